Background: an optimization exercise with open tools, aiming at small area, a short achievable clock period and few clock cycles per item. Do not read the settings as production practice. At most, simulation tests tie the RTL to the original design; equivalence was not proved. The runs stand in the order in which they began. Some may have run side by side, so a run need not build on the results above it, and the first need not be the original design. Some runs may be left out. An edit can pass the tests and still lose a function that they never use. Only the layout flow was run in runs 4 to 6; the RTL was not checked for function there. Power figures rest on the tool's default switching activity, not on a simulated workload.

### flow/config.mk
export PLATFORM = sky130hd
export DESIGN_NAME = execute_pipe
export DESIGN_NICKNAME = execute_pipe
export VERILOG_FILES = /design/flow/design.v
export SDC_FILE = /design/flow/constraint.sdc
export NUM_CORES = 4
export LEC_CHECK = 0
export CAP_MARGIN = 20
export CORE_MARGIN = 2
export CORE_UTILIZATION = 35
export SLEW_MARGIN = 20
### flow/constraint.sdc
create_clock -name core_clock -period 7.0 [get_ports {clock}]
set_input_delay 1.4000 -clock core_clock [delete_from_list [all_inputs] [get_ports {clock}]]
set_output_delay 1.4000 -clock core_clock [all_outputs]
set_load 0.01 [all_outputs]
### flow/design.v
package exec_pkg;
  localparam logic [3:0] IHALT   = 4'h0;
  localparam logic [3:0] INOP    = 4'h1;
  localparam logic [3:0] IRRMOVQ = 4'h2;
  localparam logic [3:0] IIRMOVQ = 4'h3;
  localparam logic [3:0] IRMMOVQ = 4'h4;
  localparam logic [3:0] IMRMOVQ = 4'h5;
  localparam logic [3:0] IOPQ    = 4'h6;
  localparam logic [3:0] IJXX    = 4'h7;
  localparam logic [3:0] ICALL   = 4'h8;
  localparam logic [3:0] IRET    = 4'h9;
  localparam logic [3:0] IPUSHQ  = 4'hA;
  localparam logic [3:0] IPOPQ   = 4'hB;
  localparam logic [3:0] ALUADD = 4'h0;
  localparam logic [3:0] ALUSUB = 4'h1;
  localparam logic [3:0] ALUAND = 4'h2;
  localparam logic [3:0] ALUXOR = 4'h3;
  localparam logic [3:0] ALUMUL = 4'h4;
  localparam logic [3:0] C_YES = 4'h0;
  localparam logic [3:0] C_LE  = 4'h1;
  localparam logic [3:0] C_L   = 4'h2;
  localparam logic [3:0] C_E   = 4'h3;
  localparam logic [3:0] C_NE  = 4'h4;
  localparam logic [3:0] C_GE  = 4'h5;
  localparam logic [3:0] C_G   = 4'h6;
  localparam logic [3:0] RNONE = 4'hF;
  typedef enum logic [1:0] {S_IDLE, S_MUL, S_DONE} mul_state_e;
  typedef struct packed {
    logic zf;
    logic sf;
    logic of;
  } cc_t;
  function automatic logic cond_eval(input logic [3:0] fn, input cc_t cc);
    logic lt;
    lt = cc.sf ^ cc.of;
    case (fn)
      C_YES:   cond_eval = 1'b1;
      C_LE:    cond_eval = lt | cc.zf;
      C_L:     cond_eval = lt;
      C_E:     cond_eval = cc.zf;
      C_NE:    cond_eval = !cc.zf;
      C_GE:    cond_eval = !lt;
      C_G:     cond_eval = !lt && !cc.zf;
      default: cond_eval = 1'b0;
    endcase
  endfunction
endpackage
module seq_mul #(
  parameter int WIDTH = 64
) (
  input  logic               clock,
  input  logic               reset,
  input  logic               start,
  input  logic [WIDTH-1:0]   a,
  input  logic [WIDTH-1:0]   b,
  output logic               done,
  output logic [2*WIDTH-1:0] product
);
  localparam int CW = $clog2(WIDTH);
  logic [2*WIDTH-1:0] mcand;
  logic [2*WIDTH-1:0] acc;
  logic [WIDTH-1:0]   mplier;
  logic [CW-1:0]      cnt;
  logic               running;
  assign done    = running && (cnt == CW'(WIDTH - 1));
  assign product = acc;
  always_ff @(posedge clock or posedge reset) begin
    if (reset) begin
      mcand   <= '0;
      acc     <= '0;
      mplier  <= '0;
      cnt     <= '0;
      running <= 1'b0;
    end else if (start) begin
      mcand   <= {{WIDTH{1'b0}}, a};
      mplier  <= b;
      acc     <= '0;
      cnt     <= '0;
      running <= 1'b1;
    end else if (running) begin
      if (mplier[0]) acc <= acc + mcand;
      mcand  <= mcand << 1;
      mplier <= mplier >> 1;
      cnt    <= cnt + 1'b1;
      if (done) running <= 1'b0;
    end
  end
endmodule
import exec_pkg::*;
module execute_pipe #(
  parameter int WIDTH  = 64,
  parameter bit MUL_EN = 1'b1
) (
  input  logic             clock,
  input  logic             reset,
  input  logic             in_valid,
  input  logic [3:0]       icode,
  input  logic [3:0]       ifun,
  input  logic [WIDTH-1:0] valA,
  input  logic [WIDTH-1:0] valB,
  input  logic [WIDTH-1:0] valC,
  input  logic [3:0]       dstE,
  input  logic [3:0]       dstM,
  input  logic             m_exc,
  input  logic             stall,
  input  logic             bubble,
  output logic             busy,
  output logic             out_valid,
  output logic [3:0]       e_icode,
  output logic             e_cnd,
  output logic [WIDTH-1:0] e_valE,
  output logic [WIDTH-1:0] e_valA,
  output logic [3:0]       e_dstE,
  output logic [3:0]       e_dstM,
  output logic             zf,
  output logic             sf,
  output logic             of
);
  localparam logic [WIDTH-1:0] EIGHT = WIDTH'(8);
  exec_pkg::mul_state_e state, state_nxt;
  logic               cc_zf, cc_sf, cc_of;
  logic               is_mul, mul_start, mul_done, capture, load, cc_we, cnd;
  logic               alu_ok, alu_of;
  logic [WIDTH-1:0]   alu_res, val_e;
  logic [3:0]         dst_e;
  logic [2*WIDTH-1:0] product;
  function automatic logic cond_eval(input logic [3:0] fn, input logic z, input logic s,
                                     input logic o);
    logic lt;
    lt = s ^ o;
    case (fn)
      C_YES:   cond_eval = 1'b1;
      C_LE:    cond_eval = lt | z;
      C_L:     cond_eval = lt;
      C_E:     cond_eval = z;
      C_NE:    cond_eval = !z;
      C_GE:    cond_eval = !lt;
      C_G:     cond_eval = !lt && !z;
      default: cond_eval = 1'b0;
    endcase
  endfunction
  assign is_mul    = MUL_EN && in_valid && (icode == IOPQ) && (ifun == ALUMUL);
  assign mul_start = (state == S_IDLE) && is_mul;
  assign busy      = !reset && (mul_start || (state == S_MUL));
  assign capture   = in_valid && !busy;
  assign load      = capture && !bubble;
  seq_mul #(.WIDTH(WIDTH)) u_mul (
    .clock   (clock),
    .reset   (reset),
    .start   (mul_start),
    .a       (valA),
    .b       (valB),
    .done    (mul_done),
    .product (product)
  );
  always_ff @(posedge clock or posedge reset) begin
    if (reset) state <= S_IDLE;
    else       state <= state_nxt;
  end
  always_comb begin
    state_nxt = state;
    case (state)
      S_IDLE:  if (mul_start) state_nxt = S_MUL;
      S_MUL:   if (mul_done) state_nxt = S_DONE;
      S_DONE:  if (!stall) state_nxt = S_IDLE;
      default: state_nxt = S_IDLE;
    endcase
  end
  always_comb begin
    alu_res = '0;
    alu_of  = 1'b0;
    alu_ok  = 1'b1;
    case (ifun)
      ALUADD: begin
        alu_res = valB + valA;
        alu_of  = (valA[WIDTH-1] == valB[WIDTH-1]) && (alu_res[WIDTH-1] != valB[WIDTH-1]);
      end
      ALUSUB: begin
        alu_res = valB - valA;
        alu_of  = (valA[WIDTH-1] != valB[WIDTH-1]) && (alu_res[WIDTH-1] != valB[WIDTH-1]);
      end
      ALUAND: alu_res = valB & valA;
      ALUXOR: alu_res = valB ^ valA;
      ALUMUL: begin
        if (MUL_EN) begin
          alu_res = product[WIDTH-1:0];
          alu_of  = |product[2*WIDTH-1:WIDTH];
        end else begin
          alu_ok = 1'b0;
        end
      end
      default: alu_ok = 1'b0;
    endcase
  end
  always_comb begin
    val_e = '0;
    case (icode)
      IHALT, INOP:      val_e = '0;
      IRRMOVQ:          val_e = valA;
      IIRMOVQ:          val_e = valC;
      IRMMOVQ, IMRMOVQ: val_e = valB + valC;
      IPUSHQ, ICALL:    val_e = valB - EIGHT;
      IPOPQ, IRET:      val_e = valB + EIGHT;
      IOPQ:             val_e = alu_res;
      default:          val_e = '0;
    endcase
  end
  assign cnd   = ((icode == IJXX) || (icode == IRRMOVQ)) ? cond_eval(ifun, cc_zf, cc_sf, cc_of) : 1'b0;
  assign dst_e = ((icode == IRRMOVQ) && !cnd) ? RNONE : dstE;
  assign cc_we = capture && !stall && !m_exc && (icode == IOPQ) && alu_ok;
  always_ff @(posedge clock or posedge reset) begin
    if (reset) begin
      cc_zf <= 1'b1;
      cc_sf <= 1'b0;
      cc_of <= 1'b0;
    end else if (cc_we) begin
      cc_zf <= (alu_res == '0);
      cc_sf <= alu_res[WIDTH-1];
      cc_of <= alu_of;
    end
  end
  assign zf = cc_zf;
  assign sf = cc_sf;
  assign of = cc_of;
  always_ff @(posedge clock or posedge reset) begin
    if (reset) begin
      out_valid <= 1'b0;
      e_icode   <= INOP;
      e_cnd     <= 1'b0;
      e_valE    <= '0;
      e_valA    <= '0;
      e_dstE    <= RNONE;
      e_dstM    <= RNONE;
    end else if (!stall) begin
      out_valid <= load;
      e_icode   <= load ? icode : INOP;
      e_cnd     <= load ? cnd : 1'b0;
      e_valE    <= load ? val_e : '0;
      e_valA    <= load ? valA : '0;
      e_dstE    <= load ? dst_e : RNONE;
      e_dstM    <= load ? dstM : RNONE;
    end
  end
endmodule
### flow/run.sh
#!/bin/bash
# synth_recipe.tcl (not shown) runs the flow's synth.tcl, then flattens the netlist and writes it again
# the make line also repeats each setting of config.mk as NAME=value (left out here)
make -C /OpenROAD-flow-scripts/flow DESIGN_CONFIG=/design/flow/config.mk WORK_HOME=/design/flow/orfs CLKGATE_MAP_FILE= SYNTH_SCRIPT=/design/flow/synth_recipe.tcl finish
==> summary.txt, run 1 <==
distinct cell type count after synthesis=107; reg-to-reg slack, setup=1.69 ns; CTS tree=done; Crit path arrival time=7.09 ns; Worst Clk Skew=0.0311 ns; sequential share of power=24.8%; Synth Instances=5750; share of post-route cells with drive strength above 1=7.15%; Startpoint Class=primary input; worst hold slack=0.461 ns; combinational share of power=56.6%; DIE AREA=131000 µm²; DRT Pass-1 Iters=10; core area=128000 µm²; Least-Margin Pin Slew=1.14 ns; xor/xnor share of the synthesized area=5.12%; dpl ws=0.0509 ns; Peak VDD IR=0.301 mV; worst rel slew slack=23.6%; ys flop type=dfrtp_1; largest net degree at the start of global routing=124; clock sink total=474; post_cts resized=0; Setup crit end kind=register; row count=131; post-route ant nets=0; sw frac=46.5%; Die H=363 µm; PwrDens=334 nW/µm²; # Post-CTS Setup Buffers=0; final net count=6663; global-route usage over all layers=30.1%; GRT met2 Usage=45.7%; worst-path cell chain=clkdlybuf4s50_1 -> ha_1 -> fa_1 -> mux4_2 -> a2111oi_0 -> nand4b_1 -> nor4_1 -> o2111ai_1 -> nor4_1 -> nand4_1 -> nor4_1 -> nand4_1 -> nor4_1 -> nand4_1 -> o21ai_1; Hold WC Path Type=register to register; slowest CP cell=clkdlybuf4s50_1; io pins=360; fmax=155 MHz; mux cell area share after synthesis=4.70%; CP Data Required Time=7.63 ns; IO buf count=359; largest family of logic cells by synthesized area=compound AO/OA/AOI/OAI gates; final core area utilization=41.9%; vias in the first global route=45.7k; H-tree levels=2; Syn-to-layout area delta=18.6%; initial DRC count=5607; status=complete, no violations; Die X=363 µm; GRT met1 Usage=42.4%; deepest clock path buffer count=3; Lkg Pwr=21.6 nW; GPL Wtd Cong=1.04; Seq/Total Area, Yosys=26.4%; flops & latches, synth=474; FF-to-FF path depth=18; Clk pwr share=18.7%; total internal power=9.55 mW; worst-path maximum fanout=6; first-pass GRT wire length=304 mm; yosys warns=2; WS Path Type=primary input to register; Avg Cell Area, Syn=7.83 µm²; post-DP HPWL=160 mm; number of vias per cell=6.16; total CTS buffers=59; Routed WL=205 mm; initial antenna violation count=8; Final Critical Period=6.46 ns; Max Slew Vio Count=0; Skew-Pair Late Insertion Delay=0.72 ns; Worst-path clk slew=0.07 ns; grt total ovfl=0; Compound-Gate Fraction of Synth Area=30.3%; RR Startpoint=u_mul.acc[0]$_DFFE_PP0P_; Tcrit/Tclk final=92.3%; Hold Buf Count CTS=0; clk root buf=clkbuf_16; final setup margin=0.541 ns; per-cell routed wire length=26.4 µm; setup TNS=0 ns; max-cap violations=0; RSZ-0062 raised after global routing=no; GR peak layer=met2; Worst Hold Launch=e_dstE[0]$_DFFE_PP1N_; synthesized cell area=45000 µm²; EDFF count, synth=0; post-synthesis adder-cell area fraction=10.8%; fraction of the mapped netlist area in simple logic gates=18.0%; Net Sw Power=8.30 mW; Setup violations, final=0; Hold Crit Depth=2; via count=47.9k; CP most frequent cell=nor4_1; Post-Syn Nets=6347; DRC violations left=0; post-synthesis async set-or-reset flop share=100%; R2R Path End=u_mul.acc[126]$_DFFE_PP0P_; Starting Density=35.3%; Hold Path End=e_dstE[0]$_DFFE_PP1N_; final hold viol count=0; met3 GRT Util=6.47%; max incr delay on CP=0.73 ns
==> state kept, by name, indices dropped and copies added, names as in the netlist, 2 cells and up <==
register      count
u_mul.acc       128
u_mul.mcand     128
e_valA           64
e_valE           64
u_mul.mplier     64
u_mul.cnt         6
e_dstE            4
e_dstM            4
e_icode           4
state             2
==> cell usage after synthesis (40+ instances only) <==
cell      count  area, µm²
inv_1       217        815
dfrtp_1     464      11600
ha_1        378       4730
a31oi_1      53        332
nand3_1     119        596
a22oi_1      64        480
nor2b_1      43        269
nand4_1      89        557
and3_1       49        307
o31ai_1      43        323
a211oi_1     63        473
nor4_1       60        375
o21ai_0     515       2580
nor2_1      380       1430
mux2i_1     201       2010
xnor2_1     154       1350
a22o_1       45        394
a21oi_1     608       3040
o21bai_1     90        676
nand2_1     746       2800
nand2b_1     40        250
clkbuf_1    284       1070
xor2_1      109        955
nor3_1       88        440
o211ai_1     65        488
a222oi_1     59        591
a21o_1      163       1220
==> stage by stage <==
step                cells  power [mW]  cell area [µm²]
finish               7779        17.8            53400
global route         7775        19.2            53400
CTS                  7774        17.7            53300
detailed placement   7666        14.3            51300
global placement     7666        14.2            51300
floorplan            5750        11.4            45000
==> worst max-delay path by stage <==
| stage | startpoint | end | slack, ns | cells after the start |
|---|---|---|---|---|
| global placement | valA[8] | e_valE[45]$_DFFE_PP0N_ | 0.11 | 20 |
| CTS | valA[0] | cc_zf$_DFFE_PP1P_ | 0.78 | 15 |
| global route | valA[8] | e_valE[45]$_DFFE_PP0N_ | 0.36 | 20 |
| detailed placement | valA[0] | cc_zf$_DFFE_PP1P_ | 0.05 | 15 |
| floorplan | reset | cc_of$_DFFE_PP0P_ | -0.81 | 1 |
| finish | valA[0] | cc_zf$_DFFE_PP1P_ | 0.54 | 15 |
==> layout make-up <==
class / instances / area, µm²
Antenna cell: 4 / 10.0
Clock buffer: 82 / 1680
Clock inverter: 26 / 379
Fill cell: 13028 / 74100
Inverter: 220 / 830
Multi-Input combinational cell: 4728 / 31100
Sequential cell: 474 / 11900
Tap cell: 1662 / 2080
Timing Repair Buffer: 583 / 5370
==> layer usage <==
metal	vias to the layer above	part of all wire (%)
li1	21955	-
met1	23351	44
met2	2235	43
met3	365	9.8
met4	8	3.3
met5	-	0.023
==> kinds of logic after synthesis <==
logic type                 Yosys count
AOI/OAI and AO/OA                 2108
and+or+nand+nor                   1764
buffers and inverters              548
DFF                                474
adders and majority gates          384
xor gates and xnor gates           263
muxes                              209
==> power by group through the flow <==
| stage | Clock [mW] | Sequential (mW) | Combinational, mW |
|---|---|---|---|
| after floorplan | 0 | 4.02 | 7.39 |
| after global placement | 0 | 4.41 | 9.84 |
| after detailed placement | 0 | 4.43 | 9.88 |
| after CTS | 3.40 | 4.39 | 9.94 |
| after global routing | 3.50 | 4.49 | 11.2 |
| final | 3.33 | 4.42 | 10.1 |
==> placed cells by master, fill, tap and decap left out, drive strengths merged, types with 30 or more instances in the layout <==
cell	instances
a31oi	53
inv	220
o21bai	91
xor2	109
nand2	747
o21a	36
mux2i	201
nand2b	40
a21o	163
and2	30
a221oi	34
o211ai	66
a21oi	609
o21ai	527
xnor2	154
o31ai	44
a22o	45
nor3	89
clkbuf	82
or3	32
nor4	60
nor2b	43
nor2	380
and3	49
nand3	119
buf	226
a222oi	59
a211oi	64
dfrtp	464
a22oi	64
clkdlybuf4s50	357
nand4	89
ha	378
==> critical path: cells and delay by family <==
kind	cells	cell delay (ns)
AO/OA/AOI/OAI	3	1.04
adder cells (fa/ha/maj)	2	0.77
AND/OR/NAND/NOR	8	2.66
multiplexers	1	0.49
buffers and inverters	1	0.73
Testbench counts, summed over its fixed seeds: cycles 85,079, items 16,000.
==> inputs of run 2 (changes only) <==
==> flow/design.v (replaced) <==
package exec_pkg;
  localparam logic [3:0] IHALT   = 4'h0;
  localparam logic [3:0] INOP    = 4'h1;
  localparam logic [3:0] IRRMOVQ = 4'h2;
  localparam logic [3:0] IIRMOVQ = 4'h3;
  localparam logic [3:0] IRMMOVQ = 4'h4;
  localparam logic [3:0] IMRMOVQ = 4'h5;
  localparam logic [3:0] IOPQ    = 4'h6;
  localparam logic [3:0] IJXX    = 4'h7;
  localparam logic [3:0] ICALL   = 4'h8;
  localparam logic [3:0] IRET    = 4'h9;
  localparam logic [3:0] IPUSHQ  = 4'hA;
  localparam logic [3:0] IPOPQ   = 4'hB;
  localparam logic [3:0] ALUADD = 4'h0;
  localparam logic [3:0] ALUSUB = 4'h1;
  localparam logic [3:0] ALUAND = 4'h2;
  localparam logic [3:0] ALUXOR = 4'h3;
  localparam logic [3:0] ALUMUL = 4'h4;
  localparam logic [3:0] C_YES = 4'h0;
  localparam logic [3:0] C_LE  = 4'h1;
  localparam logic [3:0] C_L   = 4'h2;
  localparam logic [3:0] C_E   = 4'h3;
  localparam logic [3:0] C_NE  = 4'h4;
  localparam logic [3:0] C_GE  = 4'h5;
  localparam logic [3:0] C_G   = 4'h6;
  localparam logic [3:0] RNONE = 4'hF;
  typedef enum logic [1:0] {S_IDLE, S_MUL, S_DONE} mul_state_e;
  typedef struct packed {
    logic zf;
    logic sf;
    logic of;
  } cc_t;
  function automatic logic cond_eval(input logic [3:0] fn, input cc_t cc);
    logic lt;
    lt = cc.sf ^ cc.of;
    case (fn)
      C_YES:   cond_eval = 1'b1;
      C_LE:    cond_eval = lt | cc.zf;
      C_L:     cond_eval = lt;
      C_E:     cond_eval = cc.zf;
      C_NE:    cond_eval = !cc.zf;
      C_GE:    cond_eval = !lt;
      C_G:     cond_eval = !lt && !cc.zf;
      default: cond_eval = 1'b0;
    endcase
  endfunction
endpackage
module seq_mul #(
  parameter int WIDTH = 64,
  parameter int K     = 4
) (
  input  logic             clock,
  input  logic             load,
  input  logic             hold,
  input  logic [WIDTH-1:0] a,
  input  logic [WIDTH-1:0] b,
  input  logic [WIDTH-1:0] t_hi,
  output logic [WIDTH-1:0] cs_s,
  output logic [WIDTH-1:0] cs_c,
  output logic             cs_cin,
  output logic [WIDTH-1:0] p_lo
);
  logic [WIDTH-1:0]   mcand, hi, lo;
  logic [WIDTH+K-1:0] s, c;
  logic [K:0]         t_lo;
  always_comb begin
    s = {{K{1'b0}}, hi};
    c = {{K{1'b0}}, mcand & {WIDTH{lo[0]}}};
    for (int i = 1; i < K; i++) begin
      logic [WIDTH+K-1:0] pp;
      pp = ({{K{1'b0}}, mcand & {WIDTH{lo[i]}}}) << i;
      {s, c} = {s ^ c ^ pp, ((s & c) | (s & pp) | (c & pp)) << 1};
    end
  end
  assign t_lo   = {1'b0, s[K-1:0]} + {1'b0, c[K-1:0]};
  assign cs_s   = s[WIDTH+K-1:K];
  assign cs_c   = c[WIDTH+K-1:K];
  assign cs_cin = t_lo[K];
  assign p_lo   = {t_lo[K-1:0], lo[WIDTH-1:K]};
  always_ff @(posedge clock) begin
    mcand <= a;
    if (load) begin
      hi <= '0;
      lo <= b;
    end else if (!hold) begin
      hi <= t_hi;
      lo <= {t_lo[K-1:0], lo[WIDTH-1:K]};
    end
  end
endmodule
import exec_pkg::*;
module execute_pipe #(
  parameter int WIDTH  = 64,
  parameter bit MUL_EN = 1'b1
) (
  input  logic             clock,
  input  logic             reset,
  input  logic             in_valid,
  input  logic [3:0]       icode,
  input  logic [3:0]       ifun,
  input  logic [WIDTH-1:0] valA,
  input  logic [WIDTH-1:0] valB,
  input  logic [WIDTH-1:0] valC,
  input  logic [3:0]       dstE,
  input  logic [3:0]       dstM,
  input  logic             m_exc,
  input  logic             stall,
  input  logic             bubble,
  output logic             busy,
  output logic             out_valid,
  output logic [3:0]       e_icode,
  output logic             e_cnd,
  output logic [WIDTH-1:0] e_valE,
  output logic [WIDTH-1:0] e_valA,
  output logic [3:0]       e_dstE,
  output logic [3:0]       e_dstM,
  output logic             zf,
  output logic             sf,
  output logic             of
);
  localparam int MUL_K = 4;
  localparam int STEPS = (WIDTH + MUL_K - 1) / MUL_K;
  localparam int CW    = $clog2(STEPS + 1);
  logic               cc_zf, cc_sf, cc_of;
  logic               is_opq, is_mul, mul_ready, capture, load, cc_we, cnd;
  logic               op_add, op_sub, op_and, op_xor, op_mul;
  logic               m_act, y_a, y_inv, y_c, y_p8, y_m8, cin;
  logic [WIDTH-1:0]   x, y, p, g, sum, val_e;
  logic               sum_zero, alu_zf, alu_of;
  logic [3:0]         dst_e;
  logic [WIDTH-1:0]   cs_s, cs_c, prod_lo;
  logic               cs_cin;
  logic [CW-1:0]      mcnt;    
  function automatic logic cond_eval(input logic [3:0] fn, input logic z, input logic s,
                                     input logic o);
    logic lt;
    lt = s ^ o;
    case (fn)
      C_YES:   cond_eval = 1'b1;
      C_LE:    cond_eval = lt | z;
      C_L:     cond_eval = lt;
      C_E:     cond_eval = z;
      C_NE:    cond_eval = !z;
      C_GE:    cond_eval = !lt;
      C_G:     cond_eval = !lt && !z;
      default: cond_eval = 1'b0;
    endcase
  endfunction
  assign is_opq    = (icode == IOPQ);
  assign op_add    = is_opq && (ifun == ALUADD);
  assign op_sub    = is_opq && (ifun == ALUSUB);
  assign op_and    = is_opq && (ifun == ALUAND);
  assign op_xor    = is_opq && (ifun == ALUXOR);
  assign op_mul    = MUL_EN && is_opq && (ifun == ALUMUL);
  assign is_mul    = in_valid && op_mul;
  assign mul_ready = (mcnt == CW'(STEPS));
  assign busy      = !reset && is_mul && !mul_ready;
  assign capture   = in_valid && !busy;
  assign load      = capture && !bubble;
  always_ff @(posedge clock or posedge reset) begin
    if (reset)           mcnt <= '0;
    else if (!is_mul)    mcnt <= '0;
    else if (!mul_ready) mcnt <= mcnt + 1'b1;
    else if (!stall)     mcnt <= '0;
  end
  always_ff @(posedge clock or posedge reset) begin
    if (reset) m_act <= 1'b0;
    else       m_act <= is_mul && !(mul_ready && !stall);
  end
  seq_mul #(.WIDTH(WIDTH), .K(MUL_K)) u_mul (
    .clock  (clock),
    .load   (mcnt == '0),
    .hold   (mul_ready),
    .a      (valA),
    .b      (valB),
    .t_hi   (sum),
    .cs_s   (cs_s),
    .cs_c   (cs_c),
    .cs_cin (cs_cin),
    .p_lo   (prod_lo)
  );
  assign y_a   = is_opq;
  assign y_inv = op_sub;
  assign y_c   = (icode == IRMMOVQ) || (icode == IMRMOVQ);
  assign y_p8  = (icode == IRET) || (icode == IPOPQ);
  assign y_m8  = (icode == ICALL) || (icode == IPUSHQ);
  assign cin   = m_act ? cs_cin : y_inv;
  always_comb begin
    for (int i = 0; i < WIDTH; i++) begin
      x[i] = m_act ? cs_s[i] : valB[i];
      y[i] = m_act ? cs_c[i] : (((y_a && valA[i]) ^ y_inv) || (y_c && valC[i]) ||
                                (y_m8 && i >= 3) || (y_p8 && i == 3));
    end
  end
  assign p   = x ^ y;
  assign g   = x & y;
  assign sum = x + y + WIDTH'(cin);
  assign sum_zero = ((x ^ y) == {x[WIDTH-2:0] | y[WIDTH-2:0], cin});
  always_comb begin
    val_e  = '0;
    alu_zf = sum_zero;
    alu_of = (x[WIDTH-1] == y[WIDTH-1]) && (sum[WIDTH-1] != x[WIDTH-1]);
    case (icode)
      IRRMOVQ:                          val_e = valA;
      IIRMOVQ:                          val_e = valC;
      IRMMOVQ, IMRMOVQ, ICALL, IPUSHQ,
      IRET, IPOPQ:                      val_e = sum;
      IOPQ:
        case (ifun)
          ALUADD, ALUSUB: val_e = sum;
          ALUAND: begin
            val_e  = g;
            alu_zf = (g == '0);
            alu_of = 1'b0;
          end
          ALUXOR: begin
            val_e  = p;
            alu_zf = (p == '0);
            alu_of = 1'b0;
          end
          ALUMUL: begin
            val_e  = prod_lo;
            alu_zf = (prod_lo == '0);
            alu_of = !sum_zero;
          end
          default: ;
        endcase
      default: ;
    endcase
  end
  assign cnd   = ((icode == IJXX) || (icode == IRRMOVQ)) ? cond_eval(ifun, cc_zf, cc_sf, cc_of) : 1'b0;
  assign dst_e = ((icode == IRRMOVQ) && !cnd) ? RNONE : dstE;
  assign cc_we = capture && !stall && !m_exc && (op_add || op_sub || op_and || op_xor || op_mul);
  always_ff @(posedge clock or posedge reset) begin
    if (reset) begin
      cc_zf <= 1'b1;
      cc_sf <= 1'b0;
      cc_of <= 1'b0;
    end else if (cc_we) begin
      cc_zf <= alu_zf;
      cc_sf <= val_e[WIDTH-1];
      cc_of <= alu_of;
    end
  end
  assign zf = cc_zf;
  assign sf = cc_sf;
  assign of = cc_of;
  always_ff @(posedge clock or posedge reset) begin
    if (reset) begin
      out_valid <= 1'b0;
      e_icode   <= INOP;
      e_cnd     <= 1'b0;
      e_valE    <= '0;
      e_valA    <= '0;
      e_dstE    <= RNONE;
      e_dstM    <= RNONE;
    end else if (!stall) begin
      out_valid <= load;
      e_icode   <= load ? icode : INOP;
      e_cnd     <= load ? cnd : 1'b0;
      e_valE    <= load ? val_e : '0;
      e_valA    <= load ? valA : '0;
      e_dstE    <= load ? dst_e : RNONE;
      e_dstM    <= load ? dstM : RNONE;
    end
  end
endmodule
--- a/flow/config.mk
+++ b/flow/config.mk
@@ -8,4 +8,5 @@
 export CAP_MARGIN = 20
 export CORE_MARGIN = 2
 export CORE_UTILIZATION = 35
+export SETUP_SLACK_MARGIN = 2
 export SLEW_MARGIN = 20
==> run 2 against run 1 <==
Worst setup slack improved by 0.87 ns. Power decreased by 60%. Flip-flop and latch count decreased by 131. Synthesized cell count decreased by 41%. Routed wire length decreased by 39%. Sequential share of layout area decreased by 1.1 points. Global-route usage decreased by 1.9 points. Area after synthesis decreased by 34%. Clock skew increased by 0.00082 ns. Core utilization increased by 4.8 points. Non-clock buffer count decreased by 53. Cell count decreased by 37%. Critical path type is now register to register. Largest cell class unchanged.
==> summary.txt, run 2 <==
status=complete, no violations; post-synthesis async set-or-reset flop share=44.0%; Skew-Pair Late Insertion Delay=0.61 ns; placement-stage cell area=34700 µm²; max-cap violations=0; largest net degree at the start of global routing=93; top cell type by total area after synthesis=fa_1; Hold Buf Count CTS=0; Commonest cells post-synth=inv_1, nand2_1, a21oi_1, o21ai_0, fa_1; sequential share of power=30.8%; # fillers=8092; Starting Density=35.5%; per-cell routed wire length=25.5 µm; core area=83800 µm²; Crit path arrival time=6.09 ns; GR peak layer=met2; initial antenna violation count=10; clock sink total=343; grt total ovfl=0; Peak VDD IR=0.143 mV; yosys warns=2; DIE AREA=87300 µm²; DRT Pass-1 Iters=9; post-route ant nets=0; Final Critical Period=5.58 ns; CP top delay family=adder cells; most common cell after layout, fill and taps aside=inv_1; slowest CP cell=fa_1; GPL Wtd Cong=1.05; Worst Clk Skew=0.0320 ns; post-DP HPWL=94.1 mm; row count=106; number of vias per cell=5.63; largest cells by area after synthesis=fa_1, dfrtp_1, dfxtp_1, edfxtp_1, ha_1; RR Startpoint=u_mul.lo[1]$_DFFE_PP_; CTS tree=done; worst-path maximum fanout=31; GRT met1 Usage=36.9%; IO buf count=359; vias in the first global route=27.2k; io pins=360; final setup margin=1.42 ns; commonest cells after routing, fill and taps aside=inv_1, clkdlybuf4s50_1, nand2_1; flops & latches, synth=343; setup TNS=0 ns; Worst Setup SP=u_mul.lo[1]$_DFFE_PP_; CP most frequent cell=fa_1; distinct cell type count after synthesis=94; dpl ws=0.378 ns; share of post-route cells with drive strength above 1=18.6%; post-synth top area share=12.9%; combinational share of power=32.3%; Lkg Pwr=16.4 nW; Seq/Total Area, Yosys=27.8%; GRT met2 Usage=46.2%; Max Slew Vio Count=0; fmax=179 MHz; WS Path Type=register to register; CP Data Required Time=7.51 ns; Clk pwr share=36.9%; total CTS buffers=47; global-route usage over all layers=28.2%; Die X=295 µm; worst-path cell chain=buf_6 -> buf_12 -> and2_1 -> fa_1 -> inv_1 -> fa_1 -> inv_1 -> fa_1 -> mux2_2 -> ha_4 -> nand2_1 -> o21ai_2 -> a211oi_1 -> nor2_1 -> nor4_2 -> o31a_1 -> a211oi_4 -> o21ai_1 -> xnor2_1 -> buf_4 -> a22o_1; Least-Margin Pin Slew=1.12 ns; Setup violations, final=0; first-pass GRT wire length=184 mm; Worst-path clk slew=0.07 ns; DRC violations left=0; Setup crit end kind=register; synthesized cell area=29700 µm²; total internal power=4.66 mW; Worst Hold Launch=u_mul.hi[0]$_SDFFE_PP0N_; Syn-to-layout area delta=31.4%; Tcrit/Tclk final=79.8%; Net Sw Power=2.42 mW; Hold WC Path Type=register to register; sw frac=34.2%; Critical path buffers and inverters=5; via count=27.6k; ys flop type=dfrtp_1; Post-Syn Nets=3913; initial DRC count=2782; worst rel slew slack=25.3%; Die H=295 µm; final net count=4254; Startpoint Class=register; deepest clock path buffer count=3; max incr delay on CP=0.51 ns; Routed WL=125 mm; EDFF count, synth=64; PwrDens=181 nW/µm²; fin area=39100 µm²; Avg Cell Area, Syn=8.81 µm²; final hold viol count=0; top-count cell post-synth=inv_1; clk root buf=clkbuf_16; H-tree levels=2; RSZ-0062 raised after global routing=yes; Synth Instances=3375; met3 GRT Util=4.47%
[run 2: tightest hold or removal path: cells and delay by family, from the launching register on]
family,cells,cell delay [ns]
flip-flops,1,0.31
AND/OR/NAND/NOR,2,0.12
[run 2: what timing repair did]
| item | CTS | global route |
|---|---|---|
| pin swaps | 109 | 101 |
| gates cloned | 1 | 0 |
| setup buffers | 48 | 23 |
| resized for setup | 264 | 161 |
| setup endpoints to repair | 105 | 111 |
[run 2: cell type report]
cell class / count / area, µm² / share of cell area [%]
multi-input cells: 2395 / 21100 / 53.9
flip-flops and latches: 343 / 8280 / 21.2
repair buffers: 530 / 5150 / 13.2
inverters: 399 / 1500 / 3.84
well taps: 1134 / 1420 / 3.63
clock buffers: 62 / 1370 / 3.50
clock inverters: 24 / 278 / 0.711
diodes: 7 / 17.5 / 0.0448
[run 2: layer usage]
| metal | wire length, µm | vias to the layer above | share of wire, % |
|---|---|---|---|
| met3 | 9330 | 316 | 7.5 |
| met2 | 58400 | 1281 | 47 |
| met1 | 51000 | 13799 | 41 |
| met4 | 6120 | 4 | 4.9 |
| met5 | 21 | - | 0.017 |
| li1 | - | 12163 | - |
[run 2: kinds of logic after synthesis]
kind of cell               synth area share (%)
AOI/OAI and AO/OA                          18.1
and+or+nand+nor                            14.4
xor gates and xnor gates                   5.51
adders and majority gates                  18.5
buffers and inverters                      8.49
muxes                                      7.22
DFF                                        27.8
[run 2: metrics by stage]
step	utilization, %	hold slack (ns)	std cells	power [mW]
global placement	41.3	0.464	4727	4.10
floorplan	-	0.451	3375	3.30
CTS	45.4	0.482	4863	6.95
detailed placement	41.4	0.471	4728	4.10
finish	46.6	0.478	4894	7.08
global route	46.6	0.509	4893	7.36
[run 2: power groups by stage]
stage	registers (mW)	clock network, mW	logic [mW]
after global placement	2.21	0	1.89
after CTS	2.17	2.65	2.13
after detailed placement	2.21	0	1.89
final	2.18	2.61	2.29
after global routing	2.18	2.73	2.44
after floorplan	2.20	0	1.10
[run 2: worst paths after layout]
path,slack [ns],endpoint,cells past startpoint
worst max-delay path,1.42,u_mul.hi[58]$_SDFFE_PP0N_,21
worst min-delay path,0.48,u_mul.hi[0]$_SDFFE_PP0N_,2
worst max register to register,1.42,u_mul.hi[58]$_SDFFE_PP0N_,21
worst min register to register,0.48,u_mul.hi[0]$_SDFFE_PP0N_,2
max in group asynchronous,4.77,e_valE[34]$_DFFE_PP0N_,3
min in group asynchronous,1.12,mcnt[2]$_DFFE_PP0P_,2
Testbench counts for the RTL of run 2, summed over its fixed seeds: cycles 34,715, items 16,000.
==> inputs of run 3 (changes only) <==
--- a/flow/config.mk
+++ b/flow/config.mk
@@ -8,5 +8,4 @@
 export CAP_MARGIN = 20
 export CORE_MARGIN = 2
 export CORE_UTILIZATION = 35
-export SETUP_SLACK_MARGIN = 2
 export SLEW_MARGIN = 20
==> run 3 against run 2 <==
Flip-flop and latch count did not move. Global-route usage fell by 1.1 points. Clock power fell by 5%. Core utilization fell by 3.5 points. Still clean. Fmax fell by 9.0%. Via count fell by 3.4%. Clock-buffer cell count rose by 7. Critical path type is now primary input to register.
==> summary.txt, run 3 <==
placed cell count=4725; final setup margin=0.866 ns; # Post-CTS Setup Buffers=0; Synth Instances=3375; slowest CP cell=nor3_1; row count=106; io pins=360; ys flop type=dfrtp_1; register area=8280 µm²; commonest cells after routing, fill and taps aside=inv_1, clkdlybuf4s50_1, nand2_1; Starting Density=35.5%; Die H=295 µm; total power=6.58 mW; deepest clock path buffer count=3; multi-input logic area=19000 µm²; Setup crit end kind=register; EDFF count, synth=64; Crit path arrival time=6.60 ns; max incr delay on CP=0.63 ns; CTS tree=done; Final Critical Period=6.13 ns; Commonest cells post-synth=inv_1, nand2_1, a21oi_1, o21ai_0, fa_1; Least-Margin Pin Slew=1.12 ns; initial antenna violation count=5; most common cell after layout, fill and taps aside=inv_1; fin area=36200 µm²; dpl ws=0.420 ns; Hold WC Path Type=register to register; worst hold slack=0.484 ns; status=complete, no violations; worst-path maximum fanout=29; clk root buf=clkbuf_16; final net count=4177; initial DRC count=2378; fmax=163 MHz; top-count cell post-synth=inv_1; max-cap violations=0; Hold Path End=e_valE[14]$_DFFE_PP0N_; H-tree levels=2; DRT Pass-1 Iters=6; largest net degree at the start of global routing=72; post_cts resized=0; Peak VDD IR=0.122 mV; RR Startpoint=u_mul.lo[1]$_DFFE_PP_; worst rel slew slack=25.2%; per-cell routed wire length=24.9 µm; vias in the first global route=26.3k; Skew-Pair Late Insertion Delay=0.62 ns; Worst Clk Skew=0.0419 ns; Post-Syn Nets=3913; IO buf count=359; setup TNS=0 ns; CP Data Required Time=7.47 ns; R2R Path End=e_valE[40]$_DFFE_PP0N_; yosys warns=2; GPL Wtd Cong=1.03; FF-to-FF path depth=23; largest cells by area after synthesis=fa_1, dfrtp_1, dfxtp_1, edfxtp_1, ha_1; DIE AREA=87300 µm²; Hold Crit Depth=2; Worst Hold Launch=e_valE[14]$_DFFE_PP0N_; Max Slew Vio Count=0; synthesized cell area=29700 µm²; reg-to-reg slack, setup=0.96 ns; Hold Buf Count CTS=0; RSZ-0062 raised after global routing=no; Seq/Total Area, Yosys=27.8%; Tcrit/Tclk final=87.6%; final hold viol count=0; core area=83800 µm²; first-pass GRT wire length=177 mm; share of post-route cells with drive strength above 1=10.2%; Routed WL=120 mm; Startpoint Class=primary input; WS Path Type=primary input to register; CP top delay family=compound AO/OA/AOI/OAI gates; grt total ovfl=0; # fillers=8354; post-route ant nets=0; DRC violations left=0; clock sink total=343; placement-stage cell area=34600 µm²; Avg Cell Area, Syn=8.81 µm²; Die X=295 µm; distinct cell type count after synthesis=94; Syn-to-layout area delta=21.7%; post-DP HPWL=92.9 mm; Lkg Pwr=15.4 nW; Setup violations, final=0; via count=26.6k; number of vias per cell=5.53; Worst-path clk slew=0.06 ns; total CTS buffers=46; fin cells=4816; post-synthesis async set-or-reset flop share=44.0%; final core area utilization=43.2%; PwrDens=182 nW/µm²; global-route usage over all layers=27.1%; Critical path buffers and inverters=2; post-synth top area share=12.9%; flops & latches, synth=343; worst-path cell chain=clkdlybuf4s50_1 -> nor3_1 -> and2_4 -> buf_12 -> xnor2_1 -> o21ai_0 -> o21a_1 -> ha_1 -> and3_4 -> a221o_1 -> a21o_1 -> a211o_1 -> a21oi_2 -> o21ai_2 -> a31oi_4 -> o21ba_2 -> nor4_1 -> or3_1; top cell type by total area after synthesis=fa_1
[run 3: per-layer routing]
metal  track usage (%)  vias up  part of all wire, %
met5                 0        -               0.0092
met4              9.88        2                  3.8
met3              3.74      241                  6.8
met2              45.5     1122                   48
met1              35.6    13263                   41
li1                  -    12008                    -
[run 3: kinds of logic (layout without fill, tap and decap cells)]
kind of cell,after synthesis,after routing,synth area share (%)
flip-flops,343,343,27.8
AND/OR/NAND/NOR,845,845,14.4
multiplexers,198,198,7.22
other,0,5,0
AO/OA/AOI/OAI,840,840,18.1
adder cells (fa/ha/maj),324,324,18.5
XOR/XNOR,187,187,5.51
buffers and inverters,638,940,8.49
[run 3: report_power, final]
group	switching [mW]	internal, mW
sequential	0.0700	2.11
combinational	1.14	0.773
clock	1.02	1.47
total	2.23	4.35
[run 3: worst max path at each step]
| stage | end | from | cells past startpoint | slack [ns] |
|---|---|---|---|---|
| final | e_valE[49]$_DFFE_PP0N_ | ifun[3] | 18 | 0.87 |
| after global placement | e_valE[61]$_DFFE_PP0N_ | icode[3] | 16 | 0.43 |
| after global routing | u_mul.hi[62]$_SDFFE_PP0N_ | u_mul.lo[1]$_DFFE_PP_ | 21 | 0.60 |
| after floorplan | e_valE[40]$_DFFE_PP0N_ | icode[3] | 20 | 1.29 |
| after CTS | e_valE[40]$_DFFE_PP0N_ | u_mul.lo[1]$_DFFE_PP_ | 23 | 0.99 |
| after detailed placement | e_valE[49]$_DFFE_PP0N_ | ifun[2] | 18 | 0.42 |
[run 3: final cells by class]
cell class	instances	share of cell area, %
flip-flops and latches	343	22.9
inverters	399	4.15
clock buffers	69	3.87
repair buffers	455	12.1
clock inverters	17	0.484
multi-input cells	2394	52.6
well taps	1134	3.92
diodes	5	0.0346
[run 3: worst reg2reg max path, cell delays in order (launching register included)]
cell      delay, ns
edfxtp_1       0.42
buf_4          0.26
and2_1         0.21
fa_1           0.38
inv_1          0.08
fa_1           0.46
fa_1           0.50
inv_1          0.04
ha_1           0.19
nand2_1        0.07
nand2_1        0.08
fa_1           0.47
inv_1          0.11
fa_1           0.26
nor2b_4        0.06
o31a_1         0.27
or2_4          0.29
a221o_1        0.37
o211a_1        0.38
o31ai_2        0.27
a21boi_1       0.11
or3_1          0.35
a31oi_1        0.18
o21ai_1        0.07
==> inputs of run 4 (changes only) <==
--- a/flow/design.v
+++ b/flow/design.v
@@ -47,7 +47,8 @@
 endpackage
 module seq_mul #(
   parameter int WIDTH = 64,
-  parameter int K     = 4
+  parameter int K     = 5,
+  parameter int STEPS = (WIDTH + K - 1) / K
 ) (
   input  logic             clock,
   input  logic             load,
@@ -57,34 +58,50 @@
   input  logic [WIDTH-1:0] t_hi,
   output logic [WIDTH-1:0] cs_s,
   output logic [WIDTH-1:0] cs_c,
-  output logic             cs_cin,
+  output logic             p_cy,
+  output logic             p_top,
   output logic [WIDTH-1:0] p_lo
 );
-  logic [WIDTH-1:0]   mcand, hi, lo;
-  logic [WIDTH+K-1:0] s, c;
-  logic [K:0]         t_lo;
+  localparam int LW = STEPS * K;       
+  localparam int TW = WIDTH + K;       
+  logic [WIDTH-1:0] mcand, hi;
+  logic [LW-1:0]    lo;
+  logic             cy;
+  logic [TW-1:0]    pp [K];
+  logic [TW-1:0]    s1, c1, s2, c2, s3, c3, s4, c4;
+  logic [K:0]       t_lo;
+  logic [LW-1:0]    prod;
+  function automatic void csa(input logic [TW-1:0] x, input logic [TW-1:0] y,
+                              input logic [TW-1:0] z, output logic [TW-1:0] s,
+                              output logic [TW-1:0] c);
+    s = x ^ y ^ z;
+    c = ((x & y) | (x & z) | (y & z)) << 1;
+  endfunction
   always_comb begin
-    s = {{K{1'b0}}, hi};
-    c = {{K{1'b0}}, mcand & {WIDTH{lo[0]}}};
-    for (int i = 1; i < K; i++) begin
-      logic [WIDTH+K-1:0] pp;
-      pp = ({{K{1'b0}}, mcand & {WIDTH{lo[i]}}}) << i;
-      {s, c} = {s ^ c ^ pp, ((s & c) | (s & pp) | (c & pp)) << 1};
-    end
-  end
-  assign t_lo   = {1'b0, s[K-1:0]} + {1'b0, c[K-1:0]};
-  assign cs_s   = s[WIDTH+K-1:K];
-  assign cs_c   = c[WIDTH+K-1:K];
-  assign cs_cin = t_lo[K];
-  assign p_lo   = {t_lo[K-1:0], lo[WIDTH-1:K]};
+    for (int i = 0; i < K; i++) pp[i] = TW'(mcand & {WIDTH{lo[i]}}) << i;
+    pp[1][0] = cy;    
+    csa(TW'(hi), pp[0], pp[1], s1, c1);
+    csa(pp[2], pp[3], pp[4], s2, c2);
+    csa(s1, c1, s2, s3, c3);
+    csa(s3, c3, c2, s4, c4);
+  end
+  assign t_lo  = {1'b0, s4[K-1:0]} + {1'b0, c4[K-1:0]};
+  assign cs_s  = s4[K +: WIDTH];
+  assign cs_c  = c4[K +: WIDTH];
+  assign p_cy  = t_lo[K];
+  assign prod  = {t_lo[K-1:0], lo[LW-1:K]};
+  assign p_lo  = prod[WIDTH-1:0];
+  assign p_top = |prod[LW-1:WIDTH];
   always_ff @(posedge clock) begin
     mcand <= a;
     if (load) begin
       hi <= '0;
-      lo <= b;
+      lo <= LW'(b);
+      cy <= 1'b0;
     end else if (!hold) begin
       hi <= t_hi;
-      lo <= {t_lo[K-1:0], lo[WIDTH-1:K]};
+      lo <= {t_lo[K-1:0], lo[LW-1:K]};
+      cy <= t_lo[K];
     end
   end
 endmodule
@@ -118,18 +135,18 @@
   output logic             sf,
   output logic             of
 );
-  localparam int MUL_K = 4;
+  localparam int MUL_K = 5;
   localparam int STEPS = (WIDTH + MUL_K - 1) / MUL_K;
   localparam int CW    = $clog2(STEPS + 1);
   logic               cc_zf, cc_sf, cc_of;
   logic               is_opq, is_mul, mul_ready, capture, load, cc_we, cnd;
   logic               op_add, op_sub, op_and, op_xor, op_mul;
-  logic               m_act, y_a, y_inv, y_c, y_p8, y_m8, cin;
+  logic               y_a, y_inv, y_c, y_pm8, y_m8, cin;
   logic [WIDTH-1:0]   x, y, p, g, sum, val_e;
   logic               sum_zero, alu_zf, alu_of;
   logic [3:0]         dst_e;
-  logic [WIDTH-1:0]   cs_s, cs_c, prod_lo;
-  logic               cs_cin;
+  logic [WIDTH-1:0]   prod_lo, cs_s, cs_c;
+  logic               prod_cy, prod_top, prod_hi_nz, m_act;
   logic [CW-1:0]      mcnt;    
   function automatic logic cond_eval(input logic [3:0] fn, input logic z, input logic s,
                                      input logic o);
@@ -167,35 +184,38 @@
     if (reset) m_act <= 1'b0;
     else       m_act <= is_mul && !(mul_ready && !stall);
   end
-  seq_mul #(.WIDTH(WIDTH), .K(MUL_K)) u_mul (
+  seq_mul #(.WIDTH(WIDTH), .K(MUL_K), .STEPS(STEPS)) u_mul (
     .clock  (clock),
-    .load   (mcnt == '0),
+    .load   (!m_act),
     .hold   (mul_ready),
     .a      (valA),
     .b      (valB),
     .t_hi   (sum),
     .cs_s   (cs_s),
     .cs_c   (cs_c),
-    .cs_cin (cs_cin),
+    .p_cy   (prod_cy),
+    .p_top  (prod_top),
     .p_lo   (prod_lo)
   );
-  assign y_a   = is_opq;
-  assign y_inv = op_sub;
-  assign y_c   = (icode == IRMMOVQ) || (icode == IMRMOVQ);
-  assign y_p8  = (icode == IRET) || (icode == IPOPQ);
-  assign y_m8  = (icode == ICALL) || (icode == IPUSHQ);
-  assign cin   = m_act ? cs_cin : y_inv;
+  assign prod_hi_nz = prod_top || !sum_zero;
+  assign y_a     = !icode[3] && icode[2] && icode[1];                         
+  assign y_inv   = y_a && ifun[0] && !ifun[1];                                
+  assign y_c     = !icode[3] && icode[2] && !icode[1];                        
+  assign y_pm8   = icode[3] && !icode[2];                                     
+  assign y_m8    = y_pm8 && !icode[0];                                        
+  assign cin     = m_act ? 1'b0 : y_inv;
   always_comb begin
     for (int i = 0; i < WIDTH; i++) begin
       x[i] = m_act ? cs_s[i] : valB[i];
-      y[i] = m_act ? cs_c[i] : (((y_a && valA[i]) ^ y_inv) || (y_c && valC[i]) ||
-                                (y_m8 && i >= 3) || (y_p8 && i == 3));
+      y[i] = m_act ? cs_c[i] :
+             (((y_a && valA[i]) ^ y_inv) || (y_c && valC[i]) || (y_m8 && i >= 4) ||
+              (y_pm8 && i == 3));
     end
   end
   assign p   = x ^ y;
   assign g   = x & y;
   assign sum = x + y + WIDTH'(cin);
-  assign sum_zero = ((x ^ y) == {x[WIDTH-2:0] | y[WIDTH-2:0], cin});
+  assign sum_zero = ((x ^ y) == {x[WIDTH-2:0] | y[WIDTH-2:0], cin | (m_act && prod_cy)});
   always_comb begin
     val_e  = '0;
     alu_zf = sum_zero;
@@ -221,7 +241,7 @@
           ALUMUL: begin
             val_e  = prod_lo;
             alu_zf = (prod_lo == '0);
-            alu_of = !sum_zero;
+            alu_of = prod_hi_nz;
           end
           default: ;
         endcase
==> run 4 against run 3 <==
Still clean on timing, DRC and antenna. Flip-flop and latch count increased by 1. Die area up 4.2%. Worst hold slack worse by 0.023 ns. Sequential share of layout area shrank 0.80 points. Register-to-register slack worse by 0.26 ns. First-iteration DRC count up 21%. Cell count is 9.1% higher.
==> summary.txt, run 4 <==
DRT Pass-1 Iters=9; Crit path arrival time=6.75 ns; placed cell count=5169; most flop-heavy register=u_mul.lo; Hold WC Path Type=register to register; commonest cells after routing, fill and taps aside=nand2_1, inv_1, clkdlybuf4s50_1; per-cell routed wire length=23.6 µm; Startpoint Class=register; initial DRC count=2878; crit path to=e_valE[63]$_DFFE_PP0N_; Setup crit end kind=register; setup TNS=0 ns; top cell type by total area after synthesis=fa_1; distinct cell type count after synthesis=71; DRC violations left=0; Worst Setup SP=u_mul.lo[4]$_DFFE_PP_; PwrDens=182 nW/µm²; IO buf count=359; global-route usage over all layers=26.9%; worst-path maximum fanout=33; worst hold slack=0.461 ns; FF-to-FF path depth=21; clk root buf=clkbuf_16; Hold Buf Count CTS=0; fin cells=5256; largest cells by area after synthesis=fa_1, dfrtp_1, nand2_1, dfxtp_1, edfxtp_1; clock sink total=344; Final Critical Period=6.30 ns; max FFs per register=65; Worst-path clk slew=0.06 ns; # Post-CTS Setup Buffers=0; Syn-to-layout area delta=21.3%; Clk pwr share=34.6%; Post-Syn Nets=4385; final core area utilization=42.7%; total power=6.85 mW; Die X=302 µm; max-cap violations=0; WS Path Type=register to register; Die H=302 µm; fmax=159 MHz; synthesized cell area=31000 µm²; Commonest cells post-synth=nand2_1, inv_1, a21oi_1, fa_1, o21ai_0; row count=109; final net count=4656; flops & latches, synth=344; Tcrit/Tclk final=90.0%; core area=88100 µm²; Worst Clk Skew=0.0453 ns; Synth Instances=3780; grt total ovfl=0; worst rel slew slack=13.2%; sequential share of power=32.0%; io pins=360; EDFF count, synth=64; status=complete, no violations; via count=28.8k; sw frac=36.0%; Lkg Pwr=16.7 nW; reg-to-reg slack, setup=0.70 ns; RR Startpoint=u_mul.lo[4]$_DFFE_PP_; Seq/Total Area, Yosys=26.8%; CTS tree=done; GPL Wtd Cong=0.991; RSZ-0062 raised after global routing=no; Routed WL=124 mm; post-route ant nets=0; yosys warns=3; DIE AREA=90900 µm²; CP Data Required Time=7.45 ns; combinational share of power=33.3%; post-synth top area share=16.4%; largest net degree at the start of global routing=81; most common cell after layout, fill and taps aside=nand2_1; share of post-route cells with drive strength above 1=5.82%; vias in the first global route=28.6k; first-pass GRT wire length=186 mm; Setup violations, final=0; total CTS buffers=45; Peak VDD IR=0.154 mV; number of vias per cell=5.47; Skew-Pair Late Insertion Delay=0.61 ns; Net Sw Power=2.46 mW; ys flop type=dfrtp_1; deepest clock path buffer count=3; H-tree levels=2; post-synthesis async set-or-reset flop share=43.6%; Avg Cell Area, Syn=8.20 µm²; post_cts resized=0; Starting Density=35.2%; Max Slew Vio Count=0; top-count cell post-synth=nand2_1; Least-Margin Pin Slew=1.29 ns; total internal power=4.39 mW; initial antenna violation count=4; R2R Path End=e_valE[63]$_DFFE_PP0N_; final hold viol count=0; post-DP HPWL=96.3 mm
run 4: logic make-up (layout without fill, tap and decap cells):
kind of cell,after synthesis,after routing,share of synthesized area [%]
adder cells (fa/ha/maj),391,391,21.9
other,0,3,0
buffers and inverters,717,1025,8.83
XOR/XNOR,190,190,5.37
AO/OA/AOI/OAI,842,842,17.1
AND/OR/NAND/NOR,1228,1228,17.7
flip-flops,344,344,26.8
multiplexers,68,68,2.20
run 4: routing by layer:
layer	routed length, µm	track usage [%]	up-vias
met4	4500	9.29	0
li1	-	-	12961
met3	9350	3.71	232
met2	57800	43.8	1335
met1	52400	36.6	14232
met5	0	0	-
run 4: worst min-delay path by stage:
stage                             start                       end  slack [ns]  depth (start not counted)
6_report          e_dstE[3]$_DFFE_PP1N_     e_dstE[3]$_DFFE_PP1N_        0.46                          2
5_1_grt           e_dstE[3]$_DFFE_PP1N_     e_dstE[3]$_DFFE_PP1N_        0.49                          2
4_1_cts           e_dstE[3]$_DFFE_PP1N_     e_dstE[3]$_DFFE_PP1N_        0.46                          2
3_5_place_dp      e_dstE[3]$_DFFE_PP1N_     e_dstE[3]$_DFFE_PP1N_        0.45                          2
3_3_place_gp      e_dstM[0]$_DFFE_PP1N_     e_dstM[0]$_DFFE_PP1N_        0.45                          2
2_1_floorplan  u_mul.hi[2]$_SDFFE_PN0N_  u_mul.hi[2]$_SDFFE_PN0N_        0.45                          2
run 4: worst max-delay path: stages, from the launching register on:
cell,delay [ns]
edfxtp_1,0.45
buf_4,0.41
nand2_1,0.18
fa_1,0.54
fa_1,0.56
inv_1,0.05
fa_1,0.43
nand2_1,0.08
nand2_1,0.10
ha_1,0.46
a21oi_1,0.24
o21a_1,0.17
o2bb2ai_1,0.10
or3_1,0.34
o21ai_0,0.52
o311ai_1,0.20
buf_4,0.19
o31a_1,0.43
a31oi_2,0.18
buf_4,0.17
xor2_1,0.15
o221ai_1,0.13
run 4: cell type report:
cell class	count	area, µm²
antenna	3	7.51
clock buffer	68	1340
clock inverter	16	145
fill	9031	50500
inverter	458	1730
multi-input combinational	2719	20000
sequential	344	8290
tap	1165	1460
timing repair buffer	483	4570
run 4: metrics by stage:
step	cell area (µm²)	setup slack (ns)
2_1_floorplan	31000	1.22
3_3_place_gp	36100	0.807
3_5_place_dp	36100	0.696
4_1_cts	37600	0.836
5_1_grt	37600	0.466
6_report	37600	0.697
run 4: power groups by stage:
stage | logic (mW) | clock network (mW) | registers [mW]
2_1_floorplan | 1.31 | 0 | 2.22
3_3_place_gp | 2.24 | 0 | 2.23
5_1_grt | 2.50 | 2.50 | 2.20
3_5_place_dp | 2.25 | 0 | 2.23
6_report | 2.29 | 2.37 | 2.19
4_1_cts | 2.27 | 2.43 | 2.19
==> inputs of run 5 (changes only) <==
--- a/flow/config.mk
+++ b/flow/config.mk
@@ -7,5 +7,5 @@
 export LEC_CHECK = 0
 export CAP_MARGIN = 20
 export CORE_MARGIN = 2
-export CORE_UTILIZATION = 35
+export CORE_UTILIZATION = 55
 export SLEW_MARGIN = 20
==> run 5 against run 4 <==
Global-route usage rose by 14 points. Fmax fell by 5.7%. Clock-buffer cell count fell by 6. Sequential share of layout area rose by 0.59 points. Core utilization rose by 23 points. Sequential power barely moved. Cell count fell by 9.0%. Register-to-register slack got worse by 0.38 ns.
==> summary.txt, run 5 <==
most common cell after layout, fill and taps aside=nand2_1; worst-path maximum fanout=30; Routed WL=120 mm; Synth Instances=3780; Die X=241 µm; DIE AREA=58200 µm²; post-route ant nets=0; # Post-CTS Setup Buffers=0; Avg Cell Area, Syn=8.20 µm²; Least-Margin Pin Slew=1.16 ns; Critical path buffers and inverters=3; Startpoint Class=register; initial DRC count=4096; DRT Pass-1 Iters=7; CP Data Required Time=7.48 ns; vias in the first global route=29.9k; io pins=360; number of cells on the critical path=19; fin cells=4785; FF-to-FF path depth=19; EDFF count, synth=64; Commonest cells post-synth=nand2_1, inv_1, a21oi_1, fa_1, o21ai_0; Starting Density=55.9%; H-tree levels=2; Hold WC Path Type=register to register; initial antenna violation count=1; top cell type by total area after synthesis=fa_1; synthesized cell area=31000 µm²; per-cell routed wire length=25.2 µm; post_cts resized=0; GPL Wtd Cong=1.03; Peak VDD IR=0.230 mV; distinct cell type count after synthesis=71; # fillers=4496; Hold Buf Count CTS=0; slowest CP cell=o311ai_1; Max Slew Vio Count=0; deepest clock path buffer count=3; Final Critical Period=6.69 ns; Die H=241 µm; largest net degree at the start of global routing=82; WS Path Type=register to register; core area=55400 µm²; first-pass GRT wire length=181 mm; Setup violations, final=0; top-count cell post-synth=nand2_1; setup TNS=0 ns; DRC violations left=0; R2R Path End=e_valE[63]$_DFFE_PP0N_; max FFs per register=65; largest cells by area after synthesis=fa_1, dfrtp_1, nand2_1, dfxtp_1, edfxtp_1; Clk pwr share=33.0%; max-cap violations=0; post-synth top area share=16.4%; dpl ws=0.205 ns; reg-to-reg slack, setup=0.31 ns; clock sink total=344; share of post-route cells with drive strength above 1=4.63%; max incr delay on CP=0.81 ns; yosys warns=3; most flop-heavy register=u_mul.lo; Seq/Total Area, Yosys=26.8%; Lkg Pwr=16.5 nW; Post-Syn Nets=4385; number of vias per cell=6.30; commonest cells after routing, fill and taps aside=nand2_1, inv_1, clkdlybuf4s50_1; Worst Clk Skew=0.0286 ns; RR Startpoint=u_mul.lo[3]$_DFFE_PP_; CTS tree=done; final hold viol count=0; crit path to=e_valE[63]$_DFFE_PP0N_; worst-path cell chain=buf_4 -> nand2_1 -> fa_1 -> fa_1 -> inv_1 -> fa_1 -> nand2_1 -> nand2_1 -> ha_1 -> nand4_1 -> or3_1 -> a21oi_1 -> o21ai_0 -> buf_4 -> o311ai_1 -> o31a_1 -> a31oi_2 -> xor2_1 -> o221ai_1; sw frac=36.0%; row count=86; ys flop type=dfrtp_1; post-synthesis async set-or-reset flop share=43.6%; clk root buf=clkbuf_16; status=complete, no violations; placed cell count=4711; grt total ovfl=0; flops & latches, synth=344; final core area utilization=66.1%; fmax=150 MHz; total CTS buffers=41; post-DP HPWL=91.6 mm; Skew-Pair Late Insertion Delay=0.59 ns; CP top delay family=compound AO/OA/AOI/OAI gates; RSZ-0062 raised after global routing=no; worst rel slew slack=21.9%; combinational share of power=34.0%; total internal power=4.26 mW; global-route usage over all layers=41.0%; PwrDens=182 nW/µm²; final net count=4611; Setup crit end kind=register; Worst-path clk slew=0.07 ns; IO buf count=359; Tcrit/Tclk final=95.5%; Crit path arrival time=7.17 ns; final setup margin=0.314 ns; Syn-to-layout area delta=18.1%; via count=30.1k; Worst Setup SP=u_mul.lo[3]$_DFFE_PP_; sequential share of power=33.0%; Net Sw Power=2.39 mW
run 5: cell counts after synthesis:
No cell type changed its count.
run 5: area by class of cell:
cell class              count  area [µm²]  area share (%)
well taps                 748         936            2.56
clock buffers              62        1250            3.41
flip-flops and latches    344        8290            22.7
inverters                 458        1730            4.72
repair buffers            442        4260            11.6
diodes                      1        2.50         0.00684
clock inverters            11        93.8           0.256
multi-input cells        2719       20000            54.7
run 5: metrics by stage:
step	total power, mW	instance area [µm²]	hold slack, ns
3_3_place_gp	4.39	35300	0.451
4_1_cts	6.61	36600	0.465
2_1_floorplan	3.53	31000	0.454
3_5_place_dp	4.42	35300	0.454
5_1_grt	6.91	36600	0.485
6_report	6.66	36600	0.463
run 5: how the worst min path moves through the flow:
| stage | startpoint | cells after the start | slack [ns] | endpoint |
|---|---|---|---|---|
| after floorplan | u_mul.hi[2]$_SDFFE_PN0N_ | 2 | 0.45 | u_mul.hi[2]$_SDFFE_PN0N_ |
| after global placement | e_dstE[1]$_DFFE_PP1N_ | 2 | 0.45 | e_dstE[1]$_DFFE_PP1N_ |
| after detailed placement | e_dstE[0]$_DFFE_PP1N_ | 2 | 0.45 | e_dstE[0]$_DFFE_PP1N_ |
| after CTS | e_dstE[1]$_DFFE_PP1N_ | 2 | 0.47 | e_dstE[1]$_DFFE_PP1N_ |
| after global routing | e_dstM[3]$_DFFE_PP1N_ | 2 | 0.48 | e_dstM[3]$_DFFE_PP1N_ |
| final | e_dstE[1]$_DFFE_PP1N_ | 2 | 0.46 | e_dstE[1]$_DFFE_PP1N_ |
run 5: power groups by stage:
stage                     clock [mW]  combinational [mW]  sequential [mW]
after floorplan                    0                1.31             2.22
after global placement             0                2.16             2.22
after detailed placement           0                2.20             2.23
after CTS                       2.20                2.22             2.19
after global routing            2.27                2.44             2.20
final                           2.20                2.26             2.19
run 5: kinds of logic (layout without fill, tap and decap cells):
kind of cell	Yosys count	in the layout	synth area share (%)
buffers and inverters	717	973	8.83
xor gates and xnor gates	190	190	5.37
and+or+nand+nor	1228	1228	17.7
AOI/OAI and AO/OA	842	842	17.1
adders and majority gates	391	391	21.9
other	0	1	0
DFF	344	344	26.8
muxes	68	68	2.20
run 5: tightest hold or removal path, stage by stage (launching register included):
cell,delay (ns)
dfstp_2,0.37
inv_1,0.04
a21oi_1,0.05
run 5: per-layer routing:
layer  up-vias  track usage (%)  wire, µm
met3       412             6.77     13600
met2      2230             66.2     55300
met1     14630             55.7     46500
met4         0             15.2      5130
met5         -                0         0
li1      12865                -         -
==> inputs of run 6 (changes only) <==
==> flow/flow/run.sh (new file) <==
#!/bin/bash
# The standard layout, with plain buffers (buf_2) on the ports in place of the delay buffers
# buffer_ports picks by default. Each tool's full output is in orfs/logs; standard.sh's own
# output goes to standard.log.
set -euo pipefail
export BUFFER_PORTS_ARGS="-buffer_cell sky130_fd_sc_hd__buf_2"
bash standard.sh > standard.log 2>&1
==> flow/standard.sh (new file) <==
#!/bin/bash
# synth_recipe.tcl (not shown) runs the flow's synth.tcl, then flattens the netlist and writes it again
# the make line also repeats each setting of config.mk as NAME=value (left out here)
make -C /OpenROAD-flow-scripts/flow DESIGN_CONFIG=/design/flow/config.mk WORK_HOME=/design/flow/orfs CLKGATE_MAP_FILE= SYNTH_SCRIPT=/design/flow/synth_recipe.tcl "${@:-finish}"
--- a/flow/config.mk
+++ b/flow/config.mk
@@ -7,5 +7,5 @@
 export LEC_CHECK = 0
 export CAP_MARGIN = 20
 export CORE_MARGIN = 2
-export CORE_UTILIZATION = 55
+export CORE_UTILIZATION = 35
 export SLEW_MARGIN = 20
removed: flow/run.sh
==> run 6 against run 5 <==
Cell area shrank 2.8%. Routed wire length grew 2.7%. Register-to-register slack gained 0.07 ns. Worst hold slack lost 0.0039 ns. Fmax grew 1.1%. Sequential power is essentially flat. Highest routed layer is now met5.
==> summary.txt, run 6 <==
Critical path buffers and inverters=3; total CTS buffers=46; uppermost layer routed=met5; Commonest cells post-synth=nand2_1, inv_1, a21oi_1, fa_1, o21ai_0; Clk pwr share=36.7%; post-synthesis async set-or-reset flop share=43.6%; max FFs per register=65; Worst Setup SP=u_mul.lo[1]$_DFFE_PP_; Die X=302 µm; final hold viol count=0; # Post-CTS Setup Buffers=0; post-synth top area share=16.4%; RSZ-0062 raised after global routing=no; DRC violations left=0; Hold Buf Count CTS=0; Seq/Total Area, Yosys=26.8%; total internal power=4.42 mW; CP Data Required Time=7.47 ns; GPL Wtd Cong=0.977; distinct cell type count after synthesis=71; grt total ovfl=0; fmax=151 MHz; most common cell after layout, fill and taps aside=nand2_1; worst-path maximum fanout=23; Startpoint Class=register; Setup crit end kind=register; initial antenna violation count=6; ys flop type=dfrtp_1; Net Sw Power=2.44 mW; Post-Syn Nets=4385; io pins=360; clk root buf=clkbuf_16; WS Path Type=register to register; largest cells by area after synthesis=fa_1, dfrtp_1, nand2_1, dfxtp_1, edfxtp_1; post-route ant nets=0; Peak VDD IR=0.172 mV; Crit path arrival time=7.09 ns; FF-to-FF path depth=19; CP top delay family=compound AO/OA/AOI/OAI gates; combinational share of power=31.3%; Setup violations, final=0; slowest CP cell=edfxtp_1; Least-Margin Pin Slew=1.10 ns; R2R Path End=cc_of$_DFFE_PP0P_; sw frac=35.6%; post_cts resized=0; crit path to=cc_of$_DFFE_PP0P_; Worst-path clk slew=0.06 ns; CP most frequent cell=fa_1; sequential share of power=32.0%; reg-to-reg slack, setup=0.38 ns; via count=28.7k; worst rel slew slack=26.7%; Avg Cell Area, Syn=8.20 µm²; global-route usage over all layers=26.9%; CTS tree=done; DIE AREA=90900 µm²; clock sink total=344; flops & latches, synth=344; H-tree levels=2; final setup margin=0.383 ns; Final Critical Period=6.62 ns; Starting Density=35.2%; met2 wire len=57.4 mm; synthesized cell area=31000 µm²; dpl ws=0.550 ns; Worst Clk Skew=0.0369 ns; largest net degree at the start of global routing=91; EDFF count, synth=64; core area=88100 µm²; final net count=4614; DRT Pass-1 Iters=6; setup TNS=0 ns; RR Startpoint=u_mul.lo[1]$_DFFE_PP_; most flop-heavy register=u_mul.lo; first-pass GRT wire length=185 mm; yosys warns=3; max-cap violations=0; status=complete, no violations; deepest clock path buffer count=3; met1 wire length=52.5 mm; Skew-Pair Late Insertion Delay=0.62 ns; top cell type by total area after synthesis=fa_1; Hold WC Path Type=register to register; Die H=302 µm; top-count cell post-synth=nand2_1; Routed WL=124 mm; number of vias per cell=5.50; max incr delay on CP=0.89 ns; met3 wire len=8.68 mm; number of cells on the critical path=19; Lkg Pwr=16.8 nW; Syn-to-layout area delta=14.8%; Max Slew Vio Count=0; vias in the first global route=28.5k; PwrDens=193 nW/µm²; Synth Instances=3780; worst-path cell chain=buf_4 -> and2_1 -> fa_1 -> inv_1 -> fa_1 -> inv_1 -> fa_1 -> nand2_1 -> nand2_1 -> ha_1 -> a21oi_1 -> o21ai_0 -> or3_1 -> o21ai_0 -> o311ai_1 -> o31a_1 -> a31oi_2 -> mux2i_1 -> o211ai_1; IO buf count=359; post-DP HPWL=94.6 mm; per-cell routed wire length=23.7 µm; initial DRC count=2688; Tcrit/Tclk final=94.5%; share of post-route cells with drive strength above 1=13.6%; row count=109; commonest cells after routing, fill and taps aside=nand2_1, inv_1, buf_2
[run 6: cell counts after synthesis]
No cell type changed its count.
[run 6: through the flow]
step	hold WS, ns	power (mW)	utilization [%]	cells	cell area [µm²]
6_report	0.459	6.85	40.4	5214	35600
5_1_grt	0.474	7.20	40.4	5214	35600
4_1_cts	0.462	6.88	40.4	5211	35600
3_5_place_dp	0.453	4.34	38.6	5126	34000
3_3_place_gp	0.450	4.32	38.6	5126	34000
2_1_floorplan	0.454	3.53	-	3780	31000
[run 6: how the worst min path moves through the flow]
stage / from / end / slack, ns / cells after the start
2_1_floorplan: u_mul.hi[2]$_SDFFE_PN0N_ / u_mul.hi[2]$_SDFFE_PN0N_ / 0.45 / 2
3_3_place_gp: e_dstM[2]$_DFFE_PP1N_ / e_dstM[2]$_DFFE_PP1N_ / 0.45 / 2
3_5_place_dp: e_dstM[3]$_DFFE_PP1N_ / e_dstM[3]$_DFFE_PP1N_ / 0.45 / 2
4_1_cts: e_dstM[3]$_DFFE_PP1N_ / e_dstM[3]$_DFFE_PP1N_ / 0.46 / 2
5_1_grt: e_dstM[3]$_DFFE_PP1N_ / e_dstM[3]$_DFFE_PP1N_ / 0.47 / 2
6_report: e_dstE[2]$_DFFE_PP1N_ / e_dstE[2]$_DFFE_PP1N_ / 0.46 / 2
[run 6: worst min-delay path, stage by stage, from the launching register on]
cell	delay, ns
dfstp_2	0.36
inv_1	0.04
a21oi_1	0.05
[run 6: metal layers]
metal / global-route usage (%) / vias to the layer above
li1: - / 12870
met1: 36.5 / 14254
met2: 43.4 / 1313
met3: 3.42 / 242
met4: 10.9 / 4
met5: 0 / -
[run 6: cell families after synthesis]
kind of cell    after synthesis  share of synthesized area [%]
flops                       344                           26.8
compound gates              842                           17.1
buf+inv                     717                           8.83
simple gates               1228                           17.7
mux                          68                           2.20
fa+ha+maj                   391                           21.9
xor+xnor                    190                           5.37
[run 6: area by class of cell]
type                       instances  area, µm²
fill                            9203      52500
multi-input combinational       2719      20000
sequential                       344       8290
timing repair buffer             440       2460
inverter                         458       1730
tap                             1165       1460
clock buffer                      71       1410
clock inverter                    14        180
antenna                            3       7.51
[run 6: power by group through the flow]
stage / sequential (mW) / clock (mW) / combinational [mW]
detailed placement: 2.23 / 0 / 2.11
global route: 2.20 / 2.64 / 2.36
finish: 2.20 / 2.52 / 2.14
CTS: 2.19 / 2.57 / 2.13
floorplan: 2.22 / 0 / 1.31
global placement: 2.23 / 0 / 2.09
==> inputs of run 7 (changes only) <==
--- a/flow/design.v
+++ b/flow/design.v
@@ -64,7 +64,7 @@
 );
   localparam int LW = STEPS * K;       
   localparam int TW = WIDTH + K;       
-  logic [WIDTH-1:0] mcand, hi;
+  logic [WIDTH-1:0] hi;
   logic [LW-1:0]    lo;
   logic             cy;
   logic [TW-1:0]    pp [K];
@@ -78,7 +78,7 @@
     c = ((x & y) | (x & z) | (y & z)) << 1;
   endfunction
   always_comb begin
-    for (int i = 0; i < K; i++) pp[i] = TW'(mcand & {WIDTH{lo[i]}}) << i;
+    for (int i = 0; i < K; i++) pp[i] = TW'(a & {WIDTH{lo[i]}}) << i;
     pp[1][0] = cy;    
     csa(TW'(hi), pp[0], pp[1], s1, c1);
     csa(pp[2], pp[3], pp[4], s2, c2);
@@ -93,7 +93,6 @@
   assign p_lo  = prod[WIDTH-1:0];
   assign p_top = |prod[LW-1:WIDTH];
   always_ff @(posedge clock) begin
-    mcand <= a;
     if (load) begin
       hi <= '0;
       lo <= LW'(b);
==> run 7 against run 6 <==
Register-to-register slack better by 0.23 ns. Sequential share of layout area is 3.4 points lower. Fmax rose by 0.72%. Routed wire length is 12% higher. Area after synthesis is 1.6% lower. Critical path depth is 2 higher. Core utilization rose by 0.37 points. Clock power fell by 13%. Flip-flop and latch count decreased by 64.
==> summary.txt, run 7 <==
status=complete, no violations; CP top delay family=adder cells; io pins=360; final hold viol count=0; first-pass GRT wire length=202 mm; Routed WL=138 mm; CP most frequent cell=nand2_1; clock sink total=280; RSZ-0062 raised after global routing=no; largest cells by area after synthesis=fa_1, dfrtp_1, nand2_1, edfxtp_1, inv_1; distinct cell type count after synthesis=83; max-cap violations=0; post-DP HPWL=107 mm; Skew-Pair Late Insertion Delay=0.59 ns; fmax=152 MHz; via count=30.0k; post-synth top area share=16.7%; final core area utilization=40.8%; initial antenna violation count=9; Peak VDD IR=0.143 mV; fraction of the mapped netlist area in simple logic gates=18.7%; synthesized cell area=30500 µm²; slowest CP cell=fa_1; Die H=299 µm; Setup crit end kind=register; Seq/Total Area, Yosys=23.0%; Critical path buffers and inverters=4; post-synthesis adder-cell area fraction=22.3%; initial DRC count=3510; Worst Clk Skew=0.0198 ns; Commonest cells post-synth=nand2_1, inv_1, a21oi_1, fa_1, clkbuf_1; max incr delay on CP=0.57 ns; number of vias per cell=5.68; final net count=4695; Compound-Gate Fraction of Synth Area=18.6%; vias in the first global route=28.9k; flops & latches, synth=280; WS Path Type=primary input to register; Starting Density=35.2%; final setup margin=0.431 ns; Lkg Pwr=16.7 nW; total CTS buffers=40; row count=108; Setup violations, final=0; PwrDens=180 nW/µm²; clk root buf=clkbuf_16; Tcrit/Tclk final=93.8%; Hold Buf Count CTS=0; largest family of logic cells by synthesized area=adder cells; largest net degree at the start of global routing=74; xor/xnor share of the synthesized area=5.23%; global-route usage over all layers=30.2%; Hold WC Path Type=register to register; Max Slew Vio Count=0; worst-path cell chain=buf_2 -> nand2_1 -> fa_1 -> fa_1 -> inv_1 -> fa_1 -> nand2_1 -> nand2_1 -> ha_1 -> a21o_1 -> a31o_2 -> a211oi_1 -> o221ai_1 -> a21o_1 -> a31oi_1 -> buf_4 -> nor4_1 -> buf_4 -> nor3_1 -> mux2i_1 -> nand2_1; EDFF count, synth=64; share of post-route cells with drive strength above 1=15.8%; most common cell after layout, fill and taps aside=nand2_1; DRT Pass-1 Iters=9; top cell type by total area after synthesis=fa_1; IO buf count=359; DRC violations left=0; worst-path maximum fanout=8; Final Critical Period=6.57 ns; post-route ant nets=0; most flop-heavy register=u_mul.lo; max FFs per register=65; Die X=299 µm; # Post-CTS Setup Buffers=0; ys flop type=dfrtp_1; mux cell area share after synthesis=2.35%; CP Data Required Time=7.46 ns; commonest cells after routing, fill and taps aside=nand2_1, inv_1, buf_2; Crit path arrival time=7.03 ns; total power=6.37 mW; Least-Margin Pin Slew=1.02 ns; worst rel slew slack=31.7%; DIE AREA=89500 µm²; Synth Instances=3841; H-tree levels=2; post_cts resized=0; top-count cell post-synth=nand2_1; yosys warns=3; GPL Wtd Cong=1.02; Post-Syn Nets=4446; setup TNS=0 ns; Avg Cell Area, Syn=7.94 µm²; grt total ovfl=0; deepest clock path buffer count=3; Startpoint Class=primary input; Syn-to-layout area delta=15.8%; dpl ws=0.0310 ns; per-cell routed wire length=26.2 µm; post-synthesis async set-or-reset flop share=53.6%; CTS tree=done; core area=86600 µm²; Worst-path clk slew=0.06 ns
==> run 7: cell families (layout without fill, tap and decap cells) <==
group,count (synthesis),after routing
flip-flops,280,280
adder cells (fa/ha/maj),392,392
AND/OR/NAND/NOR,1257,1257
XOR/XNOR,182,182
AO/OA/AOI/OAI,882,882
buffers and inverters,777,1056
other,0,1
multiplexers,71,71
==> run 7: power by group <==
group	internal (mW)	total [mW]	switching, mW
clock	1.30	2.19	0.884
combinational	0.861	2.40	1.54
sequential	1.73	1.78	0.0536
==> run 7: through the flow <==
stage / std cells / hold slack [ns] / cell area, µm²
after floorplan: 3841 / 0.441 / 30500
after global placement: 5203 / 0.454 / 33900
after detailed placement: 5203 / 0.461 / 33900
after CTS: 5275 / 0.470 / 35300
after global routing: 5275 / 0.495 / 35300
final: 5276 / 0.467 / 35300
==> run 7: metal layers <==
metal  vias to the layer above  global-route usage, %  wire (µm)
li1                      13149                      -          -
met1                     14863                   43.3      59400
met2                      1689                   45.1      59300
met3                       278                   5.50      13400
met4                        12                   11.3       5930
met5                         -                      0         71
==> run 7: path summary, 6_finish.rpt <==
kind	startpoint	to	slack, ns	depth (start not counted)
worst min-delay path	u_mul.hi[61]$_SDFFE_PN0N_	u_mul.hi[61]$_SDFFE_PN0N_	0.47	2
worst max register to register	u_mul.lo[4]$_DFFE_PP_	cc_of$_DFFE_PP0P_	0.61	21
min in group asynchronous	reset	cc_sf$_DFFE_PP0P_	0.93	2
worst max-delay path	valA[34]	cc_of$_DFFE_PP0P_	0.43	21
worst min register to register	u_mul.hi[61]$_SDFFE_PN0N_	u_mul.hi[61]$_SDFFE_PN0N_	0.47	2
max in group asynchronous	reset	m_act$_DFF_PP0_	4.70	3
==> run 7: cell type report <==
cell class	count	area (µm²)
Fill cell	8809	51300
Multi-Input combinational cell	2784	20600
Sequential cell	280	7010
Timing Repair Buffer	523	3100
Inverter	461	1740
Tap cell	1155	1450
Clock buffer	50	1170
Clock inverter	22	206
Antenna cell	1	2.50
==> run 7: worst min-delay path, delay by kind of cell, from the launching register on <==
family           cells  cell delay [ns]
AO/OA/AOI/OAI        1             0.05
AND/OR/NAND/NOR      1             0.06
flip-flops           1             0.31
Testbench counts for the RTL of run 7, summed over its fixed seeds: cycles 31,668, items 16,000.
==> inputs of run 8 (changes only) <==
--- a/flow/config.mk
+++ b/flow/config.mk
@@ -8,4 +8,5 @@
 export CAP_MARGIN = 20
 export CORE_MARGIN = 2
 export CORE_UTILIZATION = 35
+export SETUP_SLACK_MARGIN = 1.0
 export SLEW_MARGIN = 20
==> run 8 against run 7 <==
Still clean on timing, DRC and antenna. Combinational power decreased by 4%. Routed wire length shrank 6.8%. Global-route usage down 2.1 points. Worst hold slack improved by 0.0086 ns. Via count is 1.9% lower. Critical path type unchanged.
==> summary.txt, run 8 <==
Die X=299 µm; Setup crit end kind=register; reg-to-reg slack, setup=1.08 ns; synthesized cell area=30500 µm²; yosys warns=3; clock sink total=280; initial DRC count=3054; deepest clock path buffer count=3; Avg Cell Area, Syn=7.94 µm²; top-count cell post-synth=nand2_1; Commonest cells post-synth=nand2_1, inv_1, a21oi_1, fa_1, clkbuf_1; flops & latches, synth=280; final hold viol count=0; Setup violations, final=0; per-cell routed wire length=24.6 µm; commonest cells after routing, fill and taps aside=nand2_1, inv_1, buf_2; status=complete, no violations; Worst Clk Skew=0.0252 ns; most flop-heavy register=u_mul.lo; GPL Wtd Cong=0.988; worst-path maximum fanout=4; Least-Margin Pin Slew=1.05 ns; share of post-route cells with drive strength above 1=15.6%; H-tree levels=2; post-synth top area share=16.7%; dpl ws=0.130 ns; Routed WL=129 mm; Worst Setup SP=valA[4]; fmax=165 MHz; setup TNS=0 ns; Lkg Pwr=16.4 nW; grt total ovfl=0; most common cell after layout, fill and taps aside=nand2_1; Seq/Total Area, Yosys=23.0%; total CTS buffers=40; max incr delay on CP=0.50 ns; worst rel slew slack=29.9%; top cell type by total area after synthesis=fa_1; global-route usage over all layers=28.1%; Hold Crit Depth=2; Skew-Pair Late Insertion Delay=0.59 ns; CTS tree=done; PwrDens=178 nW/µm²; Starting Density=35.2%; Hold WC Path Type=register to register; total power=6.25 mW; initial antenna violation count=6; max FFs per register=65; Die H=299 µm; post-synthesis async set-or-reset flop share=53.6%; max-cap violations=0; crit path to=u_mul.hi[60]$_SDFFE_PN0N_; Startpoint Class=primary input; Peak VDD IR=0.172 mV; CP Data Required Time=7.48 ns; io pins=360; CP most frequent cell=fa_1; Crit path arrival time=6.52 ns; RSZ-0062 raised after global routing=yes; post-route ant nets=0; IO buf count=359; Hold Buf Count CTS=0; R2R Path End=u_mul.hi[60]$_SDFFE_PN0N_; Synth Instances=3841; final setup margin=0.957 ns; EDFF count, synth=64; clk root buf=clkbuf_16; vias in the first global route=28.7k; Syn-to-layout area delta=15.4%; DIE AREA=89500 µm²; RR Startpoint=u_mul.lo[3]$_DFFE_PP_; row count=108; Worst-path clk slew=0.06 ns; Max Slew Vio Count=0; worst-path cell chain=buf_6 -> and2_4 -> fa_1 -> inv_1 -> fa_1 -> inv_1 -> fa_1 -> nand2_1 -> nand2_2 -> inv_2 -> fa_2 -> fa_2 -> nand2b_4 -> a21oi_4 -> o21bai_4 -> a21o_1 -> a311oi_2 -> o211ai_1 -> a211o_1 -> a2111oi_4 -> mux2i_1 -> nand2_1; final net count=4645; DRC violations left=0; Final Critical Period=6.04 ns; FF-to-FF path depth=20; largest cells by area after synthesis=fa_1, dfrtp_1, nand2_1, edfxtp_1, inv_1; ys flop type=dfrtp_1; via count=29.4k; WS Path Type=primary input to register; Tcrit/Tclk final=86.3%; Post-Syn Nets=4446; core area=86600 µm²; number of vias per cell=5.63; largest net degree at the start of global routing=94; distinct cell type count after synthesis=83; slowest CP cell=fa_1; DRT Pass-1 Iters=7; first-pass GRT wire length=190 mm; post-DP HPWL=97.1 mm
[run 8: cell counts after synthesis]
Identical to the previous run, type by type.
[run 8: where the power goes]
group	internal [mW]	leakage, nW	total (mW)	switching (mW)
Clock	1.25	0.659	2.16	0.912
Combinational	0.834	12.5	2.31	1.47
Sequential	1.73	3.23	1.78	0.0509
Total	3.81	16.4	6.25	2.44
[run 8: cell families (layout without fill, tap and decap cells)]
logic type / after synthesis / after routing / synth area share (%)
DFF: 280 / 280 / 23.0
muxes: 71 / 71 / 2.35
buffers and inverters: 777 / 1008 / 9.73
adders and majority gates: 392 / 392 / 22.3
other: 0 / 2 / 0
xor gates and xnor gates: 182 / 182 / 5.23
and+or+nand+nor: 1257 / 1257 / 18.7
AOI/OAI and AO/OA: 882 / 882 / 18.6
[run 8: worst min path at each step]
stage | from | to | slack [ns]
after detailed placement | u_mul.hi[61]$_SDFFE_PN0N_ | u_mul.hi[61]$_SDFFE_PN0N_ | 0.46
final | u_mul.hi[61]$_SDFFE_PN0N_ | u_mul.hi[61]$_SDFFE_PN0N_ | 0.48
after floorplan | u_mul.hi[61]$_SDFFE_PN0N_ | u_mul.hi[61]$_SDFFE_PN0N_ | 0.44
after global routing | u_mul.hi[22]$_SDFFE_PN0N_ | u_mul.hi[22]$_SDFFE_PN0N_ | 0.49
after global placement | u_mul.hi[57]$_SDFFE_PN0N_ | u_mul.hi[57]$_SDFFE_PN0N_ | 0.47
after CTS | u_mul.hi[61]$_SDFFE_PN0N_ | u_mul.hi[61]$_SDFFE_PN0N_ | 0.47
[run 8: area by class of cell]
class | count | area (µm²)
clock buffer | 58 | 1170
inverter | 461 | 1740
clock inverter | 16 | 158
sequential | 280 | 7010
antenna | 2 | 5.00
multi-input combinational | 2784 | 20900
timing repair buffer | 473 | 2780
tap | 1155 | 1450
fill | 8909 | 51400
[run 8: repair_timing]
| item | 4_1_cts | 5_1_grt |
|---|---|---|
| pin swaps | 8 | 8 |
| setup buffers | 7 | 9 |
| resized for setup | 7 | 47 |
| endpoints found under the setup margin | 43 | 55 |
[run 8: worst max-delay path, delay by kind of cell]
kind	cells	cell delay, ns
buf+inv	4	0.25
compound gates	7	1.91
mux	1	0.23
simple gates	5	0.56
fa+ha+maj	5	2.16
[run 8: metal layers]
| metal | GRT usage [%] | routed length (µm) |
|---|---|---|
| met1 | 38.0 | 53200 |
| met2 | 45.2 | 59000 |
| met3 | 4.88 | 11400 |
| met4 | 9.93 | 5060 |
| met5 | 0 | 13 |
[run 8: stage by stage]
step | hold WS (ns) | util (%) | instance area [µm²] | cells
6_report | 0.475 | 40.6 | 35200 | 5229
5_1_grt | 0.493 | 40.6 | 35200 | 5228
4_1_cts | 0.472 | 40.3 | 34900 | 5218
3_5_place_dp | 0.464 | 38.6 | 33500 | 5137
3_3_place_gp | 0.465 | 38.6 | 33500 | 5137
2_1_floorplan | 0.441 | - | 30600 | 3841
==> inputs of run 9 (changes only) <==
--- a/flow/config.mk
+++ b/flow/config.mk
@@ -8,5 +8,6 @@
 export CAP_MARGIN = 20
 export CORE_MARGIN = 2
 export CORE_UTILIZATION = 35
+export CTS_BUF_LIST = sky130_fd_sc_hd__clkbuf_8
 export SETUP_SLACK_MARGIN = 1.0
 export SLEW_MARGIN = 20
==> run 9 against run 8 <==
Cell count increased by 0.76%. Critical path depth unchanged. First-iteration DRC count decreased by 0.49%. Still clean on timing, DRC and antenna. Clock-buffer cell count increased by 12. Combinational power about the same. Critical path type unchanged. Synthesized cell count unchanged.
==> summary.txt, run 9 <==
status=complete, no violations; Routed WL=129 mm; share of post-route cells with drive strength above 1=15.7%; xor/xnor share of the synthesized area=5.23%; Syn-to-layout area delta=14.9%; FF-to-FF path depth=19; Die X=299 µm; DRT Pass-1 Iters=6; Compound-Gate Fraction of Synth Area=18.6%; max FFs per register=65; mux cell area share after synthesis=2.35%; flops & latches, synth=280; total power=6.14 mW; Avg Cell Area, Syn=7.94 µm²; most common cell after layout, fill and taps aside=nand2_1; max-cap violations=0; Hold Crit Depth=2; # fillers=8911; vias in the first global route=28.9k; Setup crit end kind=register; Tcrit/Tclk final=85.9%; H-tree levels=2; combinational share of power=37.4%; Worst Clk Skew=0.0267 ns; Worst-path clk slew=0.06 ns; worst-path maximum fanout=4; number of vias per cell=5.60; largest cells by area after synthesis=fa_1, dfrtp_1, nand2_1, edfxtp_1, inv_1; yosys warns=3; Post-Syn Nets=4446; Least-Margin Pin Slew=1.04 ns; row count=108; sw frac=39.8%; fraction of the mapped netlist area in simple logic gates=18.7%; distinct cell type count after synthesis=83; fmax=166 MHz; top-count cell post-synth=nand2_1; post-synth top area share=16.7%; ys flop type=dfrtp_1; R2R Path End=e_valE[48]$_DFFE_PP0N_; RSZ-0062 raised after global routing=yes; Skew-Pair Late Insertion Delay=0.72 ns; Clk pwr share=33.6%; Setup violations, final=0; most flop-heavy register=u_mul.lo; Die H=299 µm; sequential share of power=29.0%; clk root buf=clkbuf_8; placement-stage cell area=33500 µm²; commonest cells after routing, fill and taps aside=nand2_1, inv_1, buf_2; CP Data Required Time=7.57 ns; Hold Path End=out_valid$_DFFE_PP0N_; PwrDens=175 nW/µm²; largest family of logic cells by synthesized area=adder cells; setup TNS=0 ns; deepest clock path buffer count=3; Startpoint Class=primary input; GPL Wtd Cong=0.988; Starting Density=35.2%; WS Path Type=primary input to register; grt total ovfl=0; post-synthesis adder-cell area fraction=22.3%; per-cell routed wire length=24.4 µm; Max Slew Vio Count=0; Lkg Pwr=16.5 nW; first-pass GRT wire length=191 mm; clock sink total=280; initial antenna violation count=8; post-synthesis async set-or-reset flop share=53.6%; EDFF count, synth=64; core area=86600 µm²; post-route ant nets=0; worst rel slew slack=30.2%; final net count=4663; initial DRC count=3039; DRC violations left=0; largest net degree at the start of global routing=94; total CTS buffers=60; post-DP HPWL=97.1 mm; via count=29.5k; DIE AREA=89500 µm²; total internal power=3.69 mW; Crit path arrival time=6.59 ns; Peak VDD IR=0.139 mV; CTS tree=done; RR Startpoint=u_mul.lo[4]$_DFFE_PP_; io pins=360; global-route usage over all layers=28.1%; final hold viol count=0; Net Sw Power=2.44 mW; Worst Hold Launch=out_valid$_DFFE_PP0N_; reg-to-reg slack, setup=1.10 ns; Hold WC Path Type=register to register; synthesized cell area=30500 µm²; Seq/Total Area, Yosys=23.0%; fin area=35000 µm²; Synth Instances=3841; Final Critical Period=6.01 ns; IO buf count=359; top cell type by total area after synthesis=fa_1; Commonest cells post-synth=nand2_1, inv_1, a21oi_1, fa_1, clkbuf_1
[run 9: metrics by stage]
stage                     std cells  worst slack [ns]  util (%)  hold slack (ns)
final                          5269             0.988      40.5            0.477
after global routing           5267             0.954      40.5            0.493
after floorplan                3841             0.813         -            0.441
after detailed placement       5137             0.130      38.6            0.464
after global placement         5137             0.119      38.6            0.465
after CTS                      5255              1.01      40.2            0.473
[run 9: worst max-delay path by stage]
stage | startpoint | to
floorplan | valA[4] | u_mul.hi[60]$_SDFFE_PN0N_
global placement | valA[5] | e_valE[59]$_DFFE_PP0N_
detailed placement | valA[3] | e_valE[59]$_DFFE_PP0N_
CTS | valA[2] | u_mul.hi[60]$_SDFFE_PN0N_
global route | valA[4] | e_valE[48]$_DFFE_PP0N_
finish | valA[4] | e_valE[48]$_DFFE_PP0N_
[run 9: cell families after synthesis]
| logic type | Yosys count |
|---|---|
| buffers and inverters | 777 |
| flip-flops | 280 |
| XOR/XNOR | 182 |
| multiplexers | 71 |
| AO/OA/AOI/OAI | 882 |
| adder cells (fa/ha/maj) | 392 |
| AND/OR/NAND/NOR | 1257 |
[run 9: power by group through the flow]
stage	Clock (mW)	Combinational, mW	Sequential [mW]
finish	2.06	2.30	1.78
global route	2.17	2.51	1.78
CTS	2.11	2.25	1.78
detailed placement	0	2.22	1.81
global placement	0	2.21	1.81
floorplan	0	1.41	1.81
[run 9: area by class of cell]
type                       instances  area (µm²)  share of cell area (%)
multi-input combinational       2784       20700                    59.2
antenna                            4        10.0                  0.0286
clock buffer                      70         963                    2.75
inverter                         461        1740                    4.97
clock inverter                    44         364                    1.04
sequential                       280        7010                    20.0
timing repair buffer             471        2780                    7.92
tap                             1155        1450                    4.12
[run 9: worst max-delay path, cell delays in order]
cell	delay [ns]
buf_2	0.11
and2_4	0.15
fa_1	0.50
inv_1	0.05
fa_1	0.47
inv_1	0.05
fa_1	0.49
nand2_1	0.07
nand2_2	0.11
inv_2	0.05
fa_2	0.35
fa_2	0.36
nand2b_4	0.16
a21oi_4	0.17
o21bai_4	0.09
a21o_1	0.20
a311oi_2	0.36
o211ai_1	0.28
a21boi_1	0.47
a31oi_1	0.27
mux2i_1	0.29
a31oi_1	0.11
[run 9: repair_timing]
| action | in CTS | in global routing |
|---|---|---|
| hold buffers | 0 | 0 |
| gates resized for setup | 3 | 29 |
| hold endpoints to repair | 0 | 0 |
| pin swaps | 2 | 11 |
| setup endpoints to repair | 43 | 50 |
| setup buffers | 4 | 10 |
[run 9: per-layer routing]
layer | vias to the layer above | part of all wire [%] | track usage, % | wire (µm)
met5 | - | 0.019 | 0 | 24
met4 | 4 | 3.9 | 9.61 | 5040
met3 | 281 | 8.8 | 4.75 | 11300
met2 | 1540 | 46 | 45.3 | 58900
met1 | 14581 | 42 | 38.1 | 53500
li1 | 13094 | - | - | -
==> inputs of run 10 (changes only) <==
--- a/flow/config.mk
+++ b/flow/config.mk
@@ -8,6 +8,5 @@
 export CAP_MARGIN = 20
 export CORE_MARGIN = 2
 export CORE_UTILIZATION = 35
-export CTS_BUF_LIST = sky130_fd_sc_hd__clkbuf_8
-export SETUP_SLACK_MARGIN = 1.0
+export SETUP_SLACK_MARGIN = 1.2
 export SLEW_MARGIN = 20
==> run 10 against run 9 <==
Die area did not move. Via count up 0.37%. First-iteration DRC count increased by 2.3%. Non-clock buffer count grew 39.
==> summary.txt, run 10 <==
Startpoint Class=primary input; worst rel slew slack=24.0%; slowest CP cell=fa_1; flops & latches, synth=280; number of vias per cell=5.62; fin cells=5271; Commonest cells post-synth=nand2_1, inv_1, a21oi_1, fa_1, clkbuf_1; post-synthesis async set-or-reset flop share=53.6%; placed cell count=5150; Hold Buf Count CTS=0; top cell type by total area after synthesis=fa_1; max FFs per register=65; share of post-route cells with drive strength above 1=17.9%; via count=29.6k; most common cell after layout, fill and taps aside=nand2_1; RSZ-0062 raised after global routing=yes; top-count cell post-synth=nand2_1; Skew-Pair Late Insertion Delay=0.60 ns; row count=108; Synth Instances=3841; first-pass GRT wire length=189 mm; synthesized cell area=30500 µm²; initial DRC count=3108; PwrDens=178 nW/µm²; Final Critical Period=6.00 ns; deepest clock path buffer count=3; R2R Path End=u_mul.hi[60]$_SDFFE_PN0N_; Worst Hold Launch=u_mul.hi[61]$_SDFFE_PN0N_; max incr delay on CP=0.51 ns; worst-path maximum fanout=4; CP Data Required Time=7.49 ns; multi-input logic area=21300 µm²; Tcrit/Tclk final=85.7%; fmax=167 MHz; register area=7010 µm²; ys flop type=dfrtp_1; total power=6.44 mW; Lkg Pwr=16.7 nW; worst-path cell chain=buf_6 -> and2_4 -> fa_1 -> inv_1 -> fa_1 -> inv_2 -> fa_1 -> nand2_1 -> nand2_2 -> inv_2 -> fa_2 -> fa_2 -> nand2b_4 -> a21oi_4 -> o21bai_4 -> a21o_1 -> a311oi_2 -> o211ai_1 -> buf_4 -> a211o_4 -> a2111oi_4 -> mux2i_1 -> nand2_1; initial antenna violation count=13; final net count=4682; Die X=299 µm; Worst-path clk slew=0.07 ns; CTS tree=done; RR Startpoint=u_mul.lo[0]$_DFFE_PP_; Setup violations, final=0; Syn-to-layout area delta=18.5%; post-synth top area share=16.7%; most flop-heavy register=u_mul.lo; setup TNS=0 ns; largest cells by area after synthesis=fa_1, dfrtp_1, nand2_1, edfxtp_1, inv_1; post-route ant nets=0; clock sink total=280; Die H=299 µm; worst hold slack=0.469 ns; GPL Wtd Cong=1.00; Hold Path End=u_mul.hi[61]$_SDFFE_PN0N_; io pins=360; # fillers=8859; Least-Margin Pin Slew=1.14 ns; Worst Clk Skew=0.0281 ns; IO buf count=359; distinct cell type count after synthesis=83; CP most frequent cell=fa_1; reg-to-reg slack, setup=1.29 ns; total CTS buffers=40; global-route usage over all layers=27.8%; Routed WL=127 mm; post-DP HPWL=97.0 mm; Seq/Total Area, Yosys=23.0%; Hold WC Path Type=register to register; per-cell routed wire length=24.2 µm; DRT Pass-1 Iters=9; vias in the first global route=28.7k; Avg Cell Area, Syn=7.94 µm²; yosys warns=3; core area=86600 µm²; H-tree levels=2; FF-to-FF path depth=23; final hold viol count=0; Post-Syn Nets=4446; max-cap violations=0; largest net degree at the start of global routing=98; commonest cells after routing, fill and taps aside=nand2_1, inv_1, buf_2; Hold Crit Depth=2; Max Slew Vio Count=0; Peak VDD IR=0.145 mV; clk root buf=clkbuf_16; status=complete, no violations; DRC violations left=0; Starting Density=35.2%; Crit path arrival time=6.49 ns; EDFF count, synth=64; grt total ovfl=0; DIE AREA=89500 µm²; WS Path Type=primary input to register; Setup crit end kind=register
-- run 10: cell counts after synthesis --
Identical to the previous run, type by type.
-- run 10: logic make-up (layout without fill, tap and decap cells) --
kind of cell / after synthesis / in the layout / synth area share [%]
AOI/OAI and AO/OA: 882 / 882 / 18.6
xor gates and xnor gates: 182 / 182 / 5.23
adders and majority gates: 392 / 392 / 22.3
buffers and inverters: 777 / 1045 / 9.73
DFF: 280 / 280 / 23.0
muxes: 71 / 71 / 2.35
other: 0 / 7 / 0
and+or+nand+nor: 1257 / 1257 / 18.7
-- run 10: per-layer routing --
metal	routed length (µm)	global-route usage, %	part of all wire (%)
met2	58900	44.9	46
met4	4420	9.44	3.5
met3	10800	4.41	8.5
met1	53200	37.8	42
met5	50	0	0.039
-- run 10: timing repair --
action,CTS,global route
pin swaps,23,40
resized for setup,46,126
endpoints found under the setup margin,63,66
endpoints found under the hold margin,0,0
setup buffers,19,21
-- run 10: worst max-delay path by stage --
stage | slack [ns] | to | startpoint | depth (start not counted)
final | 1.00 | u_mul.hi[60]$_SDFFE_PN0N_ | valA[5] | 23
after global routing | 0.86 | u_mul.hi[60]$_SDFFE_PN0N_ | valA[5] | 23
after CTS | 1.00 | u_mul.hi[60]$_SDFFE_PN0N_ | valA[5] | 22
after detailed placement | 0.14 | e_valE[59]$_DFFE_PP0N_ | valA[5] | 20
after global placement | 0.21 | e_valE[59]$_DFFE_PP0N_ | valA[5] | 20
after floorplan | 0.81 | u_mul.hi[60]$_SDFFE_PN0N_ | valA[4] | 22
-- run 10: power breakdown --
group	internal, mW	switching (mW)	total, mW
logic	0.911	1.50	2.41
registers	1.73	0.0519	1.78
clock network	1.34	0.904	2.24
-- run 10: cell type report --
cell class | instances | area share, %
multi-input combinational | 2784 | 59.1
sequential | 280 | 19.4
timing repair buffer | 510 | 8.79
inverter | 461 | 4.83
tap | 1155 | 4.00
clock buffer | 56 | 3.19
clock inverter | 18 | 0.637
antenna | 7 | 0.0485
-- run 10: critical path: cells and delay by family --
kind	cells	cell delay [ns]
AO/OA/AOI/OAI	7	1.71
adder cells (fa/ha/maj)	5	2.20
buffers and inverters	5	0.41
multiplexers	1	0.22
AND/OR/NAND/NOR	5	0.55
-- run 10: stage by stage --
step / utilization, % / cell area, µm² / setup WS, ns
after floorplan: - / 30600 / 0.813
after global placement: 38.8 / 33600 / 0.205
after detailed placement: 38.8 / 33600 / 0.144
after CTS: 40.8 / 35400 / 1.00
after global routing: 41.7 / 36100 / 0.858
final: 41.7 / 36100 / 1.00
==> inputs of run 11 (changes only) <==
--- a/flow/config.mk
+++ b/flow/config.mk
@@ -7,6 +7,6 @@
 export LEC_CHECK = 0
 export CAP_MARGIN = 20
 export CORE_MARGIN = 2
-export CORE_UTILIZATION = 35
-export SETUP_SLACK_MARGIN = 1.2
+export CORE_UTILIZATION = 45
+export SETUP_SLACK_MARGIN = 1.0
 export SLEW_MARGIN = 20
==> run 11 against run 10 <==
Still clean. Clock power fell by 2%. Fmax rose by 0.97%. Worst setup slack improved by 0.058 ns. Sequential power barely moved. Largest power group unchanged.
==> summary.txt, run 11 <==
max incr delay on CP=0.51 ns; Least-Margin Pin Slew=1.22 ns; worst-path maximum fanout=7; via count=29.7k; RSZ-0062 raised after global routing=yes; Crit path arrival time=6.42 ns; Die H=264 µm; CP Data Required Time=7.48 ns; most common cell after layout, fill and taps aside=nand2_1; clock sink total=280; deepest clock path buffer count=3; row count=95; core area=67200 µm²; largest family of logic cells by synthesized area=adder cells; flops & latches, synth=280; final hold viol count=0; WS Path Type=primary input to register; grt total ovfl=0; Skew-Pair Late Insertion Delay=0.60 ns; post-route ant nets=0; R2R Path End=e_valE[49]$_DFFE_PP0N_; post-synth top area share=16.7%; met3 GRT Util=5.28%; vias in the first global route=28.8k; status=complete, no violations; RR Startpoint=u_mul.lo[4]$_DFFE_PP_; first-pass GRT wire length=186 mm; clk root buf=clkbuf_16; max FFs per register=65; Compound-Gate Fraction of Synth Area=18.6%; Final Critical Period=5.94 ns; Lkg Pwr=16.5 nW; dpl ws=-0.215 ns; Peak VDD IR=0.152 mV; share of post-route cells with drive strength above 1=15.6%; largest cells by area after synthesis=fa_1, dfrtp_1, nand2_1, edfxtp_1, inv_1; FF-to-FF path depth=20; Hold Crit Depth=2; final setup margin=1.06 ns; top-count cell post-synth=nand2_1; Setup violations, final=0; DIE AREA=69900 µm²; CTS tree=done; DRT Pass-1 Iters=8; io pins=360; Worst Setup SP=valA[4]; Max Slew Vio Count=0; top cell type by total area after synthesis=fa_1; reg-to-reg slack, setup=1.21 ns; most flop-heavy register=u_mul.lo; post-synthesis adder-cell area fraction=22.3%; initial antenna violation count=6; Hold WC Path Type=register to register; Worst-path clk slew=0.06 ns; post-synthesis async set-or-reset flop share=53.6%; ys flop type=dfrtp_1; EDFF count, synth=64; DRC violations left=0; final core area utilization=52.1%; Commonest cells post-synth=nand2_1, inv_1, a21oi_1, fa_1, clkbuf_1; mux cell area share after synthesis=2.35%; Syn-to-layout area delta=14.6%; Setup crit end kind=register; worst-path cell chain=buf_12 -> and2_4 -> fa_1 -> inv_1 -> fa_1 -> inv_1 -> fa_1 -> nand2_1 -> nand2_2 -> inv_2 -> fa_2 -> fa_2 -> nand2b_4 -> a21oi_4 -> o21bai_4 -> a21o_1 -> a311oi_2 -> o211ai_1 -> a211o_1 -> a2111oi_4 -> mux2i_1 -> nand2_1; fraction of the mapped netlist area in simple logic gates=18.7%; slowest CP cell=fa_1; CP most frequent cell=fa_1; synthesized cell area=30500 µm²; Seq/Total Area, Yosys=23.0%; distinct cell type count after synthesis=83; GPL Wtd Cong=1.03; commonest cells after routing, fill and taps aside=nand2_1, inv_1, buf_2; largest net degree at the start of global routing=106; GRT met1 Usage=49.3%; Post-Syn Nets=4446; Tcrit/Tclk final=84.8%; crit path to=u_mul.hi[60]$_SDFFE_PN0N_; per-cell routed wire length=25.0 µm; Routed WL=124 mm; IO buf count=359; initial DRC count=3566; Die X=264 µm; fin area=35000 µm²; PwrDens=180 nW/µm²; global-route usage over all layers=35.1%; Hold Buf Count CTS=0; number of cells on the critical path=22; max-cap violations=0; post-DP HPWL=93.3 mm; xor/xnor share of the synthesized area=5.23%; setup TNS=0 ns; GR peak layer=met2; final net count=4647; yosys warns=3; Avg Cell Area, Syn=7.94 µm²; Starting Density=45.4%; CP top delay family=adder cells; number of vias per cell=5.99; Synth Instances=3841; worst hold slack=0.475 ns; placement-stage cell area=33100 µm²; fmax=168 MHz; Startpoint Class=primary input; Critical path buffers and inverters=4; H-tree levels=2; Worst Clk Skew=0.0261 ns; total CTS buffers=40; worst rel slew slack=18.0%; GRT met2 Usage=55.0%
-- run 11: area by class of cell --
class	instances	area [µm²]
fill	6592	32200
multi-input combinational	2784	20900
sequential	280	7010
timing repair buffer	475	2880
inverter	461	1740
clock buffer	63	1250
tap	873	1090
clock inverter	10	113
antenna	7	17.5
-- run 11: cells by family (layout without fill, tap and decap cells) --
group,after synthesis,count (layout)
other,0,7
adders and majority gates,392,392
DFF,280,280
xor gates and xnor gates,182,182
and+or+nand+nor,1257,1257
buffers and inverters,777,1009
AOI/OAI and AO/OA,882,882
muxes,71,71
-- run 11: worst min-delay path, delay by kind of cell, from the launching register on --
family             cells  cell delay (ns)
DFF                    1             0.32
and+or+nand+nor        1             0.06
AOI/OAI and AO/OA      1             0.05
-- run 11: how the worst min path moves through the flow --
stage | startpoint | endpoint | slack [ns]
2_1_floorplan | u_mul.hi[61]$_SDFFE_PN0N_ | u_mul.hi[61]$_SDFFE_PN0N_ | 0.44
3_3_place_gp | e_valE[34]$_DFFE_PP0N_ | e_valE[34]$_DFFE_PP0N_ | 0.46
3_5_place_dp | out_valid$_DFFE_PP0N_ | out_valid$_DFFE_PP0N_ | 0.47
4_1_cts | u_mul.hi[15]$_SDFFE_PN0N_ | u_mul.hi[15]$_SDFFE_PN0N_ | 0.48
5_1_grt | u_mul.hi[16]$_SDFFE_PN0N_ | u_mul.hi[16]$_SDFFE_PN0N_ | 0.50
6_report | u_mul.hi[23]$_SDFFE_PN0N_ | u_mul.hi[23]$_SDFFE_PN0N_ | 0.48
-- run 11: what timing repair did --
action                                 CTS  global route
endpoints found under the hold margin    0             0
gates resized for setup                 10            56
setup buffers                            8            11
setup endpoints to repair               36            56
pin swaps                                5             6
cloned                                   0             0
-- run 11: stage by stage --
stage | instances | power (mW)
after floorplan | 3841 | 3.22
after global placement | 4854 | 4.02
after detailed placement | 4854 | 4.02
after CTS | 4935 | 6.23
after global routing | 4950 | 6.58
final | 4953 | 6.28
-- run 11: power breakdown --
group          switching [mW]  total [mW]  internal [mW]
Combinational            1.47        2.32          0.847
Clock                   0.884        2.19           1.30
Sequential             0.0519        1.78           1.73
Total                    2.41        6.28           3.88
-- run 11: routing by layer --
metal,up-vias,share of wire [%]
li1,13071,-
met1,14683,42
met2,1668,45
met3,261,9.1
met4,2,3.8
met5,-,0.0097
==> inputs of run 12 (changes only) <==
==> flow/flow/run.sh (replaced) <==
#!/bin/bash
# The standard layout, with plain buffers (buf_1) on the ports in place of the delay buffers
# buffer_ports picks by default. Each tool's full output is in orfs/logs; standard.sh's own
# output goes to standard.log.
set -euo pipefail
export BUFFER_PORTS_ARGS="-buffer_cell sky130_fd_sc_hd__buf_1"
bash standard.sh > standard.log 2>&1
--- a/flow/config.mk
+++ b/flow/config.mk
@@ -7,6 +7,6 @@
 export LEC_CHECK = 0
 export CAP_MARGIN = 20
 export CORE_MARGIN = 2
-export CORE_UTILIZATION = 45
+export CORE_UTILIZATION = 35
 export SETUP_SLACK_MARGIN = 1.0
 export SLEW_MARGIN = 20
==> run 12 against run 11 <==
Worst setup slack got worse by 0.016 ns. Die area up 28%. Routed wire length is 4.2% higher. Flip-flop and latch count is the same. Area after synthesis unchanged. Combinational power about the same. Fmax down 0.26%. Non-clock buffer count up 33. Power fell by 0.38%. Sequential power hardly changed. Global-route usage decreased by 6.8 points. Synthesized cell count unchanged. Largest cell class unchanged.
==> summary.txt, run 12 <==
status=complete, no violations; Max Slew Vio Count=0; sequential share of power=28.4%; number of vias per cell=5.60; Clk pwr share=34.9%; final hold viol count=0; # fillers=8910; H-tree levels=2; most flop-heavy register=u_mul.lo; Compound-Gate Fraction of Synth Area=18.6%; clock sink total=280; top cell type by total area after synthesis=fa_1; met3 wire len=10.7 mm; global-route usage over all layers=28.2%; mux cell area share after synthesis=2.35%; largest family of logic cells by synthesized area=adder cells; DRT Pass-1 Iters=8; first-pass GRT wire length=192 mm; per-cell routed wire length=24.5 µm; Commonest cells post-synth=nand2_1, inv_1, a21oi_1, fa_1, clkbuf_1; io pins=360; Tcrit/Tclk final=85.1%; yosys warns=3; Hold Buf Count CTS=0; Worst-path clk slew=0.05 ns; ys flop type=dfrtp_1; Net Sw Power=2.44 mW; final core area utilization=40.5%; Die X=299 µm; largest cells by area after synthesis=fa_1, dfrtp_1, nand2_1, edfxtp_1, inv_1; xor/xnor share of the synthesized area=5.23%; Lkg Pwr=15.5 nW; PwrDens=178 nW/µm²; synthesized cell area=30500 µm²; row count=108; placement-stage cell area=33300 µm²; DIE AREA=89500 µm²; post-synthesis adder-cell area fraction=22.3%; worst rel slew slack=34.5%; Setup crit end kind=register; commonest cells after routing, fill and taps aside=nand2_1, inv_1, buf_1; post-synth top area share=16.7%; initial DRC count=2866; Worst Clk Skew=0.0455 ns; sw frac=38.9%; top-count cell post-synth=nand2_1; Final Critical Period=5.95 ns; final net count=4682; met2 wire len=59.0 mm; IO buf count=359; distinct cell type count after synthesis=83; clk root buf=clkbuf_16; post-route ant nets=0; core area=86600 µm²; Hold WC Path Type=register to register; DRC violations left=0; Routed WL=129 mm; fin cells=5268; largest net degree at the start of global routing=106; vias in the first global route=28.7k; Starting Density=35.2%; placed cell count=5172; grt total ovfl=0; via count=29.5k; GPL Wtd Cong=0.996; Least-Margin Pin Slew=0.982 ns; flops & latches, synth=280; EDFF count, synth=64; WS Path Type=primary input to register; max-cap violations=0; total CTS buffers=42; Crit path arrival time=6.43 ns; fraction of the mapped netlist area in simple logic gates=18.7%; most common cell after layout, fill and taps aside=nand2_1; total internal power=3.82 mW; post-DP HPWL=98.6 mm; uppermost layer routed=met5; Skew-Pair Late Insertion Delay=0.61 ns; fmax=168 MHz; Synth Instances=3841; Peak VDD IR=0.155 mV; met1 wire length=54.2 mm; max FFs per register=65; deepest clock path buffer count=3; Startpoint Class=primary input; initial antenna violation count=5; Die H=299 µm; Post-Syn Nets=4446; Avg Cell Area, Syn=7.94 µm²; post-synthesis async set-or-reset flop share=53.6%; fin area=35100 µm²; Syn-to-layout area delta=15.0%; Seq/Total Area, Yosys=23.0%; worst-path maximum fanout=4; share of post-route cells with drive strength above 1=8.68%; combinational share of power=36.7%; reg-to-reg slack, setup=1.25 ns; RSZ-0062 raised after global routing=yes; Setup violations, final=0; CP Data Required Time=7.48 ns; CTS tree=done; total power=6.26 mW
[run 12: cell counts after synthesis]
No cell type changed its count.
[run 12: final cells by class]
type / count / area [µm²] / share of cell area, %
Antenna cell: 2 / 5.00 / 0.0143
Inverter: 461 / 1740 / 4.97
Tap cell: 1155 / 1450 / 4.12
Clock inverter: 20 / 181 / 0.517
Sequential cell: 280 / 7010 / 20.0
Clock buffer: 58 / 1180 / 3.37
Multi-Input combinational cell: 2784 / 20800 / 59.4
Timing Repair Buffer: 508 / 2670 / 7.60
[run 12: final timing paths]
check                                       endpoint                      start  depth (start not counted)
max                        u_mul.hi[60]$_SDFFE_PN0N_                    valA[4]                         23
min                        u_mul.hi[27]$_SDFFE_PN0N_  u_mul.hi[27]$_SDFFE_PN0N_                          2
max reg2reg                   e_valE[59]$_DFFE_PP0N_      u_mul.lo[4]$_DFFE_PP_                         20
min reg2reg                u_mul.hi[27]$_SDFFE_PN0N_  u_mul.hi[27]$_SDFFE_PN0N_                          2
max in group asynchronous     e_valE[21]$_DFFE_PP0N_                      reset                          3
min in group asynchronous     e_valA[63]$_DFFE_PP0N_                      reset                          2
[run 12: power by group through the flow]
stage | clock network (mW) | registers [mW] | logic, mW
after floorplan | 0 | 1.81 | 1.41
after global placement | 0 | 1.81 | 2.20
after detailed placement | 0 | 1.81 | 2.20
after CTS | 2.22 | 1.78 | 2.24
after global routing | 2.28 | 1.78 | 2.52
final | 2.18 | 1.78 | 2.30
[run 12: repair_timing]
action	4_1_cts	5_1_grt
pin swaps	4	6
resized for setup	15	81
endpoints found under the setup margin	42	57
setup buffers	8	8
cloned	0	0
[run 12: critical path, stage by stage]
cell	delay, ns
buf_8	0.10
buf_6	0.11
and2_4	0.15
fa_1	0.52
inv_2	0.04
fa_1	0.48
fa_2	0.37
nand2_2	0.07
o21a_1	0.17
inv_2	0.06
fa_2	0.38
fa_2	0.36
nand2b_4	0.16
a21oi_4	0.18
o21bai_4	0.09
a21o_1	0.19
a311oi_2	0.27
o211ai_1	0.12
buf_4	0.17
a211o_4	0.36
a2111oi_4	0.37
mux2i_1	0.22
nand2_1	0.06
[run 12: per-layer routing]
metal,GRT usage [%],vias to the layer above
met5,0,-
met3,5.26,244
met1,38.3,14653
met2,44.8,1446
met4,10.4,6
li1,-,13142
[run 12: logic make-up (layout without fill, tap and decap cells)]
kind of cell / Yosys count / count (layout)
compound gates: 882 / 882
simple gates: 1257 / 1257
xor+xnor: 182 / 182
buf+inv: 777 / 1047
mux: 71 / 71
fa+ha+maj: 392 / 392
other cells: 0 / 2
flops: 280 / 280
[run 12: per-stage QoR]
step | setup TNS [ns] | worst slack, ns | hold slack [ns]
3_5_place_dp | -0.0216 | -0.0216 | 0.471
3_3_place_gp | -0.00774 | -0.00774 | 0.467
2_1_floorplan | 0 | 0.813 | 0.441
4_1_cts | 0 | 1.00 | 0.478
5_1_grt | 0 | 0.868 | 0.499
6_report | 0 | 1.05 | 0.476
==> inputs of run 13 (changes only) <==
--- a/flow/design.v
+++ b/flow/design.v
@@ -65,6 +65,7 @@
   localparam int LW = STEPS * K;       
   localparam int TW = WIDTH + K;       
   logic [WIDTH-1:0] hi;
+  logic             fresh;             
   logic [LW-1:0]    lo;
   logic             cy;
   logic [TW-1:0]    pp [K];
@@ -80,7 +81,7 @@
   always_comb begin
     for (int i = 0; i < K; i++) pp[i] = TW'(a & {WIDTH{lo[i]}}) << i;
     pp[1][0] = cy;    
-    csa(TW'(hi), pp[0], pp[1], s1, c1);
+    csa(TW'(hi & {WIDTH{!fresh}}), pp[0], pp[1], s1, c1);
     csa(pp[2], pp[3], pp[4], s2, c2);
     csa(s1, c1, s2, s3, c3);
     csa(s3, c3, c2, s4, c4);
@@ -93,12 +94,12 @@
   assign p_lo  = prod[WIDTH-1:0];
   assign p_top = |prod[LW-1:WIDTH];
   always_ff @(posedge clock) begin
+    fresh <= load;
+    if (!hold) hi <= t_hi;
     if (load) begin
-      hi <= '0;
       lo <= LW'(b);
       cy <= 1'b0;
     end else if (!hold) begin
-      hi <= t_hi;
       lo <= {t_lo[K-1:0], lo[LW-1:K]};
       cy <= t_lo[K];
     end
--- a/flow/config.mk
+++ b/flow/config.mk
@@ -7,6 +7,6 @@
 export LEC_CHECK = 0
 export CAP_MARGIN = 20
 export CORE_MARGIN = 2
-export CORE_UTILIZATION = 35
+export CORE_UTILIZATION = 45
 export SETUP_SLACK_MARGIN = 1.0
 export SLEW_MARGIN = 20
==> run 13 against run 12 <==
Die area shrank 24%. Core utilization grew 11 points. Non-clock buffer count shrank 19. Clock-buffer cell count shrank 5. Worst hold slack lost 0.014 ns. Critical endpoint is now cc_of$_DFFE_PP0P_. Largest cell class unchanged.
==> summary.txt, run 13 <==
worst-path cell chain=buf_1 -> and2_1 -> fa_1 -> inv_1 -> fa_1 -> inv_1 -> fa_1 -> nand2_1 -> nand2_1 -> ha_1 -> xnor2_1 -> nor4_1 -> buf_4 -> nand4_1 -> nor4_1 -> nand4_1 -> o21ai_0 -> nor2_1 -> a21oi_1 -> o41ai_1; Commonest cells post-synth=nand2_1, inv_1, fa_1, o21ai_0, clkbuf_1; sw frac=37.7%; clock sink total=281; grt total ovfl=0; most flop-heavy register=u_mul.lo; sequential share of power=32.6%; total internal power=3.84 mW; Net Sw Power=2.32 mW; status=complete, no violations; max-cap violations=0; row count=94; io pins=360; EDFF count, synth=128; RSZ-0062 raised after global routing=yes; GPL Wtd Cong=0.993; initial DRC count=3187; combinational share of power=35.7%; post-route ant nets=0; CTS tree=done; Hold Path End=e_dstM[1]$_DFFE_PP1N_; Tcrit/Tclk final=84.2%; final setup margin=1.10 ns; vias in the first global route=27.1k; xor/xnor share of the synthesized area=5.67%; Worst Hold Launch=e_dstM[1]$_DFFE_PP1N_; dpl ws=0.164 ns; mux cell area share after synthesis=2.33%; Hold Crit Depth=2; Setup crit end kind=register; initial antenna violation count=2; reg-to-reg slack, setup=1.21 ns; Setup violations, final=0; top cell type by total area after synthesis=fa_1; yosys warns=3; Syn-to-layout area delta=12.8%; Compound-Gate Fraction of Synth Area=17.5%; Die H=261 µm; post-synthesis adder-cell area fraction=22.8%; CP Data Required Time=7.44 ns; Seq/Total Area, Yosys=25.7%; Post-Syn Nets=4134; first-pass GRT wire length=173 mm; Final Critical Period=5.90 ns; Least-Margin Pin Slew=1.19 ns; IO buf count=359; Lkg Pwr=14.7 nW; largest net degree at the start of global routing=79; Worst Clk Skew=0.0143 ns; Peak VDD IR=0.185 mV; distinct cell type count after synthesis=83; fraction of the mapped netlist area in simple logic gates=17.4%; worst rel slew slack=20.4%; setup TNS=0 ns; CP most frequent cell=fa_1; commonest cells after routing, fill and taps aside=nand2_1, inv_1, buf_1; H-tree levels=2; global-route usage over all layers=33.5%; per-cell routed wire length=24.8 µm; fmax=170 MHz; largest family of logic cells by synthesized area=adder cells; Hold WC Path Type=register to register; Synth Instances=3529; Skew-Pair Late Insertion Delay=0.57 ns; Worst-path clk slew=0.06 ns; synthesized cell area=29800 µm²; top-count cell post-synth=nand2_1; max FFs per register=65; Routed WL=115 mm; final hold viol count=0; post-DP HPWL=88.8 mm; Crit path arrival time=6.34 ns; deepest clock path buffer count=3; post-synthesis async set-or-reset flop share=53.4%; Die X=261 µm; Hold Buf Count CTS=0; RR Startpoint=u_mul.fresh$_DFF_P_; slowest CP cell=ha_1; core area=65600 µm²; final net count=4362; PwrDens=183 nW/µm²; FF-to-FF path depth=20; WS Path Type=primary input to register; DRT Pass-1 Iters=8; worst-path maximum fanout=9; most common cell after layout, fill and taps aside=nand2_1; clk root buf=clkbuf_16; R2R Path End=e_valE[41]$_DFFE_PP0N_; ys flop type=dfrtp_1; Avg Cell Area, Syn=8.45 µm²; DRC violations left=0; Clk pwr share=31.7%; Starting Density=45.4%; via count=27.6k; number of vias per cell=5.93; share of post-route cells with drive strength above 1=8.37%; final core area utilization=51.3%; total CTS buffers=38; max incr delay on CP=0.59 ns; Max Slew Vio Count=0; largest cells by area after synthesis=fa_1, edfxtp_1, dfrtp_1, nand2_1, ha_1; post-synth top area share=17.1%; Startpoint Class=primary input; flops & latches, synth=281; DIE AREA=68300 µm²
run 13: area by class of cell:
type | instances | area (µm²)
fillers | 6429 | 32000
well taps | 864 | 1080
diodes | 2 | 5.00
clock inverters | 16 | 118
repair buffers | 489 | 2500
multi-input cells | 2588 | 19800
flip-flops and latches | 281 | 7670
clock buffers | 53 | 1090
inverters | 359 | 1350
run 13: cell families after synthesis:
| group | after synthesis |
|---|---|
| muxes | 69 |
| buffers and inverters | 660 |
| and+or+nand+nor | 1183 |
| adders and majority gates | 391 |
| AOI/OAI and AO/OA | 752 |
| DFF | 281 |
| xor gates and xnor gates | 193 |
run 13: layer usage:
layer	vias up	share of wire (%)	GRT usage, %
li1	12242	-	-
met1	13770	42	46.0
met2	1347	47	54.4
met3	218	7.9	4.76
met4	2	3.7	11.3
met5	-	0.010	0
run 13: what timing repair did:
action / in CTS / in global routing
gates cloned: 0 / 0
setup buffers: 2 / 7
gates resized for setup: 16 / 72
pin swaps: 3 / 18
endpoints found under the hold margin: 0 / 0
setup endpoints to repair: 19 / 48
run 13: metrics by stage:
stage / hold WS, ns / instances / cell area (µm²) / power, mW
after floorplan: 0.432 / 3529 / 29900 / 3.37
after global placement: 0.445 / 4572 / 32100 / 4.15
after detailed placement: 0.452 / 4572 / 32100 / 4.16
after CTS: 0.461 / 4643 / 33400 / 6.14
after global routing: 0.484 / 4650 / 33600 / 6.46
final: 0.462 / 4652 / 33600 / 6.16
run 13: worst max-delay path by stage:
| stage | startpoint | end | slack [ns] | cells after the start |
|---|---|---|---|---|
| 2_1_floorplan | valA[3] | e_valE[58]$_DFFE_PP0N_ | 1.01 | 20 |
| 3_3_place_gp | valA[46] | e_valE[61]$_DFFE_PP0N_ | 0.32 | 18 |
| 3_5_place_dp | valA[46] | e_valE[61]$_DFFE_PP0N_ | 0.16 | 18 |
| 4_1_cts | valA[47] | e_valE[61]$_DFFE_PP0N_ | 0.99 | 18 |
| 5_1_grt | valA[5] | u_mul.hi[62]$_DFFE_PN_ | 0.95 | 21 |
| 6_report | valA[61] | cc_of$_DFFE_PP0P_ | 1.10 | 20 |
run 13: worst max-delay path: cells and delay by family:
family                   cells  cell delay [ns]
adder cells (fa/ha/maj)      4             2.07
AO/OA/AOI/OAI                3             0.45
XOR/XNOR                     1             0.14
buffers and inverters        4             0.53
AND/OR/NAND/NOR              8             1.73
run 13: power groups by stage:
stage          Clock (mW)  Combinational, mW  Sequential, mW
6_report             1.96               2.20            2.01
3_5_place_dp            0               2.13            2.03
5_1_grt              2.04               2.40            2.02
2_1_floorplan           0               1.35            2.02
4_1_cts              1.99               2.16            2.00
3_3_place_gp            0               2.12            2.03
Testbench counts for the RTL of run 13, summed over its fixed seeds: cycles 31,668, items 16,000.
==> inputs of run 14 (changes only) <==
--- a/flow/config.mk
+++ b/flow/config.mk
@@ -7,6 +7,6 @@
 export LEC_CHECK = 0
 export CAP_MARGIN = 20
 export CORE_MARGIN = 2
-export CORE_UTILIZATION = 45
+export CORE_UTILIZATION = 35
 export SETUP_SLACK_MARGIN = 1.0
 export SLEW_MARGIN = 20
==> run 14 against run 13 <==
Area after synthesis is the same. Worst setup slack lost 0.030 ns. Critical path depth is 1 higher. Power up 3.8%. Critical path type unchanged. Critical endpoint is now e_valE[50]$_DFFE_PP0N_. Largest cell class unchanged. Highest routed layer unchanged.
==> summary.txt, run 14 <==
status=complete, no violations; Max Slew Vio Count=0; Seq/Total Area, Yosys=25.7%; post-synth top area share=17.1%; Skew-Pair Late Insertion Delay=0.59 ns; DIE AREA=87500 µm²; worst-path maximum fanout=7; grt total ovfl=0; reg-to-reg slack, setup=1.20 ns; distinct cell type count after synthesis=83; io pins=360; Routed WL=121 mm; core area=84700 µm²; RSZ-0062 raised after global routing=yes; largest net degree at the start of global routing=119; WS Path Type=primary input to register; Synth Instances=3529; # fillers=8743; Die X=296 µm; RR Startpoint=u_mul.lo[0]$_DFFE_PP_; top cell type by total area after synthesis=fa_1; R2R Path End=e_valE[50]$_DFFE_PP0N_; Worst-path clk slew=0.06 ns; Crit path arrival time=6.39 ns; initial DRC count=2923; max-cap violations=0; Hold Crit Depth=2; Avg Cell Area, Syn=8.45 µm²; max FFs per register=65; initial antenna violation count=9; post-route ant nets=0; DRT Pass-1 Iters=10; most common cell after layout, fill and taps aside=nand2_1; top-count cell post-synth=nand2_1; Hold Path End=e_dstE[0]$_DFFE_PP1N_; slowest CP cell=fa_1; dpl ws=0.262 ns; PwrDens=187 nW/µm²; synthesized cell area=29800 µm²; CP Data Required Time=7.46 ns; final hold viol count=0; Hold WC Path Type=register to register; most flop-heavy register=u_mul.lo; CP most frequent cell=fa_1; yosys warns=3; EDFF count, synth=128; Setup violations, final=0; clock sink total=281; Least-Margin Pin Slew=1.07 ns; Worst Hold Launch=e_dstE[0]$_DFFE_PP1N_; Die H=296 µm; row count=107; CTS tree=done; flops & latches, synth=281; Commonest cells post-synth=nand2_1, inv_1, fa_1, o21ai_0, clkbuf_1; global-route usage over all layers=27.0%; final core area utilization=40.2%; commonest cells after routing, fill and taps aside=nand2_1, inv_1, buf_1; Peak VDD IR=0.132 mV; worst-path cell chain=clkbuf_2 -> buf_4 -> nand2_1 -> fa_1 -> fa_1 -> fa_1 -> nand2_1 -> o21a_1 -> inv_1 -> fa_2 -> fa_2 -> and2b_4 -> o2111ai_4 -> a2111oi_4 -> a311oi_4 -> o21ai_4 -> buf_12 -> a41oi_4 -> o21bai_2 -> xnor2_1 -> a221o_1; setup TNS=0 ns; worst rel slew slack=28.8%; ys flop type=dfrtp_1; post-DP HPWL=93.6 mm; Startpoint Class=primary input; IO buf count=359; per-cell routed wire length=24.5 µm; final setup margin=1.07 ns; FF-to-FF path depth=19; deepest clock path buffer count=3; clk root buf=clkbuf_16; largest cells by area after synthesis=fa_1, edfxtp_1, dfrtp_1, nand2_1, ha_1; Starting Density=35.2%; Tcrit/Tclk final=84.6%; total power=6.39 mW; Syn-to-layout area delta=14.4%; fmax=169 MHz; final net count=4358; Lkg Pwr=14.8 nW; DRC violations left=0; Post-Syn Nets=4134; total CTS buffers=41; GPL Wtd Cong=0.998; worst hold slack=0.461 ns; Final Critical Period=5.93 ns; vias in the first global route=26.9k; Hold Buf Count CTS=0; via count=27.6k; number of vias per cell=5.60; post-synthesis async set-or-reset flop share=53.4%; first-pass GRT wire length=178 mm; H-tree levels=2; Setup crit end kind=register; Worst Clk Skew=0.0271 ns; share of post-route cells with drive strength above 1=8.09%; max incr delay on CP=0.54 ns
-- run 14: cell counts after synthesis --
Identical to the previous run, type by type.
-- run 14: metrics by stage --
step / cells / instance area, µm²
2_1_floorplan: 3529 / 29900
3_3_place_gp: 4849 / 32500
3_5_place_dp: 4849 / 32500
4_1_cts: 4924 / 33900
5_1_grt: 4936 / 34100
6_report: 4936 / 34100
-- run 14: worst max path at each step --
| stage | cells after the start | start | endpoint | slack (ns) |
|---|---|---|---|---|
| 6_report | 21 | valA[2] | e_valE[50]$_DFFE_PP0N_ | 1.07 |
| 3_5_place_dp | 18 | valA[44] | e_valE[61]$_DFFE_PP0N_ | 0.26 |
| 5_1_grt | 21 | valA[5] | e_valE[50]$_DFFE_PP0N_ | 0.93 |
| 4_1_cts | 20 | valA[10] | e_valE[58]$_DFFE_PP0N_ | 1.00 |
| 3_3_place_gp | 18 | valA[34] | e_valE[61]$_DFFE_PP0N_ | 0.25 |
| 2_1_floorplan | 20 | valA[3] | e_valE[58]$_DFFE_PP0N_ | 1.01 |
-- run 14: layout make-up --
class / count / area, µm² / share of cell area [%]
tap: 1144 / 1430 / 4.20
timing repair buffer: 482 / 2460 / 7.21
clock inverter: 12 / 103 / 0.301
inverter: 359 / 1350 / 3.97
multi-input combinational: 2588 / 19800 / 58.0
sequential: 281 / 7670 / 22.5
antenna: 8 / 20.0 / 0.0587
clock buffer: 62 / 1290 / 3.79
-- run 14: routing by layer --
metal | global-route usage [%] | share of wire, %
met1 | 35.9 | 41
met2 | 44.4 | 47
met3 | 3.76 | 7.3
met4 | 10.8 | 4.1
met5 | 0 | 0.012
-- run 14: logic make-up (layout without fill, tap and decap cells) --
logic type	Yosys count	count (layout)	share of synthesized area (%)
xor gates and xnor gates	193	193	5.67
muxes	69	69	2.33
adders and majority gates	391	391	22.8
DFF	281	281	25.7
AOI/OAI and AO/OA	752	752	17.5
and+or+nand+nor	1183	1183	17.4
other	0	8	0
buffers and inverters	660	915	8.56
-- run 14: timing repair --
item / 4_1_cts / 5_1_grt
resized for setup: 7 / 70
setup endpoints to repair: 12 / 38
setup buffers: 1 / 4
cloned: 0 / 0
pin swaps: 2 / 19
-- run 14: power by group --
group,internal [mW],switching [mW],leakage (nW)
Sequential,1.92,0.0894,3.39
Combinational,0.779,1.42,10.7
Clock,1.31,0.870,0.685
Total,4.01,2.38,14.8
-- run 14: worst max-delay path: cells and delay by family --
| kind | cells | cell delay [ns] |
|---|---|---|
| AO/OA/AOI/OAI | 8 | 1.82 |
| XOR/XNOR | 1 | 0.11 |
| adder cells (fa/ha/maj) | 5 | 2.14 |
| buffers and inverters | 4 | 0.48 |
| AND/OR/NAND/NOR | 3 | 0.43 |
==> inputs of run 15 (changes only) <==
--- a/flow/design.v
+++ b/flow/design.v
@@ -142,7 +142,8 @@
   logic               is_opq, is_mul, mul_ready, capture, load, cc_we, cnd;
   logic               op_add, op_sub, op_and, op_xor, op_mul;
   logic               y_a, y_inv, y_c, y_pm8, y_m8, cin;
-  logic [WIDTH-1:0]   x, y, p, g, sum, val_e;
+  logic [WIDTH-1:0]   x, y, p, g, sum, val_e_l;
+  logic               sel_a, sel_c, sel_sum, alu_sf;
   logic               sum_zero, alu_zf, alu_of;
   logic [3:0]         dst_e;
   logic [WIDTH-1:0]   prod_lo, cs_s, cs_c;
@@ -216,35 +217,33 @@
   assign g   = x & y;
   assign sum = x + y + WIDTH'(cin);
   assign sum_zero = ((x ^ y) == {x[WIDTH-2:0] | y[WIDTH-2:0], cin | (m_act && prod_cy)});
+  assign sel_a   = (icode == IRRMOVQ);
+  assign sel_c   = (icode == IIRMOVQ);
+  assign sel_sum = (icode == IRMMOVQ) || (icode == IMRMOVQ) || (icode == ICALL) ||
+                   (icode == IPUSHQ) || (icode == IRET) || (icode == IPOPQ) || op_add || op_sub;
+  assign val_e_l = ({WIDTH{sel_a && load}} & valA) | ({WIDTH{sel_c && load}} & valC) |
+                   ({WIDTH{sel_sum && load}} & sum) | ({WIDTH{op_and && load}} & g) |
+                   ({WIDTH{op_xor && load}} & p) | ({WIDTH{op_mul && load}} & prod_lo);
   always_comb begin
-    val_e  = '0;
     alu_zf = sum_zero;
+    alu_sf = sum[WIDTH-1];
     alu_of = (x[WIDTH-1] == y[WIDTH-1]) && (sum[WIDTH-1] != x[WIDTH-1]);
-    case (icode)
-      IRRMOVQ:                          val_e = valA;
-      IIRMOVQ:                          val_e = valC;
-      IRMMOVQ, IMRMOVQ, ICALL, IPUSHQ,
-      IRET, IPOPQ:                      val_e = sum;
-      IOPQ:
-        case (ifun)
-          ALUADD, ALUSUB: val_e = sum;
-          ALUAND: begin
-            val_e  = g;
-            alu_zf = (g == '0);
-            alu_of = 1'b0;
-          end
-          ALUXOR: begin
-            val_e  = p;
-            alu_zf = (p == '0);
-            alu_of = 1'b0;
-          end
-          ALUMUL: begin
-            val_e  = prod_lo;
-            alu_zf = (prod_lo == '0);
-            alu_of = prod_hi_nz;
-          end
-          default: ;
-        endcase
+    case (ifun)
+      ALUAND: begin
+        alu_zf = (g == '0);
+        alu_sf = g[WIDTH-1];
+        alu_of = 1'b0;
+      end
+      ALUXOR: begin
+        alu_zf = (p == '0);
+        alu_sf = p[WIDTH-1];
+        alu_of = 1'b0;
+      end
+      ALUMUL: begin
+        alu_zf = (prod_lo == '0);
+        alu_sf = prod_lo[WIDTH-1];
+        alu_of = prod_hi_nz;
+      end
       default: ;
     endcase
   end
@@ -258,7 +257,7 @@
       cc_of <= 1'b0;
     end else if (cc_we) begin
       cc_zf <= alu_zf;
-      cc_sf <= val_e[WIDTH-1];
+      cc_sf <= alu_sf;
       cc_of <= alu_of;
     end
   end
@@ -278,7 +277,7 @@
       out_valid <= load;
       e_icode   <= load ? icode : INOP;
       e_cnd     <= load ? cnd : 1'b0;
-      e_valE    <= load ? val_e : '0;
+      e_valE    <= val_e_l;
       e_valA    <= load ? valA : '0;
       e_dstE    <= load ? dst_e : RNONE;
       e_dstM    <= load ? dstM : RNONE;
==> run 15 against run 14 <==
Still clean. Worst setup slack improved by 0.044 ns. Core utilization increased by 0.38 points. Routed wire length decreased by 0.78%. Combinational power about the same. Die area decreased by 1.7%. Critical path type unchanged.
==> summary.txt, run 15 <==
top-count cell post-synth=nand2_1; yosys warns=3; Tcrit/Tclk final=84.0%; CTS tree=done; combinational share of power=34.0%; most flop-heavy register=u_mul.lo; share of post-route cells with drive strength above 1=9.16%; row count=106; Skew-Pair Late Insertion Delay=0.60 ns; DRT Pass-1 Iters=6; Hold WC Path Type=register to register; Worst-path clk slew=0.06 ns; Syn-to-layout area delta=15.5%; ys flop type=dfrtp_1; final net count=4283; commonest cells after routing, fill and taps aside=nand2_1, inv_1, buf_1; Routed WL=120 mm; Commonest cells post-synth=nand2_1, inv_1, fa_1, clkbuf_1, a21oi_1; # fillers=8486; via count=27.1k; Hold Buf Count CTS=0; most common cell after layout, fill and taps aside=nand2_1; PwrDens=192 nW/µm²; Synth Instances=3420; total internal power=4.10 mW; sequential share of power=31.4%; Starting Density=35.2%; fmax=170 MHz; flops & latches, synth=281; DIE AREA=86100 µm²; fin cells=4793; post-route ant nets=0; worst-path cell chain=buf_1 -> nand2_1 -> fa_1 -> fa_1 -> inv_1 -> fa_1 -> nand2_1 -> nand2_1 -> ha_1 -> buf_4 -> xor2_1 -> nand4_1 -> nor4_1 -> nand4_1 -> nor4_1 -> buf_4 -> a211oi_1 -> a21oi_1 -> nand2_1; clk root buf=clkbuf_16; Die H=293 µm; Peak VDD IR=0.140 mV; Worst Clk Skew=0.0197 ns; Crit path arrival time=6.37 ns; status=complete, no violations; number of vias per cell=5.66; Net Sw Power=2.38 mW; GPL Wtd Cong=1.01; post-synth top area share=17.4%; Final Critical Period=5.88 ns; CP top delay family=adder cells; global-route usage over all layers=27.4%; worst rel slew slack=19.9%; Setup crit end kind=register; DRC violations left=0; first-pass GRT wire length=177 mm; clock sink total=281; CP Data Required Time=7.49 ns; max FFs per register=65; post-DP HPWL=92.6 mm; post-synthesis async set-or-reset flop share=53.4%; Setup violations, final=0; Seq/Total Area, Yosys=26.2%; RSZ-0062 raised after global routing=yes; slowest CP cell=nor4_1; Clk pwr share=34.5%; final hold viol count=0; deepest clock path buffer count=3; vias in the first global route=26.7k; CP most frequent cell=nand2_1; Avg Cell Area, Syn=8.57 µm²; max-cap violations=0; sw frac=36.7%; per-cell routed wire length=25.0 µm; initial antenna violation count=4; EDFF count, synth=128; io pins=360; IO buf count=359; distinct cell type count after synthesis=83; WS Path Type=primary input to register; max incr delay on CP=0.61 ns; Startpoint Class=primary input; largest cells by area after synthesis=fa_1, edfxtp_1, dfrtp_1, nand2_1, ha_1; initial DRC count=2611; Least-Margin Pin Slew=1.20 ns; Post-Syn Nets=4025; total CTS buffers=40; Lkg Pwr=14.7 nW; placed cell count=4709; grt total ovfl=0; setup TNS=0 ns; H-tree levels=2; worst-path maximum fanout=9; largest net degree at the start of global routing=98; core area=83300 µm²; Die X=293 µm; synthesized cell area=29300 µm²; Max Slew Vio Count=0; top cell type by total area after synthesis=fa_1; Critical path buffers and inverters=4
-- run 15: cell count changes after synthesis, moves of 48 or more --
cell / delta
mux2i_1: -62
a221o_1: +78
nand2_1: -54
a221oi_1: +48
o21ai_0: -83
clkbuf_1: +54
a222oi_1: -51
-- run 15: path summary, 6_finish.rpt --
path	start	end	slack, ns	cells after the start
max reg2reg	u_mul.fresh$_DFF_P_	e_valE[58]$_DFFE_PP0N_	1.25	20
max in group asynchronous	reset	m_act$_DFF_PP0_	4.77	3
min in group asynchronous	reset	e_icode[1]$_DFFE_PP0N_	1.01	2
max	valA[38]	cc_of$_DFFE_PP0P_	1.12	19
min reg2reg	out_valid$_DFFE_PP0N_	out_valid$_DFFE_PP0N_	0.49	2
min	out_valid$_DFFE_PP0N_	out_valid$_DFFE_PP0N_	0.49	2
-- run 15: repair_timing --
action,4_1_cts,5_1_grt
resized for setup,8,62
setup buffers,4,3
endpoints found under the setup margin,37,52
endpoints found under the hold margin,0,0
pin swaps,0,12
cloned,0,0
-- run 15: kinds of logic after synthesis --
family,share of synthesized area (%)
AND/OR/NAND/NOR,16.6
adder cells (fa/ha/maj),23.2
AO/OA/AOI/OAI,18.9
multiplexers,0.367
XOR/XNOR,5.71
flip-flops,26.2
buffers and inverters,9.01
-- run 15: worst min-delay path, stage by stage, from the launching register on --
cell	delay, ns
dfrtp_1	0.34
nand2_1	0.06
nand2_1	0.06
-- run 15: cell type report --
type	instances	area (µm²)	share of cell area, %
Antenna cell	3	7.51	0.0222
Sequential cell	281	7670	22.7
Timing Repair Buffer	512	2690	7.94
Inverter	391	1480	4.36
Clock inverter	18	234	0.691
Multi-Input combinational cell	2452	19200	56.8
Tap cell	1080	1350	3.99
Clock buffer	56	1170	3.47
-- run 15: layer usage --
layer | share of wire [%] | track usage, % | wire length (µm) | vias up
li1 | - | - | - | 12039
met4 | 4.4 | 10.9 | 5260 | 2
met2 | 48 | 45.5 | 57100 | 1243
met1 | 41 | 35.8 | 48700 | 13623
met5 | 0.011 | 0 | 13 | -
met3 | 7.2 | 3.96 | 8680 | 209
-- run 15: through the flow --
stage                     hold WS (ns)  power [mW]  utilization [%]  setup slack [ns]  area [µm²]
final                            0.489        6.48             40.6              1.12       33800
after global routing             0.499        6.79             40.6             0.933       33800
after CTS                        0.485        6.47             40.4              1.00       33600
after detailed placement         0.469        4.20             38.6             0.237       32100
after global placement           0.465        4.20             38.6             0.125       32100
after floorplan                  0.496        3.39                -              1.01       29400
-- run 15: power groups by stage --
stage	Combinational (mW)	Clock (mW)	Sequential, mW
2_1_floorplan	1.33	0	2.05
3_5_place_dp	2.14	0	2.06
6_report	2.21	2.24	2.04
5_1_grt	2.41	2.33	2.05
4_1_cts	2.16	2.27	2.03
3_3_place_gp	2.13	0	2.06
Testbench counts for the RTL of run 15, summed over its fixed seeds: cycles 31,668, items 16,000.

[re-timing with driven ports]
No port has a modelled driver above. Below, the same layouts with a new extraction and two added sets of constraints. Step 1 sets driving cells, clkbuf_16 on the clock port and buf_2 on the other inputs (assumed; they add their load-dependent delay and slew). Step 2 moves the port delays by t, midway between the first and last clock arrival at a register: inputs arrive t later, outputs are due t later. That takes back most of the time a late clock gives input paths. Slacks: no drivers / after step 1 / after step 2; pairs: no drivers / after step 1.
| run | shift t [ns] | setup WS [ns] | clock arrival spread, ns | worst register clock-pin slew, ns | worst data-port slew with drivers (ns) |
|---|---|---|---|---|---|
| run 1 | 0.779 | 0.541 / 0.532 / -0.247 | 0.034 / 0.034 | 0.08 / 0.08 | 0.20 |
| run 2 | 0.660 | 1.415 / 1.415 / 0.885 | 0.033 / 0.032 | 0.07 / 0.07 | 0.13 |
| run 3 | 0.659 | 0.866 / 0.903 / 0.245 | 0.045 / 0.045 | 0.07 / 0.07 | 0.14 |
| run 4 | 0.661 | 0.697 / 0.697 / 0.582 | 0.045 / 0.046 | 0.07 / 0.07 | 0.13 |
| run 5 | 0.635 | 0.314 / 0.314 / 0.019 | 0.029 / 0.029 | 0.07 / 0.07 | 0.09 |
| run 6 | 0.667 | 0.383 / 0.383 / 0.383 | 0.037 / 0.037 | 0.07 / 0.07 | 0.13 |
| run 7 | 0.646 | 0.431 / 0.461 / -0.185 | 0.020 / 0.020 | 0.07 / 0.07 | 0.10 |
| run 8 | 0.652 | 0.957 / 0.972 / 0.320 | 0.025 / 0.026 | 0.07 / 0.07 | 0.17 |
| run 9 | 0.778 | 0.988 / 1.005 / 0.227 | 0.031 / 0.032 | 0.07 / 0.07 | 0.17 |
| run 10 | 0.662 | 1.004 / 1.020 / 0.358 | 0.029 / 0.028 | 0.07 / 0.07 | 0.16 |
| run 11 | 0.651 | 1.061 / 1.076 / 0.426 | 0.027 / 0.027 | 0.07 / 0.07 | 0.09 |
| run 12 | 0.661 | 1.046 / 1.073 / 0.411 | 0.046 / 0.045 | 0.07 / 0.07 | 0.17 |
| run 13 | 0.631 | 1.104 / 1.150 / 0.519 | 0.015 / 0.015 | 0.06 / 0.06 | 0.11 |
| run 14 | 0.645 | 1.075 / 1.100 / 0.455 | 0.032 / 0.032 | 0.07 / 0.07 | 0.12 |
| run 15 | 0.661 | 1.119 / 1.156 / 0.494 | 0.024 / 0.025 | 0.06 / 0.06 | 0.16 |
With both steps, setup timing fails in run 1 and run 7, where it was met with ideal ports. For run 1, which loses most, drivers alone change the setup slack by -0.009 ns; drivers and shift together by -0.788 ns.
